Context: an optimization exercise on an open-source flow, tuned for small area, a short achievable clock period and few clock cycles per item. The choices shown serve that exercise and are no tape-out recipe.
Only simulation tests tie the RTL to the original design; equivalence was not proved.
The runs stand in the order in which they began. Some may have run side by side, so a run need not build on the results above it, and the first need not be the original design.
Some runs may be left out. An edit can pass the tests and still lose a function that they never use.
Power figures rest on the tool's default switching activity, not on a simulated workload.

===== design.v =====
`default_nettype none
package hart_pkg;
    typedef logic [31:0] word_t;
    typedef logic [4:0]  reg_addr_t;
    typedef logic [6:0]  opcode_t;
    localparam opcode_t OPC_OP     = 7'b0110011;
    localparam opcode_t OPC_OP_IMM = 7'b0010011;
    localparam opcode_t OPC_LUI    = 7'b0110111;
    localparam opcode_t OPC_AUIPC  = 7'b0010111;
    localparam opcode_t OPC_SYSTEM = 7'b1110011;
    localparam word_t EBREAK_INST = 32'h0010_0073;
    localparam word_t INST_BYTES = 32'd4;
    typedef enum logic [3:0] {
        ALU_ADD,
        ALU_SUB,
        ALU_SLL,
        ALU_SLT,
        ALU_SLTU,
        ALU_XOR,
        ALU_SRL,
        ALU_SRA,
        ALU_OR,
        ALU_AND,
        ALU_PASS_B
    } alu_op_e;
    typedef enum logic [0:0] {
        FETCH_RUN,
        FETCH_HALTED
    } fetch_state_e;
    typedef struct packed {
        logic      valid;
        word_t     inst;
        word_t     pc;
        reg_addr_t rs1_raddr;
        reg_addr_t rs2_raddr;
        word_t     rs1_rdata;
        word_t     rs2_rdata;
        word_t     op_a;
        word_t     op_b;
        alu_op_e   alu_op;
        reg_addr_t rd_waddr;
        logic      rd_wen;
        logic      trap;
        logic      halt;
    } dx_bundle_t;
    typedef struct packed {
        logic      valid;
        word_t     inst;
        logic      trap;
        logic      halt;
        reg_addr_t rs1_raddr;
        reg_addr_t rs2_raddr;
        word_t     rs1_rdata;
        word_t     rs2_rdata;
        reg_addr_t rd_waddr;
        word_t     rd_wdata;
        word_t     pc;
        word_t     next_pc;
    } retire_t;
endpackage
`default_nettype wire
`default_nettype none
module fetch_stage #(
    parameter hart_pkg::word_t RESET_ADDR = 32'h0000_0000
) (
    input  wire             i_clk,
    input  wire             i_arst_n,
    input  wire             i_halt,
    output hart_pkg::word_t o_imem_raddr,
    output hart_pkg::word_t o_pc,
    output logic            o_vld
);
    hart_pkg::fetch_state_e state_q;
    hart_pkg::word_t        pc_q;
    logic                   running;
    assign running = (state_q == hart_pkg::FETCH_RUN);
    assign o_imem_raddr = pc_q;
    always_ff @(posedge i_clk or negedge i_arst_n) begin
        if (!i_arst_n) begin
            state_q <= hart_pkg::FETCH_RUN;
            pc_q    <= RESET_ADDR;
            o_pc    <= RESET_ADDR;
            o_vld   <= 1'b0;
        end else begin
            if (running && i_halt) begin
                state_q <= hart_pkg::FETCH_HALTED;
            end
            if (running) begin
                pc_q <= pc_q + hart_pkg::INST_BYTES;
            end
            o_pc <= pc_q;
            o_vld <= running && !i_halt;
        end
    end
endmodule
`default_nettype wire
`default_nettype none
module register_file (
    input  wire                 i_clk,
    input  wire                 i_arst_n,
    input  wire hart_pkg::reg_addr_t i_rs1_raddr,
    input  wire hart_pkg::reg_addr_t i_rs2_raddr,
    input  wire hart_pkg::reg_addr_t i_rd_waddr,
    input  wire                 i_rd_wen,
    input  wire hart_pkg::word_t     i_rd_wdata,
    output hart_pkg::word_t     o_rs1_rdata,
    output hart_pkg::word_t     o_rs2_rdata
);
    hart_pkg::word_t regs [1:31];
    always_ff @(posedge i_clk or negedge i_arst_n) begin
        if (!i_arst_n) begin
            for (int i = 1; i < 32; i++) begin
                regs[i] <= '0;
            end
        end else if (i_rd_wen && (i_rd_waddr != '0)) begin
            regs[i_rd_waddr] <= i_rd_wdata;
        end
    end
    assign o_rs1_rdata = (i_rs1_raddr == '0) ? '0 : regs[i_rs1_raddr];
    assign o_rs2_rdata = (i_rs2_raddr == '0) ? '0 : regs[i_rs2_raddr];
endmodule
`default_nettype wire
`default_nettype none
module decode_stage (
    input  wire                       i_clk,
    input  wire                       i_arst_n,
    input  wire                       i_vld,
    input  wire hart_pkg::word_t      i_pc,
    input  wire hart_pkg::word_t      i_inst,
    input  wire hart_pkg::dx_bundle_t i_ex_fwd,
    input  wire hart_pkg::word_t      i_ex_res,
    input  wire hart_pkg::retire_t    i_wb,
    output hart_pkg::dx_bundle_t      o_dx,
    output logic                      o_halt
);
    hart_pkg::opcode_t    opcode;
    logic [2:0]           funct3;
    logic [6:0]           funct7;
    hart_pkg::reg_addr_t  rs1_addr;
    hart_pkg::reg_addr_t  rs2_addr;
    hart_pkg::reg_addr_t  rd_addr;
    hart_pkg::word_t      imm_i;
    hart_pkg::word_t      imm_u;
    hart_pkg::word_t      rf_rs1;
    hart_pkg::word_t      rf_rs2;
    hart_pkg::word_t      rs1_fwd;
    hart_pkg::word_t      rs2_fwd;
    logic                 wb_wen;
    hart_pkg::alu_op_e    alu_op;
    logic                 writes_rd;
    logic                 illegal;
    hart_pkg::dx_bundle_t dx_d;
    assign opcode   = i_inst[6:0];
    assign rd_addr  = i_inst[11:7];
    assign funct3   = i_inst[14:12];
    assign rs1_addr = i_inst[19:15];
    assign rs2_addr = i_inst[24:20];
    assign funct7   = i_inst[31:25];
    assign imm_i = {{20{i_inst[31]}}, i_inst[31:20]};
    assign imm_u = {i_inst[31:12], 12'b0};
    assign wb_wen = i_wb.valid && (i_wb.rd_waddr != '0);
    register_file regfile_i (
        .i_clk       (i_clk),
        .i_arst_n    (i_arst_n),
        .i_rs1_raddr (rs1_addr),
        .i_rs2_raddr (rs2_addr),
        .i_rd_waddr  (i_wb.rd_waddr),
        .i_rd_wen    (wb_wen),
        .i_rd_wdata  (i_wb.rd_wdata),
        .o_rs1_rdata (rf_rs1),
        .o_rs2_rdata (rf_rs2)
    );
    assign rs1_fwd = (i_ex_fwd.valid && i_ex_fwd.rd_wen && (i_ex_fwd.rd_waddr == rs1_addr))
                   ? i_ex_res
                   : (wb_wen && (i_wb.rd_waddr == rs1_addr)) ? i_wb.rd_wdata : rf_rs1;
    assign rs2_fwd = (i_ex_fwd.valid && i_ex_fwd.rd_wen && (i_ex_fwd.rd_waddr == rs2_addr))
                   ? i_ex_res
                   : (wb_wen && (i_wb.rd_waddr == rs2_addr)) ? i_wb.rd_wdata : rf_rs2;
    assign o_halt = i_vld && (i_inst == hart_pkg::EBREAK_INST);
    always_comb begin
        alu_op    = hart_pkg::ALU_ADD;
        writes_rd = 1'b1;
        illegal   = 1'b0;
        case (opcode)
            hart_pkg::OPC_OP: begin
                case ({funct7, funct3})
                    10'b0000000_000: alu_op = hart_pkg::ALU_ADD;
                    10'b0100000_000: alu_op = hart_pkg::ALU_SUB;
                    10'b0000000_001: alu_op = hart_pkg::ALU_SLL;
                    10'b0000000_010: alu_op = hart_pkg::ALU_SLT;
                    10'b0000000_011: alu_op = hart_pkg::ALU_SLTU;
                    10'b0000000_100: alu_op = hart_pkg::ALU_XOR;
                    10'b0000000_101: alu_op = hart_pkg::ALU_SRL;
                    10'b0100000_101: alu_op = hart_pkg::ALU_SRA;
                    10'b0000000_110: alu_op = hart_pkg::ALU_OR;
                    10'b0000000_111: alu_op = hart_pkg::ALU_AND;
                    default:         illegal = 1'b1;
                endcase
            end
            hart_pkg::OPC_OP_IMM: begin
                case (funct3)
                    3'b000: alu_op = hart_pkg::ALU_ADD;
                    3'b010: alu_op = hart_pkg::ALU_SLT;
                    3'b011: alu_op = hart_pkg::ALU_SLTU;
                    3'b100: alu_op = hart_pkg::ALU_XOR;
                    3'b110: alu_op = hart_pkg::ALU_OR;
                    3'b111: alu_op = hart_pkg::ALU_AND;
                    3'b001: begin
                        alu_op  = hart_pkg::ALU_SLL;
                        illegal = (funct7 != 7'b0000000);
                    end
                    default: begin
                        alu_op  = funct7[5] ? hart_pkg::ALU_SRA : hart_pkg::ALU_SRL;
                        illegal = (funct7 != 7'b0000000) && (funct7 != 7'b0100000);
                    end
                endcase
            end
            hart_pkg::OPC_LUI:   alu_op = hart_pkg::ALU_PASS_B;
            hart_pkg::OPC_AUIPC: alu_op = hart_pkg::ALU_ADD;
            hart_pkg::OPC_SYSTEM: begin
                writes_rd = 1'b0;
                illegal   = (i_inst != hart_pkg::EBREAK_INST);
            end
            default: illegal = 1'b1;
        endcase
    end
    always_comb begin
        dx_d.valid     = i_vld;
        dx_d.inst      = i_inst;
        dx_d.pc        = i_pc;
        dx_d.rs1_raddr = rs1_addr;
        dx_d.rs2_raddr = rs2_addr;
        dx_d.rs1_rdata = rs1_fwd;
        dx_d.rs2_rdata = rs2_fwd;
        dx_d.op_a      = (opcode == hart_pkg::OPC_AUIPC) ? i_pc : rs1_fwd;
        dx_d.op_b      = (opcode == hart_pkg::OPC_OP) ? rs2_fwd
                       : ((opcode == hart_pkg::OPC_LUI) || (opcode == hart_pkg::OPC_AUIPC))
                       ? imm_u : imm_i;
        dx_d.alu_op    = alu_op;
        dx_d.rd_waddr  = rd_addr;
        dx_d.rd_wen    = i_vld && writes_rd && !illegal && (rd_addr != '0);
        dx_d.trap      = i_vld && illegal;
        dx_d.halt      = o_halt;
    end
    always_ff @(posedge i_clk or negedge i_arst_n) begin
        if (!i_arst_n) begin
            o_dx <= '0;
        end else begin
            o_dx <= dx_d;
        end
    end
endmodule
`default_nettype wire
`default_nettype none
module execute_stage (
    input  wire                       i_clk,
    input  wire                       i_arst_n,
    input  wire hart_pkg::dx_bundle_t i_dx,
    output hart_pkg::word_t           o_res,
    output hart_pkg::retire_t         o_wb
);
    hart_pkg::opcode_t opcode;
    logic [4:0]        shamt;
    logic              lt_s;
    logic              lt_u;
    logic              reads_rs1;
    logic              reads_rs2;
    hart_pkg::retire_t wb_d;
    assign opcode = i_dx.inst[6:0];
    assign shamt  = i_dx.op_b[4:0];
    assign lt_s   = $signed(i_dx.op_a) < $signed(i_dx.op_b);
    assign lt_u   = i_dx.op_a < i_dx.op_b;
    always_comb begin
        case (i_dx.alu_op)
            hart_pkg::ALU_ADD:    o_res = i_dx.op_a + i_dx.op_b;
            hart_pkg::ALU_SUB:    o_res = i_dx.op_a - i_dx.op_b;
            hart_pkg::ALU_SLL:    o_res = i_dx.op_a << shamt;
            hart_pkg::ALU_SLT:    o_res = {31'b0, lt_s};
            hart_pkg::ALU_SLTU:   o_res = {31'b0, lt_u};
            hart_pkg::ALU_XOR:    o_res = i_dx.op_a ^ i_dx.op_b;
            hart_pkg::ALU_SRL:    o_res = i_dx.op_a >> shamt;
            hart_pkg::ALU_SRA:    o_res = $signed(i_dx.op_a) >>> shamt;
            hart_pkg::ALU_OR:     o_res = i_dx.op_a | i_dx.op_b;
            hart_pkg::ALU_AND:    o_res = i_dx.op_a & i_dx.op_b;
            hart_pkg::ALU_PASS_B: o_res = i_dx.op_b;
            default:              o_res = '0;
        endcase
    end
    assign reads_rs1 = !i_dx.trap
                     && ((opcode == hart_pkg::OPC_OP) || (opcode == hart_pkg::OPC_OP_IMM));
    assign reads_rs2 = !i_dx.trap && (opcode == hart_pkg::OPC_OP);
    always_comb begin
        wb_d.valid     = i_dx.valid;
        wb_d.inst      = i_dx.inst;
        wb_d.trap      = i_dx.trap;
        wb_d.halt      = i_dx.halt;
        wb_d.rs1_raddr = reads_rs1 ? i_dx.rs1_raddr : '0;
        wb_d.rs2_raddr = reads_rs2 ? i_dx.rs2_raddr : '0;
        wb_d.rs1_rdata = reads_rs1 ? i_dx.rs1_rdata : '0;
        wb_d.rs2_rdata = reads_rs2 ? i_dx.rs2_rdata : '0;
        wb_d.rd_waddr  = i_dx.rd_wen ? i_dx.rd_waddr : '0;
        wb_d.rd_wdata  = i_dx.rd_wen ? o_res : '0;
        wb_d.pc        = i_dx.pc;
        wb_d.next_pc   = i_dx.pc + hart_pkg::INST_BYTES;
    end
    always_ff @(posedge i_clk or negedge i_arst_n) begin
        if (!i_arst_n) begin
            o_wb <= '0;
        end else begin
            o_wb <= wb_d;
        end
    end
endmodule
`default_nettype wire
`default_nettype none
module hart #(
    parameter hart_pkg::word_t RESET_ADDR = 32'h0000_0000
) (
    input  wire                     i_clk,
    input  wire                     i_arst_n,
    output hart_pkg::word_t         o_imem_raddr,
    input  wire hart_pkg::word_t    i_imem_rdata,
    output logic                    o_retire_valid,
    output hart_pkg::word_t         o_retire_inst,
    output logic                    o_retire_trap,
    output logic                    o_retire_halt,
    output hart_pkg::reg_addr_t     o_retire_rs1_raddr,
    output hart_pkg::reg_addr_t     o_retire_rs2_raddr,
    output hart_pkg::word_t         o_retire_rs1_rdata,
    output hart_pkg::word_t         o_retire_rs2_rdata,
    output hart_pkg::reg_addr_t     o_retire_rd_waddr,
    output hart_pkg::word_t         o_retire_rd_wdata,
    output hart_pkg::word_t         o_retire_pc,
    output hart_pkg::word_t         o_retire_next_pc
);
    hart_pkg::word_t      fe_pc;
    logic                 fe_vld;
    logic                 de_halt;
    hart_pkg::dx_bundle_t dx;
    hart_pkg::word_t      ex_res;
    hart_pkg::retire_t    wb;
    fetch_stage #(
        .RESET_ADDR (RESET_ADDR)
    ) fetch_i (
        .i_clk        (i_clk),
        .i_arst_n     (i_arst_n),
        .i_halt       (de_halt),
        .o_imem_raddr (o_imem_raddr),
        .o_pc         (fe_pc),
        .o_vld        (fe_vld)
    );
    decode_stage decode_i (
        .i_clk    (i_clk),
        .i_arst_n (i_arst_n),
        .i_vld    (fe_vld),
        .i_pc     (fe_pc),
        .i_inst   (i_imem_rdata),
        .i_ex_fwd (dx),
        .i_ex_res (ex_res),
        .i_wb     (wb),
        .o_dx     (dx),
        .o_halt   (de_halt)
    );
    execute_stage execute_i (
        .i_clk    (i_clk),
        .i_arst_n (i_arst_n),
        .i_dx     (dx),
        .o_res    (ex_res),
        .o_wb     (wb)
    );
    assign o_retire_valid     = wb.valid;
    assign o_retire_inst      = wb.inst;
    assign o_retire_trap      = wb.trap;
    assign o_retire_halt      = wb.halt;
    assign o_retire_rs1_raddr = wb.rs1_raddr;
    assign o_retire_rs2_raddr = wb.rs2_raddr;
    assign o_retire_rs1_rdata = wb.rs1_rdata;
    assign o_retire_rs2_rdata = wb.rs2_rdata;
    assign o_retire_rd_waddr  = wb.rd_waddr;
    assign o_retire_rd_wdata  = wb.rd_wdata;
    assign o_retire_pc        = wb.pc;
    assign o_retire_next_pc   = wb.next_pc;
endmodule
`default_nettype wire

===== run.sh =====
#!/bin/bash
# synth_recipe.tcl (not shown) runs the flow's synth.tcl, then flattens the netlist and writes it again
# the make line also repeats each setting of config.mk as NAME=value (left out here)
make -C /OpenROAD-flow-scripts/flow DESIGN_CONFIG=/design/flow/config.mk WORK_HOME=/design/flow/orfs CLKGATE_MAP_FILE= SYNTH_SCRIPT=/design/flow/synth_recipe.tcl finish

===== config.mk =====
export PLATFORM = sky130hd
export DESIGN_NAME = hart
export DESIGN_NICKNAME = hart
export VERILOG_FILES = /design/flow/design.v
export SDC_FILE = /design/flow/constraint.sdc
export NUM_CORES = 4
export LEC_CHECK = 0
export CAP_MARGIN = 20
export CORE_MARGIN = 2
export CORE_UTILIZATION = 40
export SLEW_MARGIN = 20

===== constraint.sdc =====
create_clock -name core_clock -period 5.0 [get_ports {i_clk}]
set_input_delay 1.0000 -clock core_clock [delete_from_list [all_inputs] [get_ports {i_clk}]]
set_output_delay 1.0000 -clock core_clock [all_outputs]
set_load 0.01 [all_outputs]

==> results.ini, run 1 <==
[power]
p_per_area_nw_per_um2=292
intPower_w=0.0192
switching_share_pct=26.7
power.switching_w=0.00702
p_leak_nw=41.4
totalPowerFinal_w=0.0263
p_seq_share_pct=45.6
clkPwrFrac_pct=46.4
ir_drop_mv=0.285
comb_power_share_pct=8.0

[yosys]
synth-simple-area-share_pct=9.47
synthesis.area_um2=75100
yosysSeqAreaShare_pct=48.6
yosys_most_used_dff=dfrtp_1
synthAdderAreaFrac_pct=1.82
synth_seq_cells=1458
synth_edf_count=0
synth.area.mux_share_pct=18.5
synthXorXnorAreaFrac_pct=1.04
avgSynthCellArea_um2=11.1
synth_comb_area_leader=multiplexers
synthArstFlopShare_pct=100
ys_warn_count=5
synth_cell_type_count=98
netlist.top_cell.by_area=dfrtp_1
syn_inst=6739
synth_area_leaders=dfrtp_1, mux2_2, a22oi_1
synth-compound-area-share_pct=16.8
yosys.area.top_type_share_pct=48.6

[run]
maxCapViolCount=0

[floorplanning]
dieArea_um2=191000
rows=159
die_h_um=437
ios=276
start_util_pct=40.1
coreArea_um2=187000
die_width_um=437

[worst_setup_path]
r2r_slack_ns=0.45
crit_path_start=i_imem_rdata[16]
worstSetupStartpointType=primary input
path_max_fanout=13
r2r_cells=14
timing.rr.end=decode_i.o_dx[43]$_DFF_PN0_
cp_data_arrival_time_ns=5.36
rr_startpoint=decode_i.o_dx[50]$_DFF_PN0_
endpoint=decode_i.o_dx[55]$_DFF_PN0_
critPathCaptureType=flop
crit_type=primary input to flop
required_ns=5.75

[route]
via_count=68844
postRouteAntennaNets=0
drtIter0Drc=9713
drc=0
viasPerCell=7.00
wl_per_cell_um=43.8
first_pass_iters=10
drt-total-wl_um=431000

[timing]
worst_slew_pin_slew_ns=1.26
skew_ns=0.0590
fin_setup_tns_ns=0
min_period_ns=4.61
postLayoutSetupSlackWorst_ns=0.388
timing.fmax_mhz=217
fin_crit_sh_pct=92.2
setup_viol=0
slew_headroom_pct=15.2
slew_viol_final=0
rsz0062_at_grt=no
hold_viol=0

[global_routing]
antenna_found_initial=34
overflow=0
grt_max_degree=144
grt_first_pass_wirelength_um=584000
grt_usage_pct=44.2
grt_pass1_vias=67252

[cts]
post_cts_resized=0
clk_pin_slew_ns=0.06
hold_buffers=0
clock_sinks=1458
cts_tree=done
htree_levels=4
numCtsBuffers=159
cts-root-buf=clkbuf_16
clock_latency_ns=0.87
clockBufferDepth=3
post-cts-setup-buffers=0

[place]
place_congestion=1.05
portBuffers=269
post_dp_cell_area_um2=84700
preCtsSetupSlack_ns=-0.182
dp_hpwl_um=300000

[min_path]
hold_class=primary input to asynchronous set/reset pin

[final_layout]
regArea_um2=36500
final_net_count=7335
finalInstanceArea_um2=90100
multi_input_area_um2=36300
nFillCells=17058
area_growth_pct=19.9
drive_gt1_share_pct=29.6

[outcome]
outcome=complete, no violations

[registers in the layout (all words and copies together) (netlist names)]
signal                   cells
execute_i.o_wb             206
fetch_i.o_vld                1
decode_i.regfile_i.regs    992
fetch_i.pc_q                30
decode_i.o_dx              198
fetch_i.state_q              1
fetch_i.o_pc                30
[cell usage in the layout, fill, tap and decap left out, types with 45 or more instances in the layout]
master | synthesis | routed
dfrtp_1 | 1458 | 1452
mux2_2 | 1052 | 1052
a22oi_1 | 834 | 834
buf_4 | 14 | 562
nand2_1 | 310 | 303
a21oi_1 | 280 | 280
nor2_1 | 318 | 276
clkdlybuf4s50_1 | 0 | 263
clkbuf_16 | 0 | 159
nand4_1 | 152 | 152
o21ai_0 | 134 | 134
nand3_1 | 122 | 121
inv_1 | 112 | 111
nor3_1 | 112 | 107
ha_1 | 106 | 106
and3_1 | 90 | 88
buf_12 | 0 | 73
mux4_2 | 69 | 69
a211oi_1 | 67 | 67
and2_1 | 88 | 64
xnor2_1 | 61 | 61
a31oi_1 | 52 | 52
a222oi_1 | 47 | 47
nor4_1 | 49 | 45
[area by class of cell]
cell class	count	area share (%)
inverter	117	0.488
sequential	1458	40.5
multi-input combinational	4552	40.3
timing repair buffer	905	9.32
clock buffer	216	4.99
tap	2495	3.47
antenna	19	0.0528
clock inverter	76	0.902
[layer usage]
metal  track usage, %  routed length (µm)  up-vias
met3             14.0               48400     1892
li1                 -                   -    26419
met4             33.8               41400       32
met5                0                 213        -
met1             53.1              155000    35047
met2             65.8              185000     5454
[worst max-delay path, cell delays in order]
cell and delay (ns):
clkdlybuf4s50_1 0.68, or3b_2 0.71, nor2_4 0.84, a22oi_1 0.25
nand2_1 0.10, or3_1 0.10, nor4_1 0.10, buf_4 0.15
o31ai_1 0.88, buf_4 0.24, mux2_2 0.15, mux2_2 0.14
[synth_stat cells (10+ instances only)]
library cell,number
clkbuf_1,480
o21bai_1,12
nor4_1,49
dfrtp_1,1458
mux4_2,69
nand4_1,152
mux2i_1,44
xor2_1,28
a211oi_1,67
inv_1,112
nor2_1,318
and3_1,90
nand3_1,122
o21ai_1,16
nand2_1,310
a21o_1,24
o211ai_1,32
and4_1,15
nand3b_1,11
a22o_1,40
a221o_1,14
nand2b_1,26
a21oi_1,280
and3b_1,10
a2111oi_0,13
ha_1,106
o21ai_0,134
a222oi_1,47
a22oi_1,834
a221oi_1,34
buf_4,14
buf_1,90
a2bb2oi_1,11
and2_1,88
mux2_2,1052
xnor2_1,61
o31ai_1,25
a31oi_1,52
nor2b_1,33
nor3_1,112
o22ai_1,30
or3_1,17
buf_2,32
[how the worst min path moves through the flow]
stage,slack [ns],endpoint,cells after the start,from
after floorplan,0.33,execute_i.o_wb[175]$_DFF_PN0_,0,decode_i.o_dx[0]$_DFF_PN0_
after global placement,0.33,execute_i.o_wb[205]$_DFF_PN0_,0,decode_i.o_dx[210]$_DFF_PN0_
after detailed placement,0.34,execute_i.o_wb[206]$_DFF_PN0_,0,decode_i.o_dx[211]$_DFF_PN0_
after CTS,0.17,decode_i.regfile_i.regs[8][21]$_DFFE_PN0P_,1,i_arst_n
after global routing,0.19,decode_i.regfile_i.regs[8][21]$_DFFE_PN0P_,1,i_arst_n
final,0.13,decode_i.regfile_i.regs[8][21]$_DFFE_PN0P_,1,i_arst_n
[stage by stage]
step	hold slack, ns	util (%)	std cells
after floorplan	0.331	-	6744
after global placement	0.332	45.2	9526
after detailed placement	0.336	45.2	9527
after CTS	0.172	48.1	9819
after global routing	0.187	48.1	9822
final	0.127	48.1	9838
[power by group through the flow]
| stage | logic, W | registers (W) | clock network [W] |
|---|---|---|---|
| floorplan | 0.000789 | 0.0122 | 0 |
| global placement | 0.00201 | 0.0122 | 0 |
| detailed placement | 0.00201 | 0.0122 | 0 |
| CTS | 0.00202 | 0.0120 | 0.0123 |
| global route | 0.00215 | 0.0120 | 0.0128 |
| finish | 0.00210 | 0.0120 | 0.0122 |
[cells by family (layout without fill, tap and decap cells)]
kind of cell	count (synthesis)	count (layout)
simple gates	1405	1405
compound gates	1778	1778
buf+inv	734	1314
mux	1166	1166
fa+ha+maj	108	108
other cells	1	25
flops	1458	1458
xor+xnor	89	89
Testbench counts, summed over its fixed seeds: cycles 12,864, items 12,800.
==> inputs of run 2 (changes only) <==
==> design.v (replaced) <==
`default_nettype none
package hart_pkg;
    typedef logic [31:0] word_t;
    typedef logic [4:0]  reg_addr_t;
    typedef logic [6:0]  opcode_t;
    localparam opcode_t OPC_OP     = 7'b0110011;
    localparam opcode_t OPC_OP_IMM = 7'b0010011;
    localparam opcode_t OPC_LUI    = 7'b0110111;
    localparam opcode_t OPC_AUIPC  = 7'b0010111;
    localparam word_t EBREAK_INST = 32'h0010_0073;
    typedef struct packed {
        logic add;    
        logic sub;    
        logic slt;
        logic sltu;
        logic lg_and;  
        logic lg_xor;  
        logic sr;     
        logic sl;     
        logic sra;    
    } alu_ctl_t;
endpackage
`default_nettype wire
`default_nettype none
module fetch_stage #(
    parameter logic [29:0] START = 30'd0
) (
    input  wire         i_clk,
    input  wire         i_arst_n,
    output logic [29:0] o_cnt
);
    always_ff @(posedge i_clk or negedge i_arst_n) begin
        if (!i_arst_n) begin
            o_cnt <= START;
        end else begin
            o_cnt <= o_cnt + 30'd1;
        end
    end
endmodule
`default_nettype wire
`default_nettype none
module register_file (
    input  wire                      i_clk,
    input  wire                      i_arst_n,
    input  wire hart_pkg::reg_addr_t i_rs1_raddr,
    input  wire hart_pkg::reg_addr_t i_rs2_raddr,
    input  wire hart_pkg::reg_addr_t i_rd_waddr,
    input  wire                      i_rd_wen,
    input  wire hart_pkg::word_t     i_rd_wdata,
    output hart_pkg::word_t          o_rs1_rdata,
    output hart_pkg::word_t          o_rs2_rdata
);
    hart_pkg::word_t regs [1:31];
    logic [31:1]     written;
    logic [31:1]     we;
    logic [31:1]     sel1;
    logic [31:1]     sel2;
    always_comb begin
        for (int i = 1; i < 32; i++) begin
            we[i]   = i_rd_wen && (i_rd_waddr == 5'(i));
            sel1[i] = written[i] && (i_rs1_raddr == 5'(i));
            sel2[i] = written[i] && (i_rs2_raddr == 5'(i));
        end
    end
    always_ff @(posedge i_clk or negedge i_arst_n) begin
        if (!i_arst_n) begin
            written <= '0;
        end else begin
            written <= written | we;
        end
    end
    always_ff @(posedge i_clk) begin
        for (int i = 1; i < 32; i++) begin
            if (we[i]) regs[i] <= i_rd_wdata;
        end
    end
    always_comb begin
        o_rs1_rdata = '0;
        o_rs2_rdata = '0;
        for (int i = 1; i < 32; i++) begin
            o_rs1_rdata = o_rs1_rdata | (regs[i] & {32{sel1[i]}});
            o_rs2_rdata = o_rs2_rdata | (regs[i] & {32{sel2[i]}});
        end
    end
endmodule
`default_nettype wire
`default_nettype none
module decode_stage (
    input  wire hart_pkg::word_t   i_inst,
    output logic                   o_is_op,
    output logic                   o_is_lui,
    output logic                   o_is_auipc,
    output logic                   o_is_ebreak,
    output logic                   o_trap,
    output logic                   o_reads_rs1,
    output logic                   o_reads_rs2,
    output logic                   o_writes,
    output hart_pkg::alu_ctl_t     o_ctl,
    output hart_pkg::word_t        o_imm
);
    hart_pkg::opcode_t opcode;
    logic [2:0]        f3;
    logic [6:0]        f7;
    logic              is_imm;
    logic              legal_op;
    logic              legal_imm;
    logic              arith;
    logic              alt;
    assign opcode = i_inst[6:0];
    assign f3     = i_inst[14:12];
    assign f7     = i_inst[31:25];
    assign o_is_op     = (opcode == hart_pkg::OPC_OP);
    assign is_imm      = (opcode == hart_pkg::OPC_OP_IMM);
    assign o_is_lui    = (opcode == hart_pkg::OPC_LUI);
    assign o_is_auipc  = (opcode == hart_pkg::OPC_AUIPC);
    assign o_is_ebreak = (i_inst == hart_pkg::EBREAK_INST);
    assign legal_op  = o_is_op && ((f7 == 7'b0000000)
                     || ((f7 == 7'b0100000) && ((f3 == 3'd0) || (f3 == 3'd5))));
    assign legal_imm = is_imm && ((f3 == 3'd1) ? (f7 == 7'b0000000)
                     : (f3 == 3'd5) ? ((f7 == 7'b0000000) || (f7 == 7'b0100000))
                     : 1'b1);
    assign o_reads_rs1 = legal_op || legal_imm;
    assign o_reads_rs2 = legal_op;
    assign o_writes    = legal_op || legal_imm || o_is_lui || o_is_auipc;
    assign o_trap      = !(o_writes || o_is_ebreak);
    assign arith = o_is_op || is_imm;
    assign alt   = i_inst[30];
    always_comb begin
        o_ctl        = '0;
        o_ctl.add    = (arith && (f3 == 3'd0) && !(o_is_op && alt)) || o_is_lui || o_is_auipc;
        o_ctl.sub    = arith && (f3 == 3'd0) && o_is_op && alt;
        o_ctl.slt    = arith && (f3 == 3'd2);
        o_ctl.sltu   = arith && (f3 == 3'd3);
        o_ctl.lg_and = arith && ((f3 == 3'd6) || (f3 == 3'd7));
        o_ctl.lg_xor = arith && ((f3 == 3'd4) || (f3 == 3'd6));
        o_ctl.sr     = arith && (f3 == 3'd5);
        o_ctl.sl     = arith && (f3 == 3'd1);
        o_ctl.sra    = alt;
    end
    always_comb begin
        if (o_is_lui || o_is_auipc) begin
            o_imm = {i_inst[31:12], 9'b0, o_is_auipc, 2'b0};
        end else begin
            o_imm = {{20{i_inst[31]}}, i_inst[31:20]};
        end
    end
endmodule
`default_nettype wire
`default_nettype none
module execute_stage (
    input  wire hart_pkg::word_t    i_a,
    input  wire hart_pkg::word_t    i_b,
    input  wire hart_pkg::alu_ctl_t i_ctl,
    output hart_pkg::word_t         o_sum,    
    output hart_pkg::word_t         o_diff,   
    output hart_pkg::word_t         o_and,    
    output hart_pkg::word_t         o_xor,    
    output hart_pkg::word_t         o_shr,    
    output logic                    o_lt,     
    output logic                    o_ltu     
);
    function automatic logic [31:0] carries(input logic [31:0] g, input logic [31:0] p,
                                            input logic cin);
        logic [31:0] gg;
        logic [31:0] pp;
        logic [31:0] ng;
        logic [31:0] np;
        gg    = g;
        pp    = p;
        gg[0] = g[0] | (p[0] & cin);
        for (int l = 0; l < 5; l++) begin
            for (int i = 0; i < 32; i++) begin
                if (i >= (1 << l)) begin
                    ng[i] = gg[i] | (pp[i] & gg[i - (1 << l)]);
                    np[i] = pp[i] & pp[i - (1 << l)];
                end else begin
                    ng[i] = gg[i];
                    np[i] = pp[i];
                end
            end
            gg = ng;
            pp = np;
        end
        carries = gg;
    endfunction
    hart_pkg::word_t p_add;
    hart_pkg::word_t p_sub;
    hart_pkg::word_t g_sub;
    hart_pkg::word_t c_add;
    hart_pkg::word_t c_sub;
    hart_pkg::word_t sh_in;
    logic            fill;
    logic [5:0][31:0] sh;
    logic [4:0]      shamt;
    assign p_add  = i_a ^ i_b;
    assign p_sub  = ~(i_a ^ i_b);
    assign g_sub  = i_a & ~i_b;
    assign o_and  = i_a & i_b;
    assign o_xor  = p_add;
    assign c_add  = carries(o_and, p_add, 1'b0);
    assign c_sub  = carries(g_sub, p_sub, 1'b1);
    assign o_sum  = p_add ^ {c_add[30:0], 1'b0};
    assign o_diff = p_sub ^ {c_sub[30:0], 1'b1};
    assign o_ltu  = !c_sub[31];
    assign o_lt   = (i_a[31] ^ i_b[31]) ? i_a[31] : o_ltu;
    assign shamt = i_b[4:0];
    assign fill  = i_ctl.sra && i_ctl.sr && i_a[31];
    always_comb begin
        for (int i = 0; i < 32; i++) sh_in[i] = i_ctl.sl ? i_a[31 - i] : i_a[i];
    end
    assign sh[0] = sh_in;
    for (genvar l = 0; l < 5; l++) begin : g_lvl
        for (genvar i = 0; i < 32; i++) begin : g_sbit
            if (i + (1 << l) < 32) begin : g_in
                assign sh[l + 1][i] = shamt[l] ? sh[l][i + (1 << l)] : sh[l][i];
            end else begin : g_fill
                assign sh[l + 1][i] = shamt[l] ? fill : sh[l][i];
            end
        end
    end
    assign o_shr = sh[5];
endmodule
`default_nettype wire
`default_nettype none
module hart #(
    parameter hart_pkg::word_t RESET_ADDR = 32'h0000_0000
) (
    input  wire                     i_clk,
    input  wire                     i_arst_n,
    output hart_pkg::word_t         o_imem_raddr,
    input  wire hart_pkg::word_t    i_imem_rdata,
    output logic                    o_retire_valid,
    output hart_pkg::word_t         o_retire_inst,
    output logic                    o_retire_trap,
    output logic                    o_retire_halt,
    output hart_pkg::reg_addr_t     o_retire_rs1_raddr,
    output hart_pkg::reg_addr_t     o_retire_rs2_raddr,
    output hart_pkg::word_t         o_retire_rs1_rdata,
    output hart_pkg::word_t         o_retire_rs2_rdata,
    output hart_pkg::reg_addr_t     o_retire_rd_waddr,
    output hart_pkg::word_t         o_retire_rd_wdata,
    output hart_pkg::word_t         o_retire_pc,
    output hart_pkg::word_t         o_retire_next_pc
);
    localparam logic [29:0] RST_W = RESET_ADDR[31:2];
    logic [29:0] pc_f;
    logic [29:0] pc_w;
    logic [29:0] npc_w;
    fetch_stage #(.START(RST_W)) pcf_i (
        .i_clk (i_clk), .i_arst_n (i_arst_n), .o_cnt (pc_f)
    );
    fetch_stage #(.START(RST_W - 30'd3)) pcw_i (
        .i_clk (i_clk), .i_arst_n (i_arst_n), .o_cnt (pc_w)
    );
    fetch_stage #(.START(RST_W - 30'd2)) npcw_i (
        .i_clk (i_clk), .i_arst_n (i_arst_n), .o_cnt (npc_w)
    );
    assign o_imem_raddr = {pc_f, 2'b00};
    logic d_vld;
    logic x_vld;
    logic w_vld;
    logic halted;
    logic stop;
    hart_pkg::word_t    inst_d;
    assign inst_d = i_imem_rdata;
    logic               d_is_op;
    logic               d_is_lui;
    logic               d_is_auipc;
    logic               d_is_ebreak;
    logic               d_trap;
    logic               d_reads_rs1;
    logic               d_reads_rs2;
    logic               d_writes;
    hart_pkg::alu_ctl_t d_ctl;
    hart_pkg::word_t    d_imm;
    decode_stage dec_i (
        .i_inst      (inst_d),
        .o_is_op     (d_is_op),
        .o_is_lui    (d_is_lui),
        .o_is_auipc  (d_is_auipc),
        .o_is_ebreak (d_is_ebreak),
        .o_trap      (d_trap),
        .o_reads_rs1 (d_reads_rs1),
        .o_reads_rs2 (d_reads_rs2),
        .o_writes    (d_writes),
        .o_ctl       (d_ctl),
        .o_imm       (d_imm)
    );
    assign stop = halted || (d_vld && d_is_ebreak);
    always_ff @(posedge i_clk or negedge i_arst_n) begin
        if (!i_arst_n) begin
            d_vld  <= 1'b0;
            x_vld  <= 1'b0;
            w_vld  <= 1'b0;
            halted <= 1'b0;
        end else begin
            d_vld  <= !stop;
            x_vld  <= d_vld;
            w_vld  <= x_vld;
            halted <= stop;
        end
    end
    hart_pkg::word_t    inst_x;
    hart_pkg::word_t    op_a;
    hart_pkg::word_t    op_b;
    hart_pkg::alu_ctl_t x_ctl;
    logic               x_wen;
    logic               x_reads_rs1;
    logic               x_reads_rs2;
    logic               x_trap;
    logic               x_halt;
    hart_pkg::word_t    inst_w;
    hart_pkg::word_t    w_rs1_rdata;
    hart_pkg::word_t    w_rs2_rdata;
    hart_pkg::word_t    w_res;
    logic               w_wen;
    logic               w_reads_rs1;
    logic               w_reads_rs2;
    logic               w_trap;
    logic               w_halt;
    hart_pkg::reg_addr_t rs1;
    hart_pkg::reg_addr_t rs2;
    hart_pkg::word_t     rf_rs1;
    hart_pkg::word_t     rf_rs2;
    assign rs1 = inst_d[19:15];
    assign rs2 = inst_d[24:20];
    register_file rf_i (
        .i_clk       (i_clk),
        .i_arst_n    (i_arst_n),
        .i_rs1_raddr (rs1),
        .i_rs2_raddr (rs2),
        .i_rd_waddr  (inst_w[11:7]),
        .i_rd_wen    (w_wen),
        .i_rd_wdata  (w_res),
        .o_rs1_rdata (rf_rs1),
        .o_rs2_rdata (rf_rs2)
    );
    logic            x_fwd1;
    logic            x_fwd2;
    logic            w_fwd1;
    logic            w_fwd2;
    logic            d_wen;
    assign x_fwd1 = x_wen && (inst_x[11:7] == rs1);
    assign x_fwd2 = x_wen && (inst_x[11:7] == rs2);
    assign w_fwd1 = w_wen && (inst_w[11:7] == rs1);
    assign w_fwd2 = w_wen && (inst_w[11:7] == rs2);
    assign d_wen = d_vld && d_writes && (inst_d[11:7] != 5'd0);
    hart_pkg::word_t u_sum;
    hart_pkg::word_t u_diff;
    hart_pkg::word_t u_and;
    hart_pkg::word_t u_xor;
    hart_pkg::word_t u_shr;
    logic            u_lt;
    logic            u_ltu;
    execute_stage alu_i (
        .i_a    (op_a),
        .i_b    (op_b),
        .i_ctl  (x_ctl),
        .o_sum  (u_sum),
        .o_diff (u_diff),
        .o_and  (u_and),
        .o_xor  (u_xor),
        .o_shr  (u_shr),
        .o_lt   (u_lt),
        .o_ltu  (u_ltu)
    );
    function automatic hart_pkg::word_t alu_res(input logic t);
        hart_pkg::word_t r;
        for (int i = 0; i < 32; i++) begin
            r[i] = (t && x_ctl.add && u_sum[i]) || (t && x_ctl.sub && u_diff[i])
                || (t && x_ctl.lg_and && u_and[i]) || (t && x_ctl.lg_xor && u_xor[i])
                || (t && x_ctl.sr && u_shr[i]) || (t && x_ctl.sl && u_shr[31 - i]);
        end
        r[0] = r[0] || (t && x_ctl.slt && u_lt) || (t && x_ctl.sltu && u_ltu);
        alu_res = r;
    endfunction
    logic            a_rs1;
    logic            b_rs2;
    hart_pkg::word_t op_a_d;
    hart_pkg::word_t op_b_d;
    hart_pkg::word_t w_res_d;
    assign a_rs1 = !d_is_auipc && !d_is_lui;
    assign b_rs2 = d_is_op;
    assign op_a_d = alu_res(a_rs1 && x_fwd1)
                  | (w_res  & {32{a_rs1 && !x_fwd1 && w_fwd1}})
                  | (rf_rs1 & {32{a_rs1 && !x_fwd1 && !w_fwd1}})
                  | ({npc_w, 2'b00} & {32{d_is_auipc}});
    assign op_b_d = alu_res(b_rs2 && x_fwd2)
                  | (w_res  & {32{b_rs2 && !x_fwd2 && w_fwd2}})
                  | (rf_rs2 & {32{b_rs2 && !x_fwd2 && !w_fwd2}})
                  | (d_imm  & {32{!b_rs2}});
    assign w_res_d = alu_res(x_wen);
    always_ff @(posedge i_clk or negedge i_arst_n) begin
        if (!i_arst_n) begin
            x_wen <= 1'b0;
            w_wen <= 1'b0;
        end else begin
            x_wen <= d_wen;
            w_wen <= x_wen;
        end
    end
    always_ff @(posedge i_clk) begin
        inst_x      <= inst_d;
        op_a        <= op_a_d;
        op_b        <= op_b_d;
        x_ctl       <= d_ctl;
        x_reads_rs1 <= d_reads_rs1;
        x_reads_rs2 <= d_reads_rs2;
        x_trap      <= d_trap;
        x_halt      <= d_is_ebreak;
        inst_w      <= inst_x;
        w_rs1_rdata <= x_reads_rs1 ? op_a : '0;
        w_rs2_rdata <= x_reads_rs2 ? op_b : '0;
        w_res       <= w_res_d;
        w_reads_rs1 <= x_reads_rs1;
        w_reads_rs2 <= x_reads_rs2;
        w_trap      <= x_trap;
        w_halt      <= x_halt;
    end
    assign o_retire_valid     = w_vld;
    assign o_retire_inst      = inst_w;
    assign o_retire_trap      = w_trap;
    assign o_retire_halt      = w_halt;
    assign o_retire_rs1_raddr = w_reads_rs1 ? inst_w[19:15] : 5'd0;
    assign o_retire_rs2_raddr = w_reads_rs2 ? inst_w[24:20] : 5'd0;
    assign o_retire_rs1_rdata = w_rs1_rdata;
    assign o_retire_rs2_rdata = w_rs2_rdata;
    assign o_retire_rd_waddr  = w_wen ? inst_w[11:7] : 5'd0;
    assign o_retire_rd_wdata  = w_res;
    assign o_retire_pc        = {pc_w, 2'b00};
    assign o_retire_next_pc   = {npc_w, 2'b00};
endmodule
`default_nettype wire
--- a/config.mk
+++ b/config.mk
@@ -9,3 +9,5 @@
 export CORE_MARGIN = 2
 export CORE_UTILIZATION = 40
+export PLACE_DENSITY = 0.45
+export SETUP_SLACK_MARGIN = 2.4
 export SLEW_MARGIN = 20
==> results.ini, run 2 <==
[power]
p_leak_nw=32.0  ; -23%
ir_drop_mv=0.378  ; +33%
p_per_area_nw_per_um2=313  ; +7.2%
clkPwrFrac_pct=43.4  ; -3.0 points
p_seq_share_pct=45.7  ; about the same
comb_power_share_pct=10.9  ; +2.9 points
intPower_w=0.0197  ; +2.2%
switching_share_pct=26.5  ; -0.20 points
power.switching_w=0.00710  ; +1.2%

[cts]
cts-root-buf=clkbuf_16
numCtsBuffers=151  ; -5.0%
clockBufferDepth=3  ; unchanged
cts_tree=done
hold_buffers=0  ; unchanged
clk_pin_slew_ns=0.06  ; about the same
clock_latency_ns=0.84  ; -0.03 ns
htree_levels=4  ; unchanged
clock_sinks=1359  ; -6.8%

[yosys]
yosys.area.top_type_share_pct=48.0  ; -0.60 points
synth-simple-area-share_pct=9.85  ; +0.39 points
synthAdderAreaFrac_pct=1.41  ; -0.40 points
yosys_most_used_dff=edfxtp_1
ys_warn_count=8  ; +3
synth-compound-area-share_pct=20.6  ; +3.8 points
synth_cell_type_count=95  ; -3.1%
synth_comb_area_leader=compound AO/OA/AOI/OAI gates
synth_seq_cells=1359  ; -6.8%
synth.most_common_cell=edfxtp_1
netlist.top_cell.by_area=edfxtp_1
synth_edf_count=992  ; +992
synth_area_leaders=edfxtp_1, dfxtp_1, a22oi_1
syn_inst=4955  ; -26%
synthXorXnorAreaFrac_pct=2.12  ; +1.1 points
synthArstFlopShare_pct=9.35  ; -91 points
avgSynthCellArea_um2=12.5  ; +12%
synth.area.mux_share_pct=1.87  ; -17 points
yosys-top-cells-count=edfxtp_1, a22oi_1, clkbuf_1
yosysSeqAreaShare_pct=61.0  ; +12 points
synthesis.area_um2=62100  ; -17%

[global_routing]
grt_max_degree=70  ; -51%
antenna_found_initial=31  ; -8.8%
use_met2_pct=68.0  ; +2.1 points
grt_util_met1_pct=57.0  ; +3.9 points
grt_pass1_vias=55912  ; -17%
grt_first_pass_wirelength_um=510000  ; -13%
use_met3_pct=19.8  ; +5.8 points
grt_usage_pct=47.9  ; +3.7 points
overflow=0  ; unchanged
grt-busiest-layer=met2

[timing]
worst_slew_pin_slew_ns=1.21  ; -0.0515 ns
min_period_ns=3.34  ; -1.28 ns
skew_ns=0.0475  ; -0.0116 ns
slew_headroom_pct=19.4  ; +4.2 points
rsz0062_at_grt=yes
slew_viol_final=0  ; unchanged
fin_crit_sh_pct=66.7  ; -26 points
hold_viol=0  ; unchanged
timing.fmax_mhz=300  ; +38%
setup_viol=0  ; unchanged
fin_setup_tns_ns=0  ; unchanged

[run]
maxCapViolCount=0  ; unchanged

[worst_setup_path]
path_max_fanout=4  ; -9
r2r_cells=12  ; -2
required_ns=5.70  ; -0.05 ns
cp_data_arrival_time_ns=4.04  ; -1.32 ns
crit_type=flop to flop
r2r_slack_ns=1.66  ; +1.21 ns
worstSetupStartpointType=flop
rr_startpoint=op_b[2]$_DFF_P_
timing.rr.end=op_a[31]$_DFF_P_
critPathCaptureType=flop

[outcome]
outcome=complete, no violations

[floorplanning]
ios=276  ; unchanged
die_width_um=398  ; -9.0%
die_h_um=398  ; -9.0%
start_util_pct=40.3  ; +0.19 points
dieArea_um2=158000  ; -17%
rows=144  ; -9.4%
coreArea_um2=154000  ; -18%

[place]
dp_hpwl_um=236000  ; -21%
dp_cells=7275  ; -24%
portBuffers=269  ; unchanged
place_congestion=1.04  ; -0.48%
post_dp_cell_area_um2=70700  ; -17%

[final_layout]
mostFrequentLayoutCells=edfxtp_1, buf_4, a22oi_1, nand2_1, a22o_1
fin_util_pct=55.6  ; +7.5 points
nFillCells=12932  ; -24%
final_common_cell=edfxtp_1
finalInstanceArea_um2=85600  ; -4.9%
layoutNonFillerInstCount=8159  ; -17%
area_growth_pct=38.0
final_net_count=6064  ; -17%
drive_gt1_share_pct=35.7  ; +6.0 points
regMostFlops=rf_i.regs
largest_reg_flops=992  ; unchanged

[route]
postRouteAntennaNets=0  ; unchanged
via_count=60728  ; -12%
drtIter0Drc=12685  ; +31%
drc=0  ; unchanged
first_pass_iters=14  ; +4
wl_per_cell_um=48.1  ; +9.9%
viasPerCell=7.44  ; +6.4%
drt-total-wl_um=392000  ; -8.8%

[min_path]
hold_class=primary input to asynchronous set/reset pin

[run 2: power by group through the flow]
| stage | registers [W] | logic [W] | clock network [W] |
|---|---|---|---|
| 6_report | 0.0122 | 0.00292 | 0.0116 |
| 5_1_grt | 0.0122 | 0.00298 | 0.0121 |
| 4_1_cts | 0.0122 | 0.00252 | 0.0116 |
| 3_5_place_dp | 0.0125 | 0.00192 | 0 |
| 3_3_place_gp | 0.0125 | 0.00194 | 0 |
| 2_1_floorplan | 0.0124 | 0.00112 | 0 |
[run 2: cell type report]
cell class	instances	area (µm²)	area share, %
multi-input combinational	3126	26700	31.2
timing repair buffer	1237	12800	14.9
sequential	1359	38100	44.5
clock inverter	96	1090	1.27
timing repair inverter	2	17.5	0.0205
tap	2044	2560	2.99
inverter	84	364	0.425
antenna	30	75.1	0.0877
clock buffer	181	3980	4.65
[run 2: worst max-delay path, stage by stage (launching register included)]
cell and delay, ns:
dfxtp_4 0.39, inv_12 0.04, ha_4 0.28, nand3b_1 0.11, a211o_1 0.39, a2111o_1 0.57
o211ai_4 0.30, a31o_4 0.24, a31o_4 0.17, buf_6 0.12, nor2_4 0.03, a31o_4 0.21
a221o_1 0.33
[run 2: cell families after synthesis]
| logic type | count (synthesis) |
|---|---|
| other | 1 |
| AND/OR/NAND/NOR | 1170 |
| multiplexers | 72 |
| buffers and inverters | 484 |
| AO/OA/AOI/OAI | 1650 |
| adder cells (fa/ha/maj) | 69 |
| XOR/XNOR | 150 |
| flip-flops | 1359 |
[run 2: how the worst max path moves through the flow]
stage / start / end / slack [ns]
3_3_place_gp: i_imem_rdata[17] / op_a[16]$_DFF_P_ / -0.39
5_1_grt: op_b[2]$_DFF_P_ / op_a[31]$_DFF_P_ / 1.67
6_report: op_b[2]$_DFF_P_ / op_a[31]$_DFF_P_ / 1.66
4_1_cts: x_ctl[1]$_DFF_P_ / w_res[13]$_DFF_P_ / 1.73
3_5_place_dp: i_imem_rdata[24] / op_b[15]$_DFF_P_ / -0.14
2_1_floorplan: op_b[1]$_DFF_P_ / op_b[31]$_DFF_P_ / 1.83
[run 2: metal layers]
layer  share of wire (%)  wire, µm
met1                  34    133000
met2                  40    159000
met3                  15     58600
met4                  11     41600
met5                0.10       394
[run 2: metrics by stage]
| step | power (W) | setup slack (ns) | hold WS, ns |
|---|---|---|---|
| after floorplan | 0.0135 | 1.83 | 0.310 |
| after global placement | 0.0144 | -0.390 | 0.311 |
| after detailed placement | 0.0144 | -0.142 | 0.312 |
| after global routing | 0.0273 | 1.67 | 0.230 |
| final | 0.0268 | 1.66 | 0.179 |
| after CTS | 0.0264 | 1.73 | 0.164 |
[run 2: repair_timing]
| action | 4_1_cts | 5_1_grt |
|---|---|---|
| setup buffers | 405 | 127 |
| endpoints found under the setup margin | 703 | 271 |
| cloned | 34 | 10 |
| resized for setup | 1339 | 252 |
| pin swaps | 240 | 180 |
Testbench counts for the RTL of run 2, summed over its fixed seeds: cycles 12,864, items 12,800.
==> inputs of run 3 (changes only) <==
--- a/design.v
+++ b/design.v
@@ -250,7 +250,4 @@
         .i_clk (i_clk), .i_arst_n (i_arst_n), .o_cnt (pc_f)
     );
-    fetch_stage #(.START(RST_W - 30'd3)) pcw_i (
-        .i_clk (i_clk), .i_arst_n (i_arst_n), .o_cnt (pc_w)
-    );
     fetch_stage #(.START(RST_W - 30'd2)) npcw_i (
         .i_clk (i_clk), .i_arst_n (i_arst_n), .o_cnt (npc_w)
@@ -313,5 +310,7 @@
     hart_pkg::word_t    w_rs1_rdata;
     hart_pkg::word_t    w_rs2_rdata;
-    hart_pkg::word_t    w_res;
+    hart_pkg::word_t    w_res;       
+    hart_pkg::word_t    w_rd_wdata;  
+    hart_pkg::reg_addr_t w_rda;
     logic               w_wen;
     logic               w_reads_rs1;
@@ -390,5 +389,5 @@
                   | (rf_rs2 & {32{b_rs2 && !x_fwd2 && !w_fwd2}})
                   | (d_imm  & {32{!b_rs2}});
-    assign w_res_d = alu_res(x_wen);
+    assign w_res_d = alu_res(1'b1);
     always_ff @(posedge i_clk or negedge i_arst_n) begin
         if (!i_arst_n) begin
@@ -410,7 +409,10 @@
         x_halt      <= d_is_ebreak;
         inst_w      <= inst_x;
+        pc_w        <= npc_w;
         w_rs1_rdata <= x_reads_rs1 ? op_a : '0;
         w_rs2_rdata <= x_reads_rs2 ? op_b : '0;
         w_res       <= w_res_d;
+        w_rd_wdata  <= alu_res(x_wen);
+        w_rda       <= x_wen ? inst_x[11:7] : 5'd0;
         w_reads_rs1 <= x_reads_rs1;
         w_reads_rs2 <= x_reads_rs2;
@@ -426,6 +428,6 @@
     assign o_retire_rs1_rdata = w_rs1_rdata;
     assign o_retire_rs2_rdata = w_rs2_rdata;
-    assign o_retire_rd_waddr  = w_wen ? inst_w[11:7] : 5'd0;
-    assign o_retire_rd_wdata  = w_res;
+    assign o_retire_rd_waddr  = w_rda;
+    assign o_retire_rd_wdata  = w_rd_wdata;
     assign o_retire_pc        = {pc_w, 2'b00};
     assign o_retire_next_pc   = {npc_w, 2'b00};
--- a/config.mk
+++ b/config.mk
@@ -10,4 +10,4 @@
 export CORE_UTILIZATION = 40
 export PLACE_DENSITY = 0.45
-export SETUP_SLACK_MARGIN = 2.4
+export SETUP_SLACK_MARGIN = 1.6
 export SLEW_MARGIN = 20
==> results.ini, run 3 <==
[outcome]
outcome=complete, no violations

[timing]
postLayoutSetupSlackWorst_ns=1.52  ; -0.146 ns
fin_crit_sh_pct=69.6  ; +2.9 points
worst_slew_pin_slew_ns=1.25  ; +0.0431 ns
min_period_ns=3.48  ; +0.146 ns
fin_setup_tns_ns=0  ; unchanged
rsz0062_at_grt=yes
timing.fmax_mhz=287  ; -4.2%
slew_headroom_pct=16.5  ; -2.9 points
slew_viol_final=0  ; unchanged
hold_viol=0  ; unchanged
setup_viol=0  ; unchanged
skew_ns=0.0372  ; -0.0103 ns

[cts]
cts-root-buf=clkbuf_16
clk_pin_slew_ns=0.06  ; about the same
clock_latency_ns=0.83  ; about the same
clock_sinks=1396  ; +2.7%
clockBufferDepth=3  ; unchanged
numCtsBuffers=154  ; +2.0%
hold_buffers=0  ; unchanged
cts_tree=done
htree_levels=4  ; unchanged

[final_layout]
mostFrequentLayoutCells=edfxtp_1, buf_4, a22oi_1
nFillCells=13339  ; +3.1%
fin_util_pct=50.0  ; -5.6 points
final_net_count=5417  ; -11%
largest_reg_flops=992  ; unchanged
multi_input_area_um2=22800  ; -15%
area_growth_pct=23.9
final_common_cell=edfxtp_1
regArea_um2=38500  ; +1.1%
drive_gt1_share_pct=21.2  ; -15 points
regMostFlops=rf_i.regs

[yosys]
synthesis.area_um2=61500  ; -0.96%
yosysSeqAreaShare_pct=62.5  ; +1.5 points
avgSynthCellArea_um2=12.8  ; +2.0%
yosys.area.top_type_share_pct=48.5  ; +0.46 points
synthArstFlopShare_pct=6.95  ; -2.4 points
synth_edf_count=992  ; unchanged
ys_warn_count=7  ; -1
syn_inst=4811  ; -2.9%
yosys_most_used_dff=edfxtp_1
synth_cell_type_count=95  ; unchanged
synth.most_common_cell=edfxtp_1
synth_seq_cells=1396  ; +2.7%
synth_area_leaders=edfxtp_1, dfxtp_1, a22oi_1
yosys-top-cells-count=edfxtp_1, a22oi_1, dfxtp_1
netlist.top_cell.by_area=edfxtp_1

[worst_setup_path]
path_max_fanout=13  ; +9
critPathCaptureType=flop
worstSetupStartpointType=primary input
crit_type=primary input to flop
required_ns=5.69  ; about the same
cp_data_arrival_time_ns=4.17  ; +0.13 ns

[global_routing]
antenna_found_initial=25  ; -19%
overflow=0  ; unchanged
grt_pass1_vias=50467  ; -9.7%
grt_first_pass_wirelength_um=453000  ; -11%
grt_max_degree=98  ; +40%
grt_usage_pct=42.5  ; -5.4 points

[power]
p_seq_share_pct=49.6  ; +3.9 points
switching_share_pct=23.2  ; -3.3 points
comb_power_share_pct=4.0  ; -6.9 points
power.switching_w=0.00585  ; -18%
ir_drop_mv=0.312  ; -17%
p_per_area_nw_per_um2=331  ; +5.7%
intPower_w=0.0193  ; -1.8%
clkPwrFrac_pct=46.4  ; +3.0 points
p_leak_nw=26.3  ; -18%

[floorplanning]
coreArea_um2=152000  ; -1.2%
dieArea_um2=157000  ; -0.95%
die_h_um=396  ; -0.47%
die_width_um=396  ; -0.47%
start_util_pct=40.4  ; +0.082 points
ios=276  ; unchanged
rows=143  ; -0.69%

[route]
drt-total-wl_um=344000  ; -12%
first_pass_iters=10  ; -4
via_count=53930  ; -11%
wl_per_cell_um=46.0  ; -4.4%
drtIter0Drc=11309  ; -11%
postRouteAntennaNets=0  ; unchanged
drc=0  ; unchanged
viasPerCell=7.20  ; -3.2%

[place]
place_congestion=1.03  ; -0.69%
portBuffers=269  ; unchanged
preCtsSetupSlack_ns=-0.0349  ; +0.107 ns
dp_hpwl_um=227000  ; -3.7%

[run]
maxCapViolCount=0  ; unchanged

[min_path]
hold_class=primary input to asynchronous set/reset pin

[run 3: changes by cell type in the layout (fill, tap and decap cells not counted), moves of 90 or more]
cell,change
dlygate4sd2_1,-137
a221oi_1,+158
a22oi_1,-92
buf_4,-300
dfxtp_1,+90
buf_6,-120
a221oi_2,-104
clkdlybuf4s50_1,+245
[run 3: through the flow]
step           hold slack [ns]  instance area (µm²)  power [W]  std cells
2_1_floorplan            0.310                61600     0.0131       4816
3_3_place_gp             0.311                68800     0.0136       7101
3_5_place_dp             0.312                68900     0.0136       7104
4_1_cts                  0.204                75100     0.0251       7429
5_1_grt                  0.233                76100     0.0257       7477
6_report                 0.205                76200     0.0252       7487
[run 3: layout make-up]
type | instances | share of cell area (%)
well taps | 2030 | 3.34
diodes | 10 | 0.0329
clock buffers | 196 | 5.48
flip-flops and latches | 1396 | 50.6
multi-input cells | 2966 | 29.9
repair buffers | 701 | 8.89
inverters | 96 | 0.490
clock inverters | 92 | 1.30
[run 3: final timing paths]
check	startpoint	endpoint	slack, ns	cells past startpoint
setup / recovery	i_imem_rdata[24]	op_b[1]$_DFF_P_	1.52	11
hold / removal	i_arst_n	rf_i.written[15]$_DFF_PN0_	0.21	2
setup reg to reg	x_ctl[1]$_DFF_P_	op_b[25]$_DFF_P_	1.54	11
hold reg to reg	inst_x[28]$_DFF_P_	inst_w[28]$_DFF_P_	0.31	0
max in group asynchronous	i_arst_n	pcf_i.o_cnt[3]$_DFF_PN0_	4.12	2
min in group core_clock	inst_x[28]$_DFF_P_	inst_w[28]$_DFF_P_	0.31	0
[run 3: power groups by stage]
stage	Combinational (W)	Clock [W]	Sequential [W]
final	0.00100	0.0117	0.0125
after global routing	0.00105	0.0122	0.0125
after CTS	0.000907	0.0117	0.0125
after detailed placement	0.000851	0	0.0127
after global placement	0.000855	0	0.0127
after floorplan	0.000481	0	0.0127
[run 3: per-layer routing]
layer  up-vias  track usage, %  wire (µm)
met4        20            26.7      27500
met5         -               0        269
met2      5122            62.1     144000
li1      20481               -          -
met1     26876            53.6     125000
met3      1431            15.0      47100
[run 3: kinds of logic after synthesis]
family,synth area share [%]
flip-flops,62.5
multiplexers,2.63
AND/OR/NAND/NOR,10.2
XOR/XNOR,1.47
adder cells (fa/ha/maj),1.41
other,0.00610
buffers and inverters,2.97
AO/OA/AOI/OAI,18.9
[run 3: what timing repair did]
action                                  4_1_cts  5_1_grt
setup buffers                                37       42
pin swaps                                    26       34
gates cloned                                  0        6
endpoints found under the setup margin      124       86
resized for setup                           227      144
[run 3: worst max-delay path, cell delays in order]
cell and delay [ns]:
dlygate4sd2_1 0.32, nor2b_1 0.28, nor2b_1 0.22, and3_2 0.38, buf_4 0.33, a22o_1 0.24
a221oi_1 0.27, nand4_1 0.15, or3_4 0.50, a222oi_1 0.35, nand2_1 0.09
Testbench counts for the RTL of run 3, summed over its fixed seeds: cycles 12,864, items 12,800.
==> inputs of run 4 (changes only) <==
--- a/config.mk
+++ b/config.mk
@@ -9,4 +9,6 @@
 export CORE_MARGIN = 2
 export CORE_UTILIZATION = 40
+export CTS_CLUSTER_DIAMETER = 100
+export CTS_CLUSTER_SIZE = 20
 export PLACE_DENSITY = 0.45
 export SETUP_SLACK_MARGIN = 1.6
==> results.ini, run 4 <==
[timing]
postLayoutSetupSlackWorst_ns=1.52  ; +0.00493 ns
slew_viol_final=0  ; unchanged
hold_viol=0  ; unchanged
min_period_ns=3.48  ; -0.00493 ns
hold-worst-slack_ns=0.280  ; +0.0746 ns
slew_headroom_pct=14.9  ; -1.7 points
worst_slew_pin_slew_ns=1.27  ; +0.0219 ns
fin_setup_tns_ns=0  ; unchanged
setup_viol=0  ; unchanged
timing.fmax_mhz=288  ; +0.14%
rsz0062_at_grt=yes
fin_crit_sh_pct=69.5  ; -0.099 points
skew_ns=0.0509  ; +0.0137 ns

[yosys]
syn_inst=4811  ; unchanged
synthAdderAreaFrac_pct=1.41  ; unchanged
synth-simple-area-share_pct=10.2  ; unchanged
yosysSeqAreaShare_pct=62.5  ; unchanged
yosys_most_used_dff=edfxtp_1
synth_seq_cells=1396  ; unchanged
synthesis.area_um2=61500  ; unchanged
synth_area_leaders=edfxtp_1, dfxtp_1, a22oi_1
netlist.top_cell.by_area=edfxtp_1
synth.most_common_cell=edfxtp_1
synthXorXnorAreaFrac_pct=1.47  ; unchanged
synthArstFlopShare_pct=6.95  ; unchanged
avgSynthCellArea_um2=12.8  ; unchanged
synth.area.mux_share_pct=2.63  ; unchanged
ys_warn_count=7  ; unchanged
synth_comb_area_leader=compound AO/OA/AOI/OAI gates
yosys-top-cells-count=edfxtp_1, a22oi_1, dfxtp_1
synth_cell_type_count=95  ; unchanged
yosys.area.top_type_share_pct=48.5  ; unchanged
synth_edf_count=992  ; unchanged
synth-compound-area-share_pct=18.9  ; unchanged

[cts]
htree_levels=3  ; -1
cts-root-buf=clkbuf_16
hold_buffers=0  ; unchanged
numCtsBuffers=81  ; -47%
clock_sinks=1396  ; unchanged
clock_latency_ns=0.75  ; -0.08 ns
cts_tree=done
clockBufferDepth=3  ; unchanged
clk_pin_slew_ns=0.09  ; +0.03 ns

[worst_setup_path]
cp_num_buf_inv=4  ; +2
slowest_delay_ns=0.61  ; +0.11 ns
path_max_fanout=15  ; +2
cp_slowest_cell=and3_2
cp_data_arrival_time_ns=4.13  ; -0.04 ns
required_ns=5.65  ; -0.04 ns
crit_type=primary input to flop
path_delay_family=simple AND/OR/NAND/NOR gates
critPathCaptureType=flop
worstPathCellList=clkdlybuf4s15_2, nor2b_2, nor2b_1, and3_2, buf_12, buf_4, a22oi_1, nand4_1, nor2_1, nand3_1, o21ai_1, buf_4, nand4_1
worstSetupStartpointType=primary input

[floorplanning]
coreArea_um2=152000  ; unchanged
rows=143  ; unchanged
dieArea_um2=157000  ; unchanged
die_h_um=396  ; unchanged
ios=276  ; unchanged
start_util_pct=40.4  ; unchanged
die_width_um=396  ; unchanged

[global_routing]
overflow=0  ; unchanged
grt_usage_pct=42.3  ; -0.20 points
antenna_found_initial=26  ; +4.0%
grt_first_pass_wirelength_um=451000  ; -0.42%
grt_pass1_vias=49643  ; -1.6%
grt_max_degree=98  ; unchanged

[route]
postRouteAntennaNets=0  ; unchanged
via_count=53615  ; -0.58%
wl_per_cell_um=46.6  ; +1.4%
first_pass_iters=10  ; unchanged
drtIter0Drc=11183  ; -1.1%
drc=0  ; unchanged
drt-total-wl_um=343000  ; -0.38%
viasPerCell=7.29  ; +1.2%

[power]
p_leak_nw=25.0  ; -5.0%
p_per_area_nw_per_um2=281  ; -15%
ir_drop_mv=0.279  ; -11%
totalPowerFinal_w=0.0207  ; -18%

[final_layout]
final_common_cell=edfxtp_1
multi_input_area_um2=22800  ; +0.16%
largest_reg_flops=992  ; unchanged
drive_gt1_share_pct=18.9  ; -2.2 points
regArea_um2=38500  ; about the same
area_growth_pct=19.7
final_net_count=5352  ; -1.2%
finalInstanceArea_um2=73600  ; -3.3%
regMostFlops=rf_i.regs
mostFrequentLayoutCells=edfxtp_1, buf_4, a22oi_1, a221oi_1, a22o_1
nFillCells=13514  ; +1.3%

[place]
place_congestion=1.03  ; unchanged
preCtsSetupSlack_ns=-0.0349  ; unchanged
dp_hpwl_um=227000  ; unchanged
post_dp_cell_area_um2=68900  ; unchanged
portBuffers=269  ; unchanged

[min_path]
hold_class=primary input to asynchronous set/reset pin

[run]
maxCapViolCount=0  ; unchanged

[outcome]
outcome=complete, no violations

## run 4: cell types whose count changed in the layout (fill, tap and decap cells not counted), moves of 9 or more
cell / change
clkbuf_8: -15
clkinv_1: -13
bufinv_16: -12
clkbuf_16: -76
clkinv_2: -34
clkbuf_1: +29
buf_6: +9
## run 4: logic make-up after synthesis
| logic type | Yosys count |
|---|---|
| AO/OA/AOI/OAI | 1468 |
| XOR/XNOR | 103 |
| adder cells (fa/ha/maj) | 68 |
| buffers and inverters | 454 |
| flip-flops | 1396 |
| multiplexers | 113 |
| other | 1 |
| AND/OR/NAND/NOR | 1208 |
## run 4: routing by layer
layer	track usage, %	vias up	share of wire (%)
met3	14.0	1323	14
met2	62.5	5073	42
met1	54.0	26906	36
li1	-	20287	-
met5	0	-	0.054
met4	25.1	26	7.7
## run 4: final cells by class
class	instances	share of cell area, %
flip-flops and latches	1396	52.3
inverters	96	0.517
repair buffers	709	9.44
well taps	2030	3.45
multi-input cells	2966	31.0
clock inverters	11	0.175
clock buffers	138	3.07
diodes	12	0.0408
## run 4: what timing repair did
item,in CTS,in global routing
gates cloned,1,3
resized for setup,255,142
setup buffers,46,43
setup endpoints to repair,124,80
pin swaps,33,45
## run 4: worst paths after layout
| kind | from | to | slack (ns) | cells after the start |
|---|---|---|---|---|
| max | i_imem_rdata[23] | op_b[22]$_DFF_P_ | 1.52 | 13 |
| min reg2reg | inst_x[6]$_DFF_P_ | inst_w[6]$_DFF_P_ | 0.33 | 0 |
| min | i_arst_n | rf_i.written[14]$_DFF_PN0_ | 0.28 | 2 |
| min in group core_clock | inst_x[6]$_DFF_P_ | inst_w[6]$_DFF_P_ | 0.33 | 0 |
| max in group asynchronous | i_arst_n | pcf_i.o_cnt[9]$_DFF_PN0_ | 4.03 | 2 |
| max reg2reg | op_b[25]$_DFF_P_ | op_a[26]$_DFF_P_ | 1.58 | 11 |
## run 4: power breakdown
part | switching (W) | internal [W]
sequential | 0.000147 | 0.0123
combinational | 0.000641 | 0.000367
clock | 0.00408 | 0.00314
total | 0.00486 | 0.0158
## run 4: per-stage QoR
step,util [%],std cells
final,48.3,7358
after global routing,48.3,7347
after CTS,47.7,7300
after detailed placement,45.2,7104
after global placement,45.2,7101
after floorplan,-,4816
==> inputs of run 5 (changes only) <==
--- a/design.v
+++ b/design.v
@@ -157,4 +157,5 @@
     output hart_pkg::word_t         o_xor,    
     output hart_pkg::word_t         o_shr,    
+    output hart_pkg::word_t         o_shl,    
     output logic                    o_lt,     
     output logic                    o_ltu     
@@ -189,7 +190,7 @@
     hart_pkg::word_t c_add;
     hart_pkg::word_t c_sub;
-    hart_pkg::word_t sh_in;
     logic            fill;
     logic [5:0][31:0] sh;
+    logic [5:0][31:0] sl;
     logic [4:0]      shamt;
     assign p_add  = i_a ^ i_b;
@@ -205,9 +206,7 @@
     assign o_lt   = (i_a[31] ^ i_b[31]) ? i_a[31] : o_ltu;
     assign shamt = i_b[4:0];
-    assign fill  = i_ctl.sra && i_ctl.sr && i_a[31];
-    always_comb begin
-        for (int i = 0; i < 32; i++) sh_in[i] = i_ctl.sl ? i_a[31 - i] : i_a[i];
-    end
-    assign sh[0] = sh_in;
+    assign fill  = i_ctl.sra && i_a[31];
+    assign sh[0] = i_a;
+    assign sl[0] = i_a;
     for (genvar l = 0; l < 5; l++) begin : g_lvl
         for (genvar i = 0; i < 32; i++) begin : g_sbit
@@ -217,7 +216,13 @@
                 assign sh[l + 1][i] = shamt[l] ? fill : sh[l][i];
             end
+            if (i >= (1 << l)) begin : g_lin
+                assign sl[l + 1][i] = shamt[l] ? sl[l][i - (1 << l)] : sl[l][i];
+            end else begin : g_lfill
+                assign sl[l + 1][i] = shamt[l] ? 1'b0 : sl[l][i];
+            end
         end
     end
     assign o_shr = sh[5];
+    assign o_shl = sl[5];
 endmodule
 `default_nettype wire
@@ -350,4 +355,5 @@
     hart_pkg::word_t u_xor;
     hart_pkg::word_t u_shr;
+    hart_pkg::word_t u_shl;
     logic            u_lt;
     logic            u_ltu;
@@ -361,4 +367,5 @@
         .o_xor  (u_xor),
         .o_shr  (u_shr),
+        .o_shl  (u_shl),
         .o_lt   (u_lt),
         .o_ltu  (u_ltu)
@@ -369,5 +376,5 @@
             r[i] = (t && x_ctl.add && u_sum[i]) || (t && x_ctl.sub && u_diff[i])
                 || (t && x_ctl.lg_and && u_and[i]) || (t && x_ctl.lg_xor && u_xor[i])
-                || (t && x_ctl.sr && u_shr[i]) || (t && x_ctl.sl && u_shr[31 - i]);
+                || (t && x_ctl.sr && u_shr[i]) || (t && x_ctl.sl && u_shl[i]);
         end
         r[0] = r[0] || (t && x_ctl.slt && u_lt) || (t && x_ctl.sltu && u_ltu);
==> results.ini, run 5 <==
[cts]
numCtsBuffers=83  ; +2.5%
clock_latency_ns=0.75  ; about the same
htree_levels=3  ; unchanged
clockBufferDepth=3  ; unchanged
hold_buffers=0  ; unchanged
cts_tree=done
cts-root-buf=clkbuf_16
clock_sinks=1396  ; unchanged
clk_pin_slew_ns=0.10  ; about the same

[route]
wl_per_cell_um=46.9  ; +0.70%
drc=0  ; unchanged
drtIter0Drc=10150  ; -9.2%
first_pass_iters=16  ; +6
postRouteAntennaNets=0  ; unchanged
drt-total-wl_um=350000  ; +1.9%
viasPerCell=7.41  ; +1.6%
via_count=55153  ; +2.9%

[place]
dp_hpwl_um=227000  ; -0.15%
portBuffers=269  ; unchanged
post_dp_cell_area_um2=69900  ; +1.5%
dp_cells=7251  ; +2.1%
place_congestion=1.02  ; -1.3%

[floorplanning]
die_h_um=399  ; +0.84%
ios=276  ; unchanged
rows=145  ; +1.4%
die_width_um=399  ; +0.84%
dieArea_um2=159000  ; +1.7%
coreArea_um2=156000  ; +2.2%
start_util_pct=40.2  ; -0.21 points

[yosys]
netlist.top_cell.by_area=edfxtp_1
synth_edf_count=992  ; unchanged
synth_seq_cells=1396  ; unchanged
synth_cell_type_count=97  ; +2.1%
syn_inst=4912  ; +2.1%
synth_area_leaders=edfxtp_1, dfxtp_1, a22oi_1
ys_warn_count=7  ; unchanged
synth.most_common_cell=edfxtp_1
synthArstFlopShare_pct=6.95  ; unchanged
yosys.area.top_type_share_pct=47.6  ; -0.81 points
synthesis.area_um2=62500  ; +1.7%
yosysSeqAreaShare_pct=61.4  ; -1.0 points
yosys_most_used_dff=edfxtp_1
yosys-top-cells-count=edfxtp_1, a22oi_1, dfxtp_1
avgSynthCellArea_um2=12.7  ; -0.39%

[final_layout]
area_growth_pct=18.4
regMostFlops=rf_i.regs
drive_gt1_share_pct=16.9  ; -2.0 points
layoutNonFillerInstCount=7448  ; +1.2%
fin_util_pct=47.5  ; -0.79 points
largest_reg_flops=992  ; unchanged
final_common_cell=edfxtp_1
finalInstanceArea_um2=74000  ; +0.55%
nFillCells=14042  ; +3.9%
mostFrequentLayoutCells=edfxtp_1, a22oi_1, buf_4, dfxtp_1, a221oi_1
final_net_count=5443  ; +1.7%

[power]
totalPowerFinal_w=0.0208  ; +0.59%
p_per_area_nw_per_um2=281  ; about the same
p_leak_nw=25.6  ; +2.4%
ir_drop_mv=0.271  ; -2.9%

[global_routing]
use_met3_pct=13.3  ; -0.67 points
grt_usage_pct=42.6  ; +0.24 points
grt_pass1_vias=50902  ; +2.5%
use_met2_pct=63.4  ; +0.87 points
grt-busiest-layer=met2
grt_max_degree=98  ; unchanged
grt_first_pass_wirelength_um=460000  ; +1.9%
grt_util_met1_pct=54.1  ; +0.12 points
antenna_found_initial=24  ; -7.7%
overflow=0  ; unchanged

[min_path]
hold_class=primary input to asynchronous set/reset pin

[timing]
rsz0062_at_grt=yes
min_period_ns=3.47  ; -0.0101 ns
worst_slew_pin_slew_ns=1.27  ; -0.00326 ns
slew_viol_final=0  ; unchanged
slew_headroom_pct=15.1  ; +0.22 points
skew_ns=0.0567  ; +0.00578 ns
hold_viol=0  ; unchanged
hold-worst-slack_ns=0.288  ; +0.00783 ns
fin_crit_sh_pct=69.3  ; -0.20 points
setup_viol=0  ; unchanged
timing.fmax_mhz=289  ; +0.29%

[worst_setup_path]
crit_type=primary input to flop
path_max_fanout=12  ; -3
worstSetupStartpointType=primary input
critPathCaptureType=flop
cp_data_arrival_time_ns=4.09  ; -0.04 ns
required_ns=5.62  ; -0.03 ns

[run]
maxCapViolCount=0  ; unchanged

[outcome]
outcome=complete, no violations

[run 5: changes by cell type in the layout (fill, tap and decap cells not counted), sizes merged, moves of 24 or more]
cell    previous run  this run
mux4              29        57
a222oi           109        57
nand2            271       247
nand4            148       124
clkbuf           147       119
nand3            139       185
a22oi            344       427
nor2             176       218
nor3              78        53
[run 5: critical path: stages]
cell and delay, ns:
clkdlybuf4s15_2 0.32, buf_4 0.25, nor3b_1 0.14, and3_2 0.40, buf_4 0.31, a22o_1 0.23
a221oi_1 0.21, nand4_1 0.13, nor3_1 0.33, nand3_2 0.31, a221o_1 0.42
[run 5: metal layers]
metal  routed length (µm)  vias up
li1                     -    20642
met1               127000    27778
met2               148000     5231
met3                45500     1476
met4                28600       26
met5                  215        -
[run 5: layout make-up]
type | count | area, µm² | share of cell area [%]
multi-input cells | 3071 | 23500 | 31.7
diodes | 9 | 22.5 | 0.0304
repair buffers | 685 | 6670 | 9.01
well taps | 2058 | 2570 | 3.48
inverters | 103 | 392 | 0.529
flip-flops and latches | 1396 | 38500 | 52.0
clock inverters | 10 | 158 | 0.213
clock buffers | 116 | 2260 | 3.06
[run 5: metrics by stage]
stage	setup slack (ns)	TNS, ns
finish	1.53	0
global route	1.55	0
CTS	1.60	0
detailed placement	0.0762	0
global placement	-0.298	-0.298
floorplan	1.61	0
[run 5: worst paths after layout]
path	from	slack, ns	end	cells past startpoint
max in group asynchronous	i_arst_n	4.01	pcf_i.o_cnt[19]$_DFF_PN0_	2
min in group core_clock	inst_x[13]$_DFF_P_	0.33	inst_w[13]$_DFF_P_	0
setup reg to reg	op_b[1]$_DFF_P_	1.55	w_rd_wdata[30]$_DFF_P_	14
hold / removal	i_arst_n	0.29	w_wen$_DFF_PN0_	2
setup / recovery	i_imem_rdata[15]	1.53	op_a[25]$_DFF_P_	11
hold reg to reg	inst_x[13]$_DFF_P_	0.33	inst_w[13]$_DFF_P_	0
[run 5: where the power goes]
| part | switching, W | internal (W) | total, W | leakage, nW |
|---|---|---|---|---|
| Sequential | 0.000112 | 0.0123 | 0.0124 | 12.4 |
| Combinational | 0.000710 | 0.000364 | 0.00107 | 12.0 |
| Clock | 0.00409 | 0.00322 | 0.00731 | 1.17 |
| Total | 0.00491 | 0.0159 | 0.0208 | 25.6 |
[run 5: cell families after synthesis]
| group | synth area share (%) |
|---|---|
| buf+inv | 2.99 |
| simple gates | 10.2 |
| compound gates | 19.3 |
| fa+ha+maj | 1.40 |
| other cells | 0.00600 |
| mux | 3.24 |
| xor+xnor | 1.46 |
| flops | 61.4 |
[run 5: timing repair]
item | CTS | global route
gates resized for setup | 170 | 99
pin swaps | 20 | 18
gates cloned | 2 | 2
setup buffers | 34 | 24
endpoints found under the setup margin | 114 | 77
Testbench counts for the RTL of run 5, summed over its fixed seeds: cycles 12,864, items 12,800.
==> inputs of run 6 (changes only) <==
--- a/config.mk
+++ b/config.mk
@@ -12,4 +12,4 @@
 export CTS_CLUSTER_SIZE = 20
 export PLACE_DENSITY = 0.45
-export SETUP_SLACK_MARGIN = 1.6
+export SETUP_SLACK_MARGIN = 1.8
 export SLEW_MARGIN = 20
==> results.ini, run 6 <==
[outcome]
outcome=complete, no violations

[final_layout]
area_growth_pct=22.3
largest_reg_flops=992  ; unchanged
regArea_um2=38500  ; about the same
final_common_cell=edfxtp_1
mostFrequentLayoutCells=edfxtp_1, buf_4, a22oi_1, dfxtp_1, clkdlybuf4s50_1
multi_input_area_um2=24300  ; +3.6%
final_net_count=5612  ; +3.1%
nFillCells=13808  ; -1.7%
drive_gt1_share_pct=21.7  ; +4.8 points
regMostFlops=rf_i.regs

[yosys]
synthesis.area_um2=62500  ; unchanged
synth.most_common_cell=edfxtp_1
ys_warn_count=7  ; unchanged
synth.area.mux_share_pct=3.24  ; unchanged
synth_edf_count=992  ; unchanged
netlist.top_cell.by_area=edfxtp_1
syn_inst=4912  ; unchanged
synthXorXnorAreaFrac_pct=1.46  ; unchanged
avgSynthCellArea_um2=12.7  ; unchanged
synth-simple-area-share_pct=10.2  ; unchanged
synth_cell_type_count=97  ; unchanged
yosys-top-cells-count=edfxtp_1, a22oi_1, dfxtp_1
yosys.area.top_type_share_pct=47.6  ; unchanged
synth_seq_cells=1396  ; unchanged
synth_area_leaders=edfxtp_1, dfxtp_1, a22oi_1
synthAdderAreaFrac_pct=1.40  ; unchanged
synthArstFlopShare_pct=6.95  ; unchanged
synth-compound-area-share_pct=19.3  ; unchanged
yosys_most_used_dff=edfxtp_1
synth_comb_area_leader=compound AO/OA/AOI/OAI gates
yosysSeqAreaShare_pct=61.4  ; unchanged

[power]
totalPowerFinal_w=0.0209  ; +0.35%
p_per_area_nw_per_um2=273  ; -2.9%
p_leak_nw=26.7  ; +4.4%
ir_drop_mv=0.245  ; -9.5%

[worst_setup_path]
r2r_slack_ns=1.67  ; +0.12 ns
worstSetupStartpointType=flop
rr_startpoint=op_b[0]$_DFF_P_
crit_type=flop to flop
path_max_fanout=7  ; -5
cp_data_arrival_time_ns=3.89  ; -0.20 ns
r2r_cells=9  ; -5
required_ns=5.56  ; -0.06 ns
critPathCaptureType=flop
timing.rr.end=w_rd_wdata[29]$_DFF_P_

[floorplanning]
ios=276  ; unchanged
dieArea_um2=159000  ; unchanged
start_util_pct=40.2  ; unchanged
rows=145  ; unchanged
die_h_um=399  ; unchanged
die_width_um=399  ; unchanged
coreArea_um2=156000  ; unchanged

[cts]
clock_latency_ns=0.76  ; about the same
clockBufferDepth=3  ; unchanged
numCtsBuffers=82  ; -1.2%
clk_pin_slew_ns=0.09  ; about the same
cts-root-buf=clkbuf_16
hold_buffers=0  ; unchanged
htree_levels=3  ; unchanged
clock_sinks=1396  ; unchanged
cts_tree=done

[min_path]
hold_class=primary input to asynchronous set/reset pin

[global_routing]
grt_max_degree=57  ; -42%
grt_first_pass_wirelength_um=469000  ; +2.0%
overflow=0  ; unchanged
grt_usage_pct=43.4  ; +0.83 points
grt_pass1_vias=51616  ; +1.4%
antenna_found_initial=24  ; unchanged

[timing]
postLayoutSetupSlackWorst_ns=1.67  ; +0.134 ns
min_period_ns=3.33  ; -0.134 ns
fin_crit_sh_pct=66.6  ; -2.7 points
timing.fmax_mhz=300  ; +4.0%
setup_viol=0  ; unchanged
skew_ns=0.0391  ; -0.0176 ns
worst_slew_pin_slew_ns=1.25  ; -0.0232 ns
slew_headroom_pct=16.8  ; +1.7 points
hold_viol=0  ; unchanged
rsz0062_at_grt=yes
slew_viol_final=0  ; unchanged

[route]
via_count=56054  ; +1.6%
drtIter0Drc=10994  ; +8.3%
wl_per_cell_um=47.1  ; +0.45%
postRouteAntennaNets=0  ; unchanged
viasPerCell=7.35  ; -0.73%
drc=0  ; unchanged
first_pass_iters=10  ; -6
drt-total-wl_um=359000  ; +2.8%

[place]
place_congestion=1.02  ; -0.13%
portBuffers=269  ; unchanged
dp_hpwl_um=233000  ; +3.0%
preCtsSetupSlack_ns=-0.0267  ; -0.103 ns

[run]
maxCapViolCount=0  ; unchanged

## run 6: critical path, cell delays in order (launching register included)
cell and delay (ns):
dfxtp_4 0.48, buf_12 0.14, mux4_2 0.53, a22oi_2 0.54, mux2i_1 0.25, nand3_2 0.22, o2111ai_1 0.14, a211o_1 0.34
a211oi_4 0.30, nor2_1 0.20
## run 6: layer usage
| metal | vias up | global-route usage, % | part of all wire (%) |
|---|---|---|---|
| li1 | 21034 | - | - |
| met1 | 27927 | 54.9 | 36 |
| met2 | 5565 | 63.2 | 41 |
| met3 | 1516 | 15.3 | 14 |
| met4 | 12 | 27.4 | 8.4 |
| met5 | - | 0 | 0.027 |
## run 6: worst max-delay path by stage
stage	startpoint	end	slack, ns
2_1_floorplan	op_b[1]$_DFF_P_	op_b[15]$_DFF_P_	1.75
4_1_cts	op_b[15]$_DFF_P_	op_b[28]$_DFF_P_	1.70
6_report	op_b[0]$_DFF_P_	w_rd_wdata[29]$_DFF_P_	1.67
3_3_place_gp	i_imem_rdata[24]	op_b[14]$_DFF_P_	-0.37
5_1_grt	op_b[0]$_DFF_P_	w_rd_wdata[29]$_DFF_P_	1.65
3_5_place_dp	i_imem_rdata[24]	op_b[14]$_DFF_P_	-0.03
## run 6: layout make-up
class	instances	share of cell area, %
diodes	11	0.0360
well taps	2058	3.37
clock buffers	117	2.87
flip-flops and latches	1396	50.3
multi-input cells	3075	31.8
repair buffers	851	10.9
inverters	103	0.517
clock inverters	14	0.257
## run 6: cells by family (layout without fill, tap and decap cells)
| group | after synthesis | in the layout |
|---|---|---|
| other | 1 | 17 |
| XOR/XNOR | 104 | 104 |
| AO/OA/AOI/OAI | 1543 | 1543 |
| adder cells (fa/ha/maj) | 69 | 69 |
| multiplexers | 122 | 122 |
| buffers and inverters | 451 | 1085 |
| flip-flops | 1396 | 1396 |
| AND/OR/NAND/NOR | 1226 | 1231 |
## run 6: repair_timing
action                                  4_1_cts  5_1_grt
gates resized for setup                     282      227
pin swaps                                    43       67
gates cloned                                  7       11
setup buffers                                89       91
endpoints found under the setup margin      123       96
## run 6: where the power goes
part,leakage (nW),internal [W],total [W],switching (W)
Sequential,12.4,0.0123,0.0125,0.000127
Combinational,13.2,0.000408,0.00115,0.000740
Clock,1.15,0.00313,0.00729,0.00416
## run 6: metrics by stage
step	setup TNS, ns	area [µm²]	utilization, %	std cells	hold slack (ns)
3_5_place_dp	-0.0267	70200	45.1	7285	0.312
5_1_grt	0	76500	49.1	7614	0.295
3_3_place_gp	-0.373	70100	45.0	7279	0.311
2_1_floorplan	0	62600	-	4917	0.310
4_1_cts	0	74600	47.9	7512	0.269
6_report	0	76500	49.1	7625	0.268
==> inputs of run 7 (changes only) <==
--- a/config.mk
+++ b/config.mk
@@ -12,4 +12,4 @@
 export CTS_CLUSTER_SIZE = 20
 export PLACE_DENSITY = 0.45
-export SETUP_SLACK_MARGIN = 1.8
+export SETUP_SLACK_MARGIN = 2.0
 export SLEW_MARGIN = 20
==> results.ini, run 7 <==
[timing]
min_period_ns=3.38  ; +0.0458 ns
skew_ns=0.0476  ; +0.00851 ns
timing.fmax_mhz=296  ; -1.4%
setup_viol=0  ; unchanged
hold_viol=0  ; unchanged
slew_headroom_pct=14.4  ; -2.4 points
fin_crit_sh_pct=67.5  ; +0.92 points
fin_setup_tns_ns=0  ; unchanged
slew_viol_final=0  ; unchanged
worst_slew_pin_slew_ns=1.28  ; +0.0329 ns
rsz0062_at_grt=yes

[place]
post_dp_cell_area_um2=70100  ; about the same
dp_hpwl_um=232000  ; -0.80%
portBuffers=269  ; unchanged
place_congestion=0.986  ; -3.3%

[outcome]
outcome=complete, no violations

[min_path]
hp-start=inst_x[16]$_DFF_P_
hold_class=flop to flop
min_to=inst_w[16]$_DFF_P_
min_delay_path_depth=0

[cts]
htree_levels=3  ; unchanged
clk_pin_slew_ns=0.10  ; about the same
hold_buffers=0  ; unchanged
numCtsBuffers=81  ; -1.2%
clock_latency_ns=0.76  ; about the same
cts_tree=done
clockBufferDepth=3  ; unchanged
clock_sinks=1396  ; unchanged
cts-root-buf=clkbuf_16

[floorplanning]
rows=145  ; unchanged
start_util_pct=40.2  ; unchanged
ios=276  ; unchanged
coreArea_um2=156000  ; unchanged
die_h_um=399  ; unchanged
die_width_um=399  ; unchanged
dieArea_um2=159000  ; unchanged

[route]
drtIter0Drc=11273  ; +2.5%
drc=0  ; unchanged
first_pass_iters=10  ; unchanged
via_count=56660  ; +1.1%
wl_per_cell_um=48.0  ; +1.8%
viasPerCell=7.38  ; +0.34%
met2_length_um=153000  ; +2.5%
drt-total-wl_um=369000  ; +2.6%
dr.max_layer_used=met5
wl_met3_um=50300  ; -1.8%
detail_route.wirelength.met1_um=132000  ; +2.1%
postRouteAntennaNets=0  ; unchanged

[yosys]
yosysSeqAreaShare_pct=61.4  ; unchanged
synthArstFlopShare_pct=6.95  ; unchanged
ys_warn_count=7  ; unchanged
avgSynthCellArea_um2=12.7  ; unchanged
yosys_most_used_dff=edfxtp_1
yosys-top-cells-count=edfxtp_1, a22oi_1, dfxtp_1
yosys.area.top_type_share_pct=47.6  ; unchanged
synth_seq_cells=1396  ; unchanged
synth_cell_type_count=97  ; unchanged
netlist.top_cell.by_area=edfxtp_1
synth.most_common_cell=edfxtp_1
synth_edf_count=992  ; unchanged
syn_inst=4912  ; unchanged
synth_area_leaders=edfxtp_1, dfxtp_1, a22oi_1
synthesis.area_um2=62500  ; unchanged

[final_layout]
regMostFlops=rf_i.regs
final_common_cell=edfxtp_1
nFillCells=13625  ; -1.3%
drive_gt1_share_pct=25.3  ; +3.6 points
area_growth_pct=25.5
mostFrequentLayoutCells=edfxtp_1, buf_4, a22oi_1, dfxtp_1, clkdlybuf4s50_1
finalInstanceArea_um2=78500  ; +2.6%
largest_reg_flops=992  ; unchanged
final_net_count=5666  ; +0.96%

[worst_setup_path]
required_ns=5.66  ; +0.10 ns
cp_data_arrival_time_ns=4.03  ; +0.14 ns
r2r_cells=13  ; +4
crit_type=primary input to flop
r2r_slack_ns=1.68  ; about the same
path_max_fanout=11  ; +4
worstSetupStartpointType=primary input
critPathCaptureType=flop
timing.rr.end=op_b[15]$_DFF_P_
rr_startpoint=op_b[0]$_DFF_P_

[run]
maxCapViolCount=0  ; unchanged

[global_routing]
grt_pass1_vias=52284  ; +1.3%
overflow=0  ; unchanged
grt_first_pass_wirelength_um=481000  ; +2.5%
grt_usage_pct=44.9  ; +1.5 points
antenna_found_initial=29  ; +21%
grt_max_degree=55  ; -3.5%

[power]
ir_drop_mv=0.336  ; +37%
totalPowerFinal_w=0.0210  ; +0.50%
p_per_area_nw_per_um2=268  ; -2.1%
p_leak_nw=27.2  ; +1.9%

==> run 7: cell counts after synthesis <==
No cell type changed its count.
==> run 7: repair_timing <==
item,CTS,global route
setup buffers,183,99
resized for setup,468,259
pin swaps,111,132
endpoints found under the setup margin,175,195
gates cloned,15,3
hold endpoints to repair,0,0
==> run 7: power breakdown <==
part / internal [W] / switching (W) / leakage [nW] / total (W)
Clock: 0.00315 / 0.00410 / 1.14 / 0.00725
Sequential: 0.0123 / 0.000114 / 12.4 / 0.0124
Combinational: 0.000482 / 0.000832 / 13.7 / 0.00131
==> run 7: worst max path at each step <==
stage	startpoint	endpoint	slack (ns)
floorplan	op_b[1]$_DFF_P_	op_b[15]$_DFF_P_	1.97
global placement	i_imem_rdata[23]	op_b[18]$_DFF_P_	-0.1
detailed placement	i_imem_rdata[23]	op_b[26]$_DFF_P_	0.09
CTS	op_b[0]$_DFF_P_	op_b[16]$_DFF_P_	1.78
global route	op_b[0]$_DFF_P_	op_b[16]$_DFF_P_	1.60
finish	i_imem_rdata[24]	op_b[24]$_DFF_P_	1.62
==> run 7: area by class of cell <==
| type | instances | area [µm²] | share of cell area, % |
|---|---|---|---|
| inverter | 103 | 399 | 0.509 |
| clock buffer | 117 | 2180 | 2.78 |
| sequential | 1396 | 38500 | 49.0 |
| multi-input combinational | 3079 | 25500 | 32.5 |
| timing repair buffer | 902 | 9120 | 11.6 |
| antenna | 14 | 35.0 | 0.0446 |
| tap | 2058 | 2570 | 3.28 |
| clock inverter | 12 | 193 | 0.245 |
==> run 7: kinds of logic after synthesis <==
| logic type | Yosys count | synth area share (%) |
|---|---|---|
| AOI/OAI and AO/OA | 1543 | 19.3 |
| muxes | 122 | 3.24 |
| adders and majority gates | 69 | 1.40 |
| DFF | 1396 | 61.4 |
| other | 1 | 0.00600 |
| xor gates and xnor gates | 104 | 1.46 |
| buffers and inverters | 451 | 2.99 |
| and+or+nand+nor | 1226 | 10.2 |
==> run 7: layer usage <==
layer | vias to the layer above | global-route usage (%)
met5 | - | 0.0303
met1 | 28450 | 56.1
met2 | 5535 | 65.0
met3 | 1488 | 15.2
met4 | 30 | 31.6
li1 | 21157 | -
==> run 7: metrics by stage <==
step                utilization [%]  setup slack, ns  hold slack [ns]  cells
floorplan                         -             1.97            0.310   4917
global placement               45.0          -0.0967            0.310   7233
detailed placement             45.1           0.0854            0.312   7238
CTS                            49.1             1.78            0.330   7565
global route                   50.4             1.60            0.333   7668
finish                         50.4             1.62            0.329   7681
==> run 7: critical path, stage by stage <==
cell and delay (ns):
clkbuf_4 0.21, nor2_1 0.86, and3_4 0.62, buf_4 0.39, buf_4 0.21, a22oi_1 0.06
nand3_1 0.11, o41ai_2 0.08, buf_4 0.20, and3_1 0.18, o21ai_0 0.07

==> afterwards: timing with drivers on the ports <==
The results above use ideal ports. As a check the final layouts listed here were re-extracted and re-timed, cells and wires unchanged. Step 1 assumes that a clkbuf_16 drives the clock port and a buf_2 every other input. Step 2 adds t to the input delays and takes it off the output delays; t is the mean of the earliest and latest rising clock arrival at the registers after step 1. Input paths then give back, and output paths get back, about the clock's delay inside the block. Slacks: ideal / step 1 / step 2; pairs: ideal / step 1.
run	t, ns	slack for setup (ns)	worst setup path at the end
run 1	0.926	0.388 / 0.447 / -0.475	input to register
run 2	0.902	1.665 / 1.665 / 0.986	input to register
run 3	0.894	1.519 / 1.539 / 0.687	input to register
run 4	0.816	1.524 / 1.584 / 0.770	input to register
run 5	0.808	1.534 / 1.548 / 0.769	input to register
run 6	0.834	1.669 / 1.669 / 1.006	input to register
run 7	0.813	1.623 / 1.682 / 0.870	input to register
Met with ideal ports but missed after step 2: setup timing in run 1. For run 1, which loses most, drivers alone change the setup slack by +0.059 ns; drivers and shift together by -0.863 ns.
